This design comes from an exercise in tuning for small area and a short achievable clock period on the open sky130 flow, not from production work. Function was checked by simulation only, so behaviour that the tests miss may differ from the original. The runs stand in the order in which they began. Some may have run side by side, so a run need not build on the results above it, and the first need not be the original design. The series may have gaps, and a smaller design here may also do less where the tests do not look. Power is estimated from default activity; no workload was simulated. No driver is modelled on the clock port, so clocking that relies on it looks cheaper here than on a real chip.

<file path="flow/run.sh">
#!/bin/bash
# synth_recipe.tcl (not shown) runs the flow's synth.tcl, then flattens the netlist and writes it again
# the make line also repeats each setting of config.mk as NAME=value (left out here)
make -C /OpenROAD-flow-scripts/flow DESIGN_CONFIG=/design/flow/config.mk WORK_HOME=/design/flow/orfs CLKGATE_MAP_FILE= SYNTH_SCRIPT=/design/flow/synth_recipe.tcl finish
</file>
<file path="flow/config.mk">
export PLATFORM = sky130hd
export DESIGN_NAME = spi_ram_ctrl
export DESIGN_NICKNAME = spi_ram_ctrl
export VERILOG_FILES = /design/flow/design.v
export SDC_FILE = /design/flow/constraint.sdc
export NUM_CORES = 4
export LEC_CHECK = 0
export CAP_MARGIN = 20
export CORE_MARGIN = 2
export CORE_UTILIZATION = 40
export SLEW_MARGIN = 20
</file>
<file path="flow/constraint.sdc">
create_clock -name core_clock -period 4.0 [get_ports {clk}]
set_input_delay 0.8000 -clock core_clock [delete_from_list [all_inputs] [get_ports {clk}]]
set_output_delay 0.8000 -clock core_clock [all_outputs]
set_load 0.01 [all_outputs]
</file>
<file path="flow/design.v">
`default_nettype none
module spi_ram_ctrl #(
  parameter int MEM_DEPTH = 256,
  parameter int ADDR_SIZE = 8
) (
  input  logic                 clk,
  input  logic                 rst_n,
  input  logic [ADDR_SIZE+1:0] din,
  input  logic                 rx_valid,
  output logic [ADDR_SIZE-1:0] dout,
  output logic                 tx_valid,
  output logic                 cmd_err
);
  localparam int                 c_IDX_W     = (MEM_DEPTH > 1) ? $clog2(MEM_DEPTH) : 1;
  localparam logic [ADDR_SIZE:0] c_DEPTH_EXT = (ADDR_SIZE+1)'(MEM_DEPTH);
  localparam logic [1:0]         c_WR_ADDR   = 2'b00;
  localparam logic [1:0]         c_WR_DATA   = 2'b01;
  localparam logic [1:0]         c_RD_ADDR   = 2'b10;
  localparam logic [1:0]         c_RD_DATA   = 2'b11;
  typedef enum logic [1:0] {
    RD_IDLE  = 2'd0,
    RD_ARMED = 2'd1,
    RD_TX    = 2'd2
  } rd_state_t;
  logic [ADDR_SIZE-1:0] mem [MEM_DEPTH];
  rd_state_t            rd_state_q;
  logic [ADDR_SIZE-1:0] wr_addr_q;
  logic [ADDR_SIZE-1:0] rd_addr_q;
  logic [ADDR_SIZE-1:0] dout_q;
  logic                 tx_valid_q;
  logic                 cmd_err_q;
  logic [1:0]           w_cmd;
  logic [ADDR_SIZE-1:0] w_payload;
  logic                 w_wr_in_range;
  logic                 w_rd_in_range;
  logic [ADDR_SIZE-1:0] w_wr_addr_d;
  logic [ADDR_SIZE-1:0] w_rd_addr_d;
  logic [ADDR_SIZE-1:0] w_rd_word;
  assign w_cmd     = din[ADDR_SIZE+1:ADDR_SIZE];
  assign w_payload = din[ADDR_SIZE-1:0];
  assign w_wr_in_range = ({1'b0, wr_addr_q} < c_DEPTH_EXT);
  assign w_rd_in_range = ({1'b0, rd_addr_q} < c_DEPTH_EXT);
  assign w_rd_word     = w_rd_in_range ? mem[rd_addr_q[c_IDX_W-1:0]] : '0;
  assign w_wr_addr_d = wr_addr_q + {{(ADDR_SIZE-1){1'b0}}, 1'b1};
  assign w_rd_addr_d = rd_addr_q + {{(ADDR_SIZE-1){1'b0}}, 1'b1};
  always_ff @(posedge clk) begin
    if (rst_n && rx_valid && (w_cmd == c_WR_DATA) && w_wr_in_range) begin
      mem[wr_addr_q[c_IDX_W-1:0]] <= w_payload;
    end
  end
  always_ff @(posedge clk) begin
    if (!rst_n) begin
      rd_state_q <= RD_IDLE;
      wr_addr_q  <= '0;
      rd_addr_q  <= '0;
      dout_q     <= '0;
      tx_valid_q <= 1'b0;
      cmd_err_q  <= 1'b0;
    end else if (rx_valid) begin
      tx_valid_q <= 1'b0;
      case (w_cmd)
        c_WR_ADDR: begin
          wr_addr_q <= w_payload;
          if (rd_state_q == RD_TX) rd_state_q <= RD_ARMED;
        end
        c_WR_DATA: begin
          if (!w_wr_in_range) cmd_err_q <= 1'b1;
          wr_addr_q <= w_wr_addr_d;
          if (rd_state_q == RD_TX) rd_state_q <= RD_ARMED;
        end
        c_RD_ADDR: begin
          rd_addr_q  <= w_payload;
          rd_state_q <= RD_ARMED;
        end
        default: begin
          tx_valid_q <= 1'b1;
          rd_addr_q  <= w_rd_addr_d;
          if (rd_state_q == RD_IDLE) begin
            dout_q    <= '0;
            cmd_err_q <= 1'b1;
          end else begin
            dout_q     <= w_rd_word;
            rd_state_q <= RD_TX;
            if (!w_rd_in_range) cmd_err_q <= 1'b1;
          end
        end
      endcase
    end
  end
  assign dout     = dout_q;
  assign tx_valid = tx_valid_q;
  assign cmd_err  = cmd_err_q;
endmodule
`default_nettype wire
</file>
==> flow_metrics.env, run 1 <==
export IMPL_yosys_top_cells_count="edfxtp_1, mux4_2, nor2_1"
export IMPL_regArea_mm2=0.0622
export IMPL_wl_per_cell_um=30.6
export IMPL_worst_ir_drop_vdd_mv=0.429
export IMPL_first_pass_iters=9
export IMPL_drc=0
export IMPL_h_tree_depth=4
export IMPL_max_slew_worst_pin_slew_ns=1.28
export IMPL_cts_sinks=2084
export IMPL_layout_drive_gt1_share=0.279
export IMPL_synth_top_area_share=0.757
export IMPL_rsz0062_at_grt="no"
export IMPL_rr_worst_depth=9
export IMPL_status="complete, no violations"
export IMPL_setup_viol_count_final=0
export IMPL_ys_ff_latch=2084
export IMPL_tritoncts="built"
export IMPL_worstHoldStart="rd_addr_q[7]"
export IMPL_cts_clk_slew_worst_paths_ns=0.06
export IMPL_synth_area_leaders="edfxtp_1, mux4_2, mux2i_1, nor2_1, dfxtp_1"
export IMPL_path_delay_family="compound AO/OA/AOI/OAI gates"
export IMPL_min_period_ns=3.72
export IMPL_num_fill_cells=16800
export IMPL_worst_setup_path_type="reg -> reg"
export IMPL_hold_buffers=0
export IMPL_synth_cell_area_mm2=0.0812
export IMPL_drv_cap=0
export IMPL_synth_cells=3951
export IMPL_worstHoldPathType="reg -> reg"
export IMPL_die_w_um=455
export IMPL_setup_tns_ns=0
export IMPL_p_total_mw=45.4
export IMPL_powerDensity_mw_per_mm2=483
export IMPL_nets=4438
export IMPL_area_delta_synth_final_pct=15.9
export IMPL_path_common_cell="buf_12"
export IMPL_post_route_util=0.466
export IMPL_worst_setup_path_end_kind="flop"
export IMPL_holdPathStages=2
export IMPL_ys_types=67
export IMPL_drt_iter0_markers=5426
export IMPL_antenna_found_initial=11
export IMPL_ant_nets=0
export IMPL_cts_resized=0
export IMPL_io_buffers=22
export IMPL_vias_per_cell=5.83
export IMPL_async_reset_ff_frac=0
export IMPL_slowest_delay_ns=1.12
export IMPL_yosysTopAreaCell="edfxtp_1"
export IMPL_path_depth=9
export IMPL_startpoint_type="flop"
export IMPL_wl_um=222000
export IMPL_core_mm2=0.202
export IMPL_std_cell_rows=165
export IMPL_die_height_um=455
export IMPL_critPathBufInv=3
export IMPL_dpl_cell_area_mm2=0.0875
export IMPL_num_antenna_cells=0
export IMPL_multi_input_area_mm2=0.0176
export IMPL_track_usage=0.216
export IMPL_yosysMostFrequentCell="edfxtp_1"
export IMPL_worst_skew_pair_late_latency_ns=0.84
export IMPL_fin_worst_skew_ns=0.0329
export IMPL_synth_flop_cell="edfxtp_1"
export IMPL_globalplace_congestion=0.879
export IMPL_grt_max_degree=116
export IMPL_grt_pass1_vias=42200
export IMPL_path_max_fanout=52
export IMPL_grt_overflow=0
export IMPL_synth_edf_count=2048
export IMPL_pin_count=23
export IMPL_maxSlewHeadroom=0.125
export IMPL_routed_via_count=42400
export IMPL_p_leak_nw=29.4
export IMPL_fmax_ghz=0.269
export IMPL_post_cts_buffers=0
export IMPL_dp_hpwl_um=141000
export IMPL_syn_mean_instance_area_um2=20.5
export IMPL_numCtsBuffers=210
export IMPL_dieArea_mm2=0.207
export IMPL_ys_warn_count=1
export IMPL_stdcell_area_mm2=0.0941
export IMPL_start_util=0.402
export IMPL_yosysSeqAreaShare=0.766
export IMPL_root_buffer="clkbuf_16"
export IMPL_clk_path_buf_depth=3
export IMPL_crit_path_top_delay_cell="a311oi_1"
export IMPL_worstPathArrival_ns=4.45
export IMPL_crit_required_ns=4.73
export IMPL_slew_violations=0
export IMPL_grt_pass1_wl_um=317000
export IMPL_cp_cell_sequence="buf_12 -> buf_4 -> buf_12 -> mux4_2 -> nand2_1 -> nand3_1 -> a311oi_1 -> nor3_1 -> a22o_1"
export IMPL_fin_crit_sh=0.929
export IMPL_hold_violations=0
## worst paths after layout
kind                                  end  slack, ns
worst max-delay path            dout_q[1]       0.28
worst min register to register       flop       0.54
worst max register to register  dout_q[1]       0.28
worst min-delay path                 flop       0.54
## area by class of cell
class                      count  area share
clock buffer                 271      0.0597
clock inverter               115      0.0104
inverter                      11    0.000492
multi-input combinational   1622       0.188
sequential                  2084       0.662
tap                         2672      0.0355
timing repair buffer         491      0.0447
## kinds of logic (layout without fill, tap and decap cells)
group                      count (synthesis)  after routing  share of synthesized area
AOI/OAI and AO/OA                        327            327                     0.0272
adders and majority gates                  5              5                   0.000771
buffers and inverters                    245            888                     0.0168
DFF                                     2084           2084                      0.766
muxes                                    656            656                      0.155
and+or+nand+nor                          634            634                     0.0334
## metrics by stage
| stage | hold slack (ns) | std cells | worst slack [ns] |
|---|---|---|---|
| after floorplan | 0.469 | 3951 | 1.19 |
| after global placement | 0.513 | 6880 | 0.289 |
| after detailed placement | 0.518 | 6880 | 0.284 |
| after CTS | 0.535 | 7266 | 0.262 |
| after global routing | 0.564 | 7266 | 0.211 |
| final | 0.541 | 7266 | 0.283 |
## layer usage
metal,GRT usage,up-vias,wire length (µm)
met2,0.334,2003,104000
met3,0.0443,392,19200
met1,0.307,22700,91800
met5,0,-,40
li1,-,17300,-
met4,0.0710,6,7750
## power breakdown
group,switching (mW),internal [mW],leakage (nW)
combinational,1.48,0.883,7.43
sequential,0.0394,24.0,18.7
clock,8.18,10.8,3.25
## worst reg2reg max path: stages (launching register included)
cell and delay [ns]:
dfxtp_4 0.38, buf_12 0.20, buf_4 0.21, buf_12 0.38, mux4_2 0.62, nand2_1 0.10
nand3_1 0.25, a311oi_1 1.12, nor3_1 0.14, a22o_1 0.23
## sequential cells by signal, summed over array words and instances (netlist names), named ones only
signal      cells
cmd_err_q       1
rd_addr_q       8
dout_q          8
wr_addr_q       8
tx_valid_q      1
mem          2048
rd_state_q      2
## layout by cell type (no fill, tap or decap), types with 49 or more instances in the layout
master	instances
clkbuf_16	213
clkbuf_1	51
buf_4	434
o22ai_1	66
a21oi_1	59
nor2_1	302
mux2i_1	166
clkinv_1	49
nand2_1	150
edfxtp_1	2048
nor3_1	51
mux4_2	483
==> run 2, diff against run 1 <==
==> flow/design.v (replaced) <==
`default_nettype none
module srm_or8 (
  input  logic [7:0] row,
  input  logic [7:0] col,
  output logic       y
);
  assign y = |(row & col);
endmodule
module srm_or32 (
  input  logic [31:0] a,
  output logic        y
);
  assign y = |a;
endmodule
module srm_nor2 (
  input  logic a, b,
  output logic y
);
  assign y = ~(a | b);
endmodule
module srm_rd_bit (
  input  logic [255:0] row,
  input  logic [255:0] col,
  output logic         y
);
  logic [31:0] l1;
  for (genvar i = 0; i < 32; i++) begin : g_l1
    srm_or8 u (.row(row[8*i +: 8]), .col(col[8*i +: 8]), .y(l1[i]));
  end
  srm_or32 u_l2 (.a(l1), .y(y));
endmodule
module spi_ram_ctrl #(
  parameter int MEM_DEPTH = 256,
  parameter int ADDR_SIZE = 8
) (
  input  logic                 clk,
  input  logic                 rst_n,
  input  logic [ADDR_SIZE+1:0] din,
  input  logic                 rx_valid,
  output logic [ADDR_SIZE-1:0] dout,
  output logic                 tx_valid,
  output logic                 cmd_err
);
  logic [1:0] w_cmd;
  logic [7:0] w_payload;
  logic       w_wr_data;
  assign w_cmd     = din[9:8];
  assign w_payload = din[7:0];
  assign w_wr_data = rst_n & rx_valid & (w_cmd == 2'b01);
  logic [7:0] wr_addr_q;
  logic       armed_q;
  logic [7:0] dout_q;
  logic       tx_valid_q;
  logic       cmd_err_q;
  logic [2047:0] mem_q;
  logic [15:0]  w_wlo_n, w_whi_n;
  logic [255:0] w_wrow;
  always_comb begin
    for (int i = 0; i < 16; i++) begin
      w_wlo_n[i] = ~(wr_addr_q[3:0] == 4'(i));
      w_whi_n[i] = ~((wr_addr_q[7:4] == 4'(i)) & w_wr_data);
    end
  end
  for (genvar r = 0; r < 256; r++) begin : g_wrow
    srm_nor2 u (.a(w_whi_n[r/16]), .b(w_wlo_n[r%16]), .y(w_wrow[r]));
  end
  for (genvar r = 0; r < 256; r++) begin : g_row
    always_ff @(posedge clk) begin
      if (w_wrow[r]) mem_q[r*8 +: 8] <= w_payload;
    end
  end
  logic [15:0]  rlo_n_q, rhi_n_q;
  logic [15:0]  w_rlo_n, w_rhi_n;
  logic [255:0] w_rrow;
  logic [7:0]   w_rd_word;
  assign w_rlo_n = rlo_n_q;
  assign w_rhi_n = rhi_n_q;
  for (genvar r = 0; r < 256; r++) begin : g_rrow
    srm_nor2 u (.a(w_rhi_n[r/16]), .b(w_rlo_n[r%16]), .y(w_rrow[r]));
  end
  for (genvar b = 0; b < 8; b++) begin : g_rbit
    logic [255:0] w_col;
    for (genvar r = 0; r < 256; r++) begin : g_col
      assign w_col[r] = mem_q[r*8 + b];
    end
    srm_rd_bit u (.row(w_rrow), .col(w_col), .y(w_rd_word[b]));
  end
  always_ff @(posedge clk) begin
    if (!rst_n) begin
      rlo_n_q <= ~16'd1;
      rhi_n_q <= '1;
    end else if (rx_valid && w_cmd == 2'b10) begin
      for (int i = 0; i < 16; i++) begin
        rlo_n_q[i] <= ~(w_payload[3:0] == 4'(i));
        rhi_n_q[i] <= ~(w_payload[7:4] == 4'(i));
      end
    end else if (rx_valid && w_cmd == 2'b11) begin
      rlo_n_q <= {rlo_n_q[14:0], rlo_n_q[15]};
      if (!rlo_n_q[15]) rhi_n_q <= {rhi_n_q[14:0], rhi_n_q[15]};
    end
  end
  always_ff @(posedge clk) begin
    if (!rst_n) begin
      wr_addr_q  <= '0;
      armed_q    <= 1'b0;
      dout_q     <= '0;
      tx_valid_q <= 1'b0;
      cmd_err_q  <= 1'b0;
    end else if (rx_valid) begin
      tx_valid_q <= (w_cmd == 2'b11);
      case (w_cmd)
        2'b00: wr_addr_q <= w_payload;
        2'b01: wr_addr_q <= wr_addr_q + 8'd1;
        2'b10: begin
          armed_q   <= 1'b1;
        end
        default: begin
          dout_q    <= w_rd_word;
          if (!armed_q) cmd_err_q <= 1'b1;
        end
      endcase
    end
  end
  assign dout     = dout_q;
  assign tx_valid = tx_valid_q;
  assign cmd_err  = cmd_err_q;
endmodule
`default_nettype wire
--- a/flow/config.mk
+++ b/flow/config.mk
@@ -7,5 +7,10 @@
 export LEC_CHECK = 0
 export CAP_MARGIN = 20
 export CORE_MARGIN = 2
-export CORE_UTILIZATION = 40
+export CORE_UTILIZATION = 60
+export CTS_CLUSTER_DIAMETER = 80
+export CTS_CLUSTER_SIZE = 25
+export SETUP_SLACK_MARGIN = 2.0
 export SLEW_MARGIN = 20
+export SYNTH_HIERARCHICAL = 1
+export SYNTH_MINIMUM_KEEP_SIZE = 0
==> flow_metrics.env, run 2 <==
export IMPL_grt_use_met3=0.0585
export IMPL_fin_worst_skew_ns=0.0297
export IMPL_min_period_ns=2.84
export IMPL_io_buffers=22
export IMPL_routed_via_count=45000
export IMPL_layout_common_cells="edfxtp_1, a22oi_1, buf_4"
export IMPL_setup_tns_ns=0
export IMPL_fin_crit_sh=0.710
export IMPL_top_usage_layer="met2"
export IMPL_startpoint_type="flop"
export IMPL_root_buffer="clkbuf_16"
export IMPL_rr_worst_depth=10
export IMPL_num_antenna_cells=0
export IMPL_die_height_um=360
export IMPL_maxSlewHeadroom=0.276
export IMPL_worst_skew_pair_late_latency_ns=0.73
export IMPL_rsz0062_at_grt="yes"
export IMPL_pin_count=23
export IMPL_ant_nets=0
export IMPL_grt_pass1_vias=43000
export IMPL_num_fill_cells=8074
export IMPL_syn_mean_instance_area_um2=17.8
export IMPL_wl_per_cell_um=34.1
export IMPL_std_cell_rows=130
export IMPL_die_w_um=360
export IMPL_layout_drive_gt1_share=0.225
export IMPL_vias_per_cell=6.96
export IMPL_synth_cell_area_mm2=0.0761
export IMPL_area_delta_synth_final_pct=16.0
export IMPL_yosys_top_cells_count="edfxtp_1, a22oi_1, nor2_1"
export IMPL_use_met1=0.482
export IMPL_globalplace_congestion=0.951
export IMPL_dieArea_mm2=0.130
export IMPL_core_mm2=0.126
export IMPL_dp_hpwl_um=137000
export IMPL_synth_flop_cell="edfxtp_1"
export IMPL_grt_pass1_wl_um=311000
export IMPL_grt_overflow=0
export IMPL_synth_area_leaders="edfxtp_1, a22oi_1, nor2_1, nand4_1, dfxtp_1"
export IMPL_wl_um=220000
export IMPL_worst_setup_path_end_kind="flop"
export IMPL_tritoncts="built"
export IMPL_nets=4784
export IMPL_slew_violations=0
export IMPL_clk_path_buf_depth=3
export IMPL_yosysMostFrequentCell="edfxtp_1"
export IMPL_yosysSeqAreaShare=0.822
export IMPL_grt_max_degree=112
export IMPL_use_met2=0.525
export IMPL_drc=0
export IMPL_drt_iter0_markers=6847
export IMPL_worst_setup_path_type="reg -> reg"
export IMPL_worstHoldPathType="reg -> reg"
export IMPL_ys_warn_count=7
export IMPL_worstPathArrival_ns=3.42
export IMPL_hold_buffers=0
export IMPL_hold_violations=0
export IMPL_powerDensity_mw_per_mm2=428
export IMPL_p_leak_nw=26.0
export IMPL_setup_viol_count_final=0
export IMPL_yosysTopAreaCell="edfxtp_1"
export IMPL_start_util=0.605
export IMPL_holdPathStages=2
export IMPL_p_total_mw=37.8
export IMPL_status="complete, no violations"
export IMPL_h_tree_depth=3
export IMPL_synth_cells=4276
export IMPL_crit_required_ns=4.57
export IMPL_first_pass_iters=6
export IMPL_drv_cap=0
export IMPL_async_reset_ff_frac=0
export IMPL_synth_edf_count=2048
export IMPL_largest_register_ffs=2048
export IMPL_fmax_ghz=0.352
export IMPL_antenna_found_initial=3
export IMPL_track_usage=0.338
export IMPL_synth_top_area_share=0.808
export IMPL_cts_clk_slew_worst_paths_ns=0.10
export IMPL_numCtsBuffers=97
export IMPL_final_common_cell="edfxtp_1"
export IMPL_top_regs="mem_q x2048, rhi_n_q x16, rlo_n_q x16"
export IMPL_ys_types=54
export IMPL_max_slew_worst_pin_slew_ns=1.08
export IMPL_worst_ir_drop_vdd_mv=0.444
export IMPL_ys_ff_latch=2099
export IMPL_path_max_fanout=8
export IMPL_cts_sinks=2099
-- run 2: cell types whose count changed after synthesis, sizes merged, moves of 42 or more --
cell	delta
buf	-110
nand2	-101
clkbuf	-96
mux2i	-165
mux4	-483
o22ai	-52
nor4	+62
nor2	+235
a22oi	+1005
nand4	+271
nor3	-42
-- run 2: path summary, 6_finish.rpt --
kind,from,endpoint,slack (ns)
setup / recovery,rlo_n_q[15],dout_q[5],1.16
hold reg to reg,dout_q[2],dout_q[2],0.50
setup reg to reg,rlo_n_q[15],dout_q[5],1.16
hold / removal,dout_q[2],dout_q[2],0.50
-- run 2: cells by family (layout without fill, tap and decap cells) --
group,count (synthesis),after routing,synth area share
DFF,2099,2099,0.822
and+or+nand+nor,1006,1006,0.0644
adders and majority gates,5,5,0.000822
muxes,1,1,0.000132
buffers and inverters,34,571,0.00212
AOI/OAI and AO/OA,1131,1131,0.111
-- run 2: stage by stage --
stage / std cells / setup slack (ns) / cell area (µm²) / utilization / hold slack [ns]
final: 6463 / 1.16 / 88300 / 0.702 / 0.501
after global routing: 6463 / 1.14 / 88300 / 0.702 / 0.489
after CTS: 6429 / 1.30 / 87100 / 0.693 / 0.457
after detailed placement: 6177 / 0.200 / 81100 / 0.645 / 0.475
after global placement: 6177 / 0.275 / 81100 / 0.645 / 0.464
after floorplan: 4276 / 1.41 / 76600 / - / 0.441
-- run 2: Yosys stat by module, one instance, submodules excluded, excerpt --
module	flops+latches	cells	times used	area [µm²]
srm_or32	0	11	8	75.1
srm_nor2	0	1	512	3.75
spi_ram_ctrl	2099	2396	1	64300
srm_or8	0	5	256	36.3
-- run 2: critical path: stages, from the launching register on --
cell     delay, ns
dfxtp_4       0.46
buf_12        0.17
nor2_2        0.10
a22oi_1       0.19
nand4_1       0.30
nor4_4        0.37
buf_4         0.19
nand4_1       0.39
or2_1         0.37
nand2_1       0.06
a21oi_1       0.05
-- run 2: power breakdown --
part / leakage, nW / internal [mW] / switching (mW)
logic: 5.76 / 0.716 / 1.67
registers: 18.8 / 24.1 / 0.0854
clock network: 1.36 / 4.75 / 6.46
total: 26.0 / 29.6 / 8.21
-- run 2: area by class of cell --
| class | count | area [µm²] | share of cell area |
|---|---|---|---|
| Timing Repair Buffer | 419 | 4420 | 0.0501 |
| Multi-Input combinational cell | 2143 | 16300 | 0.185 |
| Tap cell | 1650 | 2060 | 0.0234 |
| Sequential cell | 2099 | 62700 | 0.710 |
| Clock buffer | 127 | 2590 | 0.0294 |
| Clock inverter | 19 | 205 | 0.00232 |
| Inverter | 6 | 22.5 | 0.000255 |
-- run 2: what timing repair did --
action | in CTS | in global routing
endpoints found under the hold margin | 0 | 0
endpoints found under the setup margin | 2082 | 1478
setup buffers | 102 | 33
pin swaps | 126 | 105
resized for setup | 550 | 225
cloned | 4 | 1
-- run 2: routing by layer --
metal,routed length (µm),part of all wire,vias up
li1,-,-,19000
met3,22500,0.10,499
met2,103000,0.47,2591
met5,46,0.00021,-
met4,11100,0.050,6
met1,84200,0.38,22900
==> run 3, diff against run 2 <==
--- a/flow/design.v
+++ b/flow/design.v
@@ -1,16 +1,10 @@
 `default_nettype none
-module srm_or8 (
-  input  logic [7:0] row,
-  input  logic [7:0] col,
+module srm_or4 (
+  input  logic [3:0] row,
+  input  logic [3:0] col,
   output logic       y
 );
   assign y = |(row & col);
-endmodule
-module srm_or32 (
-  input  logic [31:0] a,
-  output logic        y
-);
-  assign y = |a;
 endmodule
 module srm_nor2 (
   input  logic a, b,
@@ -18,16 +12,40 @@
 );
   assign y = ~(a | b);
 endmodule
+module srm_nand2 (
+  input  logic a, b,
+  output logic y
+);
+  assign y = ~(a & b);
+endmodule
 module srm_rd_bit (
   input  logic [255:0] row,
   input  logic [255:0] col,
-  output logic         y
+  output logic [1:0]   y_n
 );
-  logic [31:0] l1;
-  for (genvar i = 0; i < 32; i++) begin : g_l1
-    srm_or8 u (.row(row[8*i +: 8]), .col(col[8*i +: 8]), .y(l1[i]));
+  logic [63:0] l1;     
+  logic [31:0] l2_n;   
+  logic [15:0] l3;     
+  logic [7:0]  l4_n;   
+  logic [3:0]  l5;     
+  for (genvar i = 0; i < 64; i++) begin : g_l1
+    srm_or4 u (.row(row[4*i +: 4]), .col(col[4*i +: 4]), .y(l1[i]));
   end
-  srm_or32 u_l2 (.a(l1), .y(y));
+  for (genvar i = 0; i < 32; i++) begin : g_l2
+    srm_nor2 u (.a(l1[2*i]), .b(l1[2*i+1]), .y(l2_n[i]));
+  end
+  for (genvar i = 0; i < 16; i++) begin : g_l3
+    srm_nand2 u (.a(l2_n[2*i]), .b(l2_n[2*i+1]), .y(l3[i]));
+  end
+  for (genvar i = 0; i < 8; i++) begin : g_l4
+    srm_nor2 u (.a(l3[2*i]), .b(l3[2*i+1]), .y(l4_n[i]));
+  end
+  for (genvar i = 0; i < 4; i++) begin : g_l5
+    srm_nand2 u (.a(l4_n[2*i]), .b(l4_n[2*i+1]), .y(l5[i]));
+  end
+  for (genvar i = 0; i < 2; i++) begin : g_l6
+    srm_nor2 u (.a(l5[2*i]), .b(l5[2*i+1]), .y(y_n[i]));
+  end
 endmodule
 module spi_ram_ctrl #(
   parameter int MEM_DEPTH = 256,
@@ -80,10 +98,12 @@
   end
   for (genvar b = 0; b < 8; b++) begin : g_rbit
     logic [255:0] w_col;
+    logic [1:0]   w_word_n;
     for (genvar r = 0; r < 256; r++) begin : g_col
       assign w_col[r] = mem_q[r*8 + b];
     end
-    srm_rd_bit u (.row(w_rrow), .col(w_col), .y(w_rd_word[b]));
+    srm_rd_bit u (.row(w_rrow), .col(w_col), .y_n(w_word_n));
+    assign w_rd_word[b] = ~&w_word_n;
   end
   always_ff @(posedge clk) begin
     if (!rst_n) begin
==> flow/flow/run.sh (new file) <==
#!/bin/bash
# Own layout flow: the standard ORFS flow (standard.sh, unchanged
# synthesis, floorplan, power grid, tap cells, placement, CTS and routing),
# with two settings changed through the environment:
#  - the input and output ports are buffered with buf_4 rather than the
#    delay-type buffer that buffer_ports picks by default;
#  - the pre-placement timing repair in floorplan is replaced by a plain
#    removal of synthesis buffers (timing is repaired after placement and
#    after CTS as usual).
# Each ORFS step writes its full log under orfs/logs/; make's own output is
# kept in make_finish.log in the work folder.
set -euo pipefail
export BUFFER_PORTS_ARGS="-buffer_cell sky130_fd_sc_hd__buf_4"
export REMOVE_ABC_BUFFERS=1
bash standard.sh finish > make_finish.log 2>&1
==> flow/standard.sh (new file) <==
#!/bin/bash
# synth_recipe.tcl (not shown) runs the flow's synth.tcl, then flattens the netlist and writes it again
# the make line also repeats each setting of config.mk as NAME=value (left out here)
make -C /OpenROAD-flow-scripts/flow DESIGN_CONFIG=/design/flow/config.mk WORK_HOME=/design/flow/orfs CLKGATE_MAP_FILE= SYNTH_SCRIPT=/design/flow/synth_recipe.tcl "${@:-finish}"
removed: flow/run.sh
==> flow_metrics.env, run 3 <==
export IMPL_final_cells=7083
export IMPL_crit_path_top_delay_cell="dfxtp_4"
export IMPL_globalplace_congestion=0.903
export IMPL_drv_cap=0
export IMPL_wl_per_cell_um=29.9
export IMPL_tritoncts="built"
export IMPL_ant_nets=0
export IMPL_largest_register_ffs=2048
export IMPL_root_buffer="clkbuf_16"
export IMPL_wl_um=211000
export IMPL_drt_iter0_markers=5958
export IMPL_min_period_ns=2.15
export IMPL_path_depth=10
export IMPL_slowest_delay_ns=0.45
export IMPL_num_fill_cells=8368
export IMPL_dpl_cell_count=6789
export IMPL_nets=5332
export IMPL_path_delay_family="simple AND/OR/NAND/NOR gates"
export IMPL_rr_worst_depth=10
export IMPL_critPathBufInv=1
export IMPL_grt_overflow=0
export IMPL_core_mm2=0.128
export IMPL_async_reset_ff_frac=0
export IMPL_start_util=0.606
export IMPL_synth_cells=4938
export IMPL_std_cell_rows=131
export IMPL_cts_sinks=2099
export IMPL_yosysTopAreaCell="edfxtp_1"
export IMPL_grt_max_degree=110
export IMPL_syn_mean_instance_area_um2=15.7
export IMPL_worst_ir_drop_vdd_mv=0.378
export IMPL_pin_count=23
export IMPL_fin_worst_skew_ns=0.0291
export IMPL_worstHoldPathType="in -> reg"
export IMPL_final_common_cell="edfxtp_1"
export IMPL_synth_edf_count=2048
export IMPL_worst_setup_path_type="reg -> reg"
export IMPL_cts_clk_slew_worst_paths_ns=0.10
export IMPL_die_w_um=364
export IMPL_antenna_found_initial=3
export IMPL_vias_per_cell=6.54
export IMPL_clk_path_buf_depth=3
export IMPL_yosysSeqAreaShare=0.805
export IMPL_ys_types=51
export IMPL_crit_required_ns=4.58
export IMPL_rsz0062_at_grt="yes"
export IMPL_yosys_top_cells_count="edfxtp_1, a22oi_1, nor2_1"
export IMPL_p_leak_nw=28.9
export IMPL_path_common_cell="nand2_2"
export IMPL_top_regs="mem_q x2048, rhi_n_q x16, rlo_n_q x16"
export IMPL_grt_pass1_wl_um=300000
export IMPL_h_tree_depth=3
export IMPL_setup_ws_ns=1.85
export IMPL_holdPathStages=2
export IMPL_startpoint_type="flop"
export IMPL_die_height_um=364
export IMPL_path_max_fanout=8
export IMPL_synth_flop_cell="edfxtp_1"
export IMPL_synth_top_area_share=0.792
export IMPL_holdWs_ns=0.325
export IMPL_setup_viol_count_final=0
export IMPL_setup_tns_ns=0
export IMPL_area_delta_synth_final_pct=16.6
export IMPL_slew_violations=0
export IMPL_powerDensity_mw_per_mm2=417
export IMPL_cp_cell_sequence="buf_12 -> nor2_2 -> a22oi_1 -> nand2_2 -> nor2_2 -> nand2_2 -> nor2_4 -> nand2_2 -> nor2_4 -> a311oi_1"
export IMPL_drc=0
export IMPL_ys_warn_count=7
export IMPL_fin_crit_sh=0.537
export IMPL_layout_drive_gt1_share=0.252
export IMPL_track_usage=0.319
export IMPL_fmax_ghz=0.465
export IMPL_worst_skew_pair_late_latency_ns=0.74
export IMPL_status="complete, no violations"
export IMPL_routed_via_count=46300
export IMPL_layout_common_cells="edfxtp_1, a22oi_1, nand2_1"
export IMPL_dieArea_mm2=0.132
export IMPL_grt_pass1_vias=44300
export IMPL_hold_violations=0
export IMPL_synth_area_leaders="edfxtp_1, a22oi_1, nor2_1, nand2_1, dfxtp_1"
export IMPL_pre_cts_ws_ns=0.0645
export IMPL_ys_ff_latch=2099
export IMPL_first_pass_iters=6
export IMPL_maxSlewHeadroom=0.375
export IMPL_yosysMostFrequentCell="edfxtp_1"
export IMPL_io_buffers=22
export IMPL_worstPathArrival_ns=2.73
export IMPL_worst_setup_path_end_kind="flop"
export IMPL_p_total_mw=37.8
export IMPL_max_slew_worst_pin_slew_ns=0.937
export IMPL_dp_hpwl_um=130000
export IMPL_synth_cell_area_mm2=0.0776
export IMPL_numCtsBuffers=96
run 3: per-stage QoR:
| step | utilization | instance area, µm² |
|---|---|---|
| 6_report | 0.707 | 90500 |
| 5_1_grt | 0.707 | 90500 |
| 4_1_cts | 0.692 | 88500 |
| 3_5_place_dp | 0.634 | 81200 |
| 3_3_place_gp | 0.634 | 81200 |
| 2_1_floorplan | - | 77500 |
run 3: worst register-to-register path, delay by kind of cell, from the launching register on:
family                 cells  cell delay (ns)
DFF                        1             0.45
AOI/OAI and AO/OA          2             0.35
and+or+nand+nor            7             1.00
buffers and inverters      1             0.19
run 3: cells by family after synthesis:
logic type                 count (synthesis)  share of synthesized area
adders and majority gates                  5                   0.000806
DFF                                     2099                      0.805
muxes                                      1                   0.000129
AOI/OAI and AO/OA                       1134                      0.108
buffers and inverters                     42                    0.00266
and+or+nand+nor                         1657                     0.0828
run 3: final cells by class:
cell class | count | area (µm²) | share of cell area
Inverter | 9 | 33.8 | 0.000373
Clock buffer | 125 | 2570 | 0.0284
Clock inverter | 11 | 136 | 0.00151
Sequential cell | 2099 | 62700 | 0.692
Multi-Input combinational cell | 2797 | 19400 | 0.214
Timing Repair Buffer | 311 | 3570 | 0.0394
Tap cell | 1729 | 2160 | 0.0239
Antenna cell | 2 | 5.00 | 0.0000553
run 3: what timing repair did:
action	in CTS	in global routing
hold endpoints to repair	0	0
gates resized for setup	1053	371
endpoints found under the setup margin	2050	1597
cloned	2	2
setup buffers	93	59
hold buffers	0	0
pin swaps	62	90
run 3: report_power, final:
group | total, mW | switching (mW) | leakage (nW) | internal, mW
registers | 24.2 | 0.117 | 18.8 | 24.1
clock network | 11.1 | 6.36 | 1.31 | 4.69
logic | 2.53 | 1.82 | 8.75 | 0.714
run 3: worst paths after layout:
check | from | end | slack [ns]
worst max-delay path | rlo_n_q[12] | dout_q[1] | 1.85
worst min-delay path | rst_n | rhi_n_q[6] | 0.33
worst max register to register | rlo_n_q[12] | dout_q[1] | 1.85
worst min register to register | armed_q | armed_q | 0.47
run 3: per-module statistics from Yosys (local to each module, per instance), a selection:
module	copies in the design	cell area, µm²
spi_ram_ctrl	1	64200
srm_nand2	160	3.75
srm_nor2	848	3.75
srm_or4	512	18.8
run 3: layer usage:
metal,routed length [µm],share of wire,GRT usage,vias to the layer above
met4,8440,0.040,0.122,4
met1,84400,0.40,0.462,23500
li1,-,-,-,20100
met3,19600,0.093,0.0472,350
met5,26,0.00012,0,-
met2,99000,0.47,0.497,2247
==> run 4, diff against run 3 <==
--- a/flow/design.v
+++ b/flow/design.v
@@ -87,14 +87,15 @@
       if (w_wrow[r]) mem_q[r*8 +: 8] <= w_payload;
     end
   end
-  logic [15:0]  rlo_n_q, rhi_n_q;
-  logic [15:0]  w_rlo_n, w_rhi_n;
+  logic [15:0]  rlo_n_q, rlo2_n_q, rhi_n_q;
   logic [255:0] w_rrow;
   logic [7:0]   w_rd_word;
-  assign w_rlo_n = rlo_n_q;
-  assign w_rhi_n = rhi_n_q;
   for (genvar r = 0; r < 256; r++) begin : g_rrow
-    srm_nor2 u (.a(w_rhi_n[r/16]), .b(w_rlo_n[r%16]), .y(w_rrow[r]));
+    if (r < 128) begin : g_a
+      srm_nor2 u (.a(rhi_n_q[r/16]), .b(rlo_n_q[r%16]), .y(w_rrow[r]));
+    end else begin : g_b
+      srm_nor2 u (.a(rhi_n_q[r/16]), .b(rlo2_n_q[r%16]), .y(w_rrow[r]));
+    end
   end
   for (genvar b = 0; b < 8; b++) begin : g_rbit
     logic [255:0] w_col;
@@ -107,15 +108,18 @@
   end
   always_ff @(posedge clk) begin
     if (!rst_n) begin
-      rlo_n_q <= ~16'd1;
-      rhi_n_q <= '1;
+      rlo_n_q  <= ~16'd1;
+      rlo2_n_q <= ~16'd1;
+      rhi_n_q  <= '1;
     end else if (rx_valid && w_cmd == 2'b10) begin
       for (int i = 0; i < 16; i++) begin
-        rlo_n_q[i] <= ~(w_payload[3:0] == 4'(i));
-        rhi_n_q[i] <= ~(w_payload[7:4] == 4'(i));
+        rlo_n_q[i]  <= ~(w_payload[3:0] == 4'(i));
+        rlo2_n_q[i] <= ~(w_payload[3:0] == 4'(i));
+        rhi_n_q[i]  <= ~(w_payload[7:4] == 4'(i));
       end
     end else if (rx_valid && w_cmd == 2'b11) begin
-      rlo_n_q <= {rlo_n_q[14:0], rlo_n_q[15]};
+      rlo_n_q  <= {rlo_n_q[14:0], rlo_n_q[15]};
+      rlo2_n_q <= {rlo2_n_q[14:0], rlo2_n_q[15]};
       if (!rlo_n_q[15]) rhi_n_q <= {rhi_n_q[14:0], rhi_n_q[15]};
     end
   end
==> flow_metrics.env, run 4 <==
export IMPL_numCtsBuffers=101
export IMPL_cp_startpoint="rlo2_n_q[8]"
export IMPL_slew_violations=0
export IMPL_dp_hpwl_um=132000
export IMPL_core_mm2=0.129
export IMPL_post_route_util=0.700
export IMPL_grt_pass1_vias=44800
export IMPL_antenna_found_initial=7
export IMPL_p_int_mw=29.9
export IMPL_vias_per_cell=6.51
export IMPL_first_pass_iters=6
export IMPL_ys_types=56
export IMPL_grt_pass1_wl_um=308000
export IMPL_yosysTopAreaCell="edfxtp_1"
export IMPL_synth_top_area_share=0.785
export IMPL_synth_flop_cell="edfxtp_1"
export IMPL_area_delta_synth_final_pct=15.7
export IMPL_pwr_share_clk=0.303
export IMPL_async_reset_ff_frac=0
export IMPL_p_leak_nw=29.5
export IMPL_setup_tns_ns=0
export IMPL_ant_nets=0
export IMPL_worst_skew_pair_late_latency_ns=0.75
export IMPL_synth_cells=5013
export IMPL_drc=0
export IMPL_power_frac_comb=0.063
export IMPL_wl_um=218000
export IMPL_yosysMostFrequentCell="edfxtp_1"
export IMPL_min_period_ns=2.14
export IMPL_rr_worst_depth=11
export IMPL_die_w_um=365
export IMPL_stdcell_area_mm2=0.0906
export IMPL_path_max_fanout=8
export IMPL_synth_cell_area_mm2=0.0783
export IMPL_setup_viol_count_final=0
export IMPL_min_to="mem_q[1219]"
export IMPL_h_tree_depth=3
export IMPL_dr_wl_met2_um=102000
export IMPL_cts_clk_slew_worst_paths_ns=0.10
export IMPL_yosys_top_cells_count="edfxtp_1, a22oi_1, nor2_1"
export IMPL_dpl_cell_area_mm2=0.0824
export IMPL_wl_per_cell_um=30.1
export IMPL_hold_buffers=0
export IMPL_r2r_end="dout_q[0]"
export IMPL_worstPathArrival_ns=2.73
export IMPL_crit_required_ns=4.59
export IMPL_worst_setup_path_type="reg -> reg"
export IMPL_globalplace_congestion=0.896
export IMPL_routed_via_count=47200
export IMPL_nets=5473
export IMPL_clk_path_buf_depth=3
export IMPL_yosysSeqAreaShare=0.802
export IMPL_startpoint_type="flop"
export IMPL_rsz0062_at_grt="yes"
export IMPL_maxSlewHeadroom=0.414
export IMPL_holdPathStages=1
export IMPL_layout_drive_gt1_share=0.215
export IMPL_wirelength_met1_um=87600
export IMPL_layout_common_cells="edfxtp_1, a22oi_1, nand2_1"
export IMPL_tritoncts="built"
export IMPL_start_util=0.605
export IMPL_synth_area_leaders="edfxtp_1, a22oi_1, nor2_1, nand2_1, dfxtp_1"
export IMPL_synth_edf_count=2048
export IMPL_max_slew_worst_pin_slew_ns=0.878
export IMPL_fin_crit_sh=0.534
export IMPL_grt_overflow=0
export IMPL_ys_ff_latch=2115
export IMPL_switching_share=0.223
export IMPL_dieArea_mm2=0.133
export IMPL_fin_worst_skew_ns=0.0308
export IMPL_p_seq_frac=0.634
export IMPL_status="complete, no violations"
export IMPL_largest_register_ffs=2048
export IMPL_worst_setup_path_end_kind="flop"
export IMPL_powerDensity_mw_per_mm2=425
export IMPL_drv_cap=0
export IMPL_reg2reg_from="rlo2_n_q[8]"
export IMPL_worstHoldPathType="in -> reg"
export IMPL_num_fill_cells=8778
export IMPL_io_buffers=22
export IMPL_root_buffer="clkbuf_16"
export IMPL_r2r_slack_ns=1.86
export IMPL_setup_ws_ns=1.86
export IMPL_pin_count=23
export IMPL_p_total_mw=38.5
export IMPL_worst_ir_drop_vdd_mv=0.423
export IMPL_std_cell_rows=132
export IMPL_drt_iter0_markers=6828
export IMPL_fmax_ghz=0.468
export IMPL_wl_met3_um=21700
export IMPL_hold_violations=0
export IMPL_ys_warn_count=7
export IMPL_track_usage=0.324
export IMPL_die_height_um=365
export IMPL_highest_signal_layer="met5"
export IMPL_p_sw_mw=8.57
export IMPL_cts_sinks=2115
export IMPL_syn_mean_instance_area_um2=15.6
export IMPL_worstHoldStart="din[3]"
export IMPL_pre_cts_ws_ns=0.788
export IMPL_grt_max_degree=112
export IMPL_final_common_cell="edfxtp_1"
run 4: cell count changes after synthesis, sizes merged, moves of 4 or more:
| cell | delta |
|---|---|
| o21ai | +19 |
| buf | +7 |
| a21oi | +8 |
| nand2 | +7 |
| o221ai | +4 |
| dfxtp | +16 |
| o22ai | +10 |
run 4: kinds of logic after synthesis:
family,synth area share
and+or+nand+nor,0.0832
muxes,0.000128
DFF,0.802
AOI/OAI and AO/OA,0.110
buffers and inverters,0.00334
adders and majority gates,0.000799
run 4: worst max path at each step:
stage / end / depth (start not counted) / slack [ns]
2_1_floorplan: mem_q[1664] / 4 / 1.54
3_3_place_gp: mem_q[1969] / 6 / 0.85
3_5_place_dp: mem_q[2027] / 6 / 0.79
4_1_cts: dout_q[0] / 10 / 1.87
5_1_grt: dout_q[1] / 9 / 1.83
6_report: dout_q[0] / 11 / 1.86
run 4: power groups by stage:
stage	logic, mW	registers, mW	clock network, mW
CTS	2.31	24.4	11.8
global route	2.52	24.4	12.5
finish	2.44	24.4	11.7
detailed placement	1.80	25.0	0
floorplan	0.615	24.9	0
global placement	1.78	25.0	0
run 4: per-layer routing:
layer / vias up / track usage
li1: 20600 / -
met1: 23900 / 0.482
met2: 2439 / 0.503
met3: 285 / 0.0529
met4: 6 / 0.0926
met5: - / 0
run 4: through the flow:
step | std cells | hold slack [ns]
6_report | 7244 | 0.450
5_1_grt | 7244 | 0.429
4_1_cts | 7217 | 0.410
3_5_place_dp | 6955 | 0.472
3_3_place_gp | 6955 | 0.458
2_1_floorplan | 4970 | 0.432
run 4: layout make-up:
class | instances | area (µm²) | area share
diodes | 1 | 2.50 | 0.0000276
clock buffers | 119 | 2680 | 0.0296
clock inverters | 30 | 288 | 0.00318
inverters | 9 | 37.5 | 0.000414
multi-input cells | 2846 | 18200 | 0.201
flip-flops and latches | 2115 | 63100 | 0.696
well taps | 1742 | 2180 | 0.0241
repair buffers | 382 | 4180 | 0.0461
run 4: critical path: stages (launching register included):
cell and delay, ns:
dfxtp_4 0.38, buf_6 0.16, buf_4 0.21, nor2_4 0.09, a22oi_1 0.23, nand2_1 0.13, nor2_1 0.11, nand2_1 0.12
nor2_2 0.13, nand2_1 0.14, nor2_2 0.19, a311oi_1 0.10
run 4: modules after synthesis, one instance, submodules excluded, excerpt:
module	cells inside	times used	cell area, µm²	flip-flops and latches
spi_ram_ctrl	2469	1	64900	2115
srm_or4	3	512	18.8	0
srm_nand2	1	160	3.75	0
srm_nor2	1	848	3.75	0
run 4: repair_timing:
item | in CTS | in global routing
pin swaps | 49 | 13
resized for setup | 867 | 187
endpoints found under the setup margin | 2054 | 1810
setup buffers | 110 | 24
gates cloned | 3 | 2
==> run 5, diff against run 4 <==
==> flow/flow/run.sh (replaced) <==
#!/bin/bash
# Own layout flow: the standard ORFS flow (standard.sh, unchanged
# synthesis, floorplan, power grid, tap cells, placement, CTS and routing),
# with three settings changed through the environment:
#  - the input and output ports are buffered with buf_4 rather than the
#    delay-type buffer that buffer_ports picks by default;
#  - the pre-placement timing repair in floorplan is replaced by a plain
#    removal of synthesis buffers (timing is repaired after placement and
#    after CTS as usual);
set -euo pipefail
export BUFFER_PORTS_ARGS="-buffer_cell sky130_fd_sc_hd__buf_4"
export REMOVE_ABC_BUFFERS=1
export CTS_ARGS="-sink_clustering_enable -repair_clock_nets -sink_clustering_size 25 -sink_clustering_max_diameter 80 -dont_use_dummy_load"
bash standard.sh finish > make_finish.log 2>&1
--- a/flow/config.mk
+++ b/flow/config.mk
@@ -14,3 +14,4 @@
 export SLEW_MARGIN = 20
 export SYNTH_HIERARCHICAL = 1
 export SYNTH_MINIMUM_KEEP_SIZE = 0
+export TNS_END_PERCENT = 5
==> flow_metrics.env, run 5 <==
export IMPL_antenna_found_initial=3
export IMPL_min_period_ns=2.15
export IMPL_grt_pass1_vias=44500
export IMPL_slew_violations=0
export IMPL_synth_edf_count=2048
export IMPL_final_common_cell="edfxtp_1"
export IMPL_cp_cell_sequence="inv_1 -> ha_4 -> nand2_4 -> buf_4 -> nor2_1 -> buf_4"
export IMPL_cts_clk_slew_worst_paths_ns=0.10
export IMPL_synth_cell_area_mm2=0.0783
export IMPL_ys_warn_count=7
export IMPL_largest_register_ffs=2048
export IMPL_grt_max_degree=112
export IMPL_ys_ff_latch=2115
export IMPL_layout_common_cells="edfxtp_1, a22oi_1, nand2_1"
export IMPL_synth_cells=5013
export IMPL_grt_pass1_wl_um=305000
export IMPL_path_common_cell="buf_4"
export IMPL_crit_required_ns=4.46
export IMPL_post_route_util=0.691
export IMPL_worst_skew_pair_late_latency_ns=0.75
export IMPL_synth_top_area_share=0.785
export IMPL_startpoint_type="flop"
export IMPL_first_pass_iters=8
export IMPL_vias_per_cell=6.50
export IMPL_yosysTopAreaCell="edfxtp_1"
export IMPL_std_cell_rows=132
export IMPL_drc=0
export IMPL_h_tree_depth=3
export IMPL_fin_crit_sh=0.537
export IMPL_syn_mean_instance_area_um2=15.6
export IMPL_die_w_um=365
export IMPL_crit_path_top_delay_cell="dfxtp_2"
export IMPL_yosysSeqAreaShare=0.802
export IMPL_track_usage=0.321
export IMPL_routed_via_count=46800
export IMPL_setup_tns_ns=0
export IMPL_worst_ir_drop_vdd_mv=0.421
export IMPL_dieArea_mm2=0.133
export IMPL_worst_setup_path_type="reg -> reg"
export IMPL_worstPathArrival_ns=2.61
export IMPL_async_reset_ff_frac=0
export IMPL_worst_setup_path_end_kind="flop"
export IMPL_ys_types=56
export IMPL_hold_violations=0
export IMPL_drv_cap=0
export IMPL_globalplace_congestion=0.896
export IMPL_layout_drive_gt1_share=0.204
export IMPL_root_buffer="clkbuf_16"
export IMPL_synth_area_leaders="edfxtp_1, a22oi_1, nor2_1, nand2_1, dfxtp_1"
export IMPL_num_antenna_cells=0
export IMPL_dp_hpwl_um=132000
export IMPL_status="complete, no violations"
export IMPL_rsz0062_at_grt="yes"
export IMPL_area_delta_synth_final_pct=14.2
export IMPL_maxSlewHeadroom=0.406
export IMPL_wl_um=216000
export IMPL_worstHoldPathType="in -> reg"
export IMPL_pin_count=23
export IMPL_fin_worst_skew_ns=0.0440
export IMPL_nets=5474
export IMPL_max_slew_worst_pin_slew_ns=0.892
export IMPL_powerDensity_mw_per_mm2=421
export IMPL_slowest_delay_ns=0.47
export IMPL_start_util=0.605
export IMPL_ant_nets=0
export IMPL_core_mm2=0.129
export IMPL_tritoncts="built"
export IMPL_io_buffers=22
export IMPL_cts_sinks=2115
export IMPL_wl_per_cell_um=30.0
export IMPL_die_height_um=365
export IMPL_drt_iter0_markers=6457
export IMPL_numCtsBuffers=101
export IMPL_grt_overflow=0
export IMPL_p_leak_nw=29.2
export IMPL_path_max_fanout=9
export IMPL_yosys_top_cells_count="edfxtp_1, a22oi_1, nor2_1"
export IMPL_r2r_slack_ns=1.85
export IMPL_clk_path_buf_depth=3
export IMPL_hold_buffers=0
export IMPL_yosysMostFrequentCell="edfxtp_1"
export IMPL_setup_viol_count_final=0
export IMPL_fmax_ghz=0.466
export IMPL_synth_flop_cell="edfxtp_1"
run 5: changes by cell type in the layout (fill, tap and decap cells not counted), moves of 6 or more:
cell      previous run  this run
a22oi_1            976       982
a22oi_2             48        42
buf_12              75        56
buf_4              246       284
buf_6               38        27
clkbuf_1            14         0
dfxtp_2              5        11
dfxtp_4             61        51
inv_6                6         0
inv_8                6         0
nand2_1            658       664
nor2_1             400       426
nor2_2             267       280
nor2_4             211       172
run 5: cell type report:
type	instances	area [µm²]
repair buffers	383	3820
inverters	9	37.5
multi-input cells	2846	17800
clock buffers	101	2530
well taps	1742	2180
flip-flops and latches	2115	63000
fillers	8938	40100
run 5: worst max-delay path: cells and delay by family (launching register included):
kind,cells,cell delay (ns)
fa+ha+maj,1,0.24
buf+inv,3,0.80
flops,1,0.47
simple gates,2,0.36
run 5: what timing repair did:
item,CTS,global route
setup buffers,91,47
endpoints found under the setup margin,2057,1978
pin swaps,37,9
endpoints found under the hold margin,0,0
gates cloned,1,1
resized for setup,743,165
run 5: modules after synthesis (local to each module, per instance), excerpt:
| module | cells | times used |
|---|---|---|
| srm_or4 | 3 | 512 |
| srm_nor2 | 1 | 848 |
| srm_nand2 | 1 | 160 |
| spi_ram_ctrl | 2469 | 1 |
run 5: path summary, 6_finish.rpt:
check,start,end,cells past startpoint
worst max register to register,wr_addr_q[1],mem_q[43],6
worst min-delay path,din[3],mem_q[1219],1
worst min register to register,armed_q,armed_q,2
worst max-delay path,wr_addr_q[1],mem_q[43],6
run 5: power breakdown:
part           switching, mW  internal, mW  leakage [nW]
Clock                   6.33          4.50          1.24
Combinational           1.71         0.653          8.97
Sequential             0.148          24.3          19.0
Total                   8.19          29.4          29.2
run 5: per-stage QoR:
| step | cells | total power [mW] | area (µm²) | hold WS (ns) | setup slack, ns |
|---|---|---|---|---|---|
| floorplan | 4970 | 25.5 | 78100 | 0.432 | 1.54 |
| global placement | 6955 | 26.8 | 82400 | 0.458 | 0.846 |
| detailed placement | 6955 | 26.8 | 82400 | 0.472 | 0.788 |
| CTS | 7148 | 37.6 | 88300 | 0.410 | 1.88 |
| global route | 7196 | 38.6 | 89400 | 0.428 | 1.80 |
| finish | 7196 | 37.6 | 89400 | 0.445 | 1.85 |
run 5: per-layer routing:
layer  global-route usage  vias to the layer above  wire, µm
li1                     -                    20500         -
met1                0.477                    23600     86800
met2                0.500                     2406    102000
met3               0.0510                      290     21300
met4               0.0888                        0      5860
met5                    0                        -         0
run 5: logic make-up (layout without fill, tap and decap cells):
| family | after synthesis | after routing | synth area share |
|---|---|---|---|
| AOI/OAI and AO/OA | 1175 | 1175 | 0.110 |
| adders and majority gates | 5 | 5 | 0.000799 |
| buffers and inverters | 52 | 493 | 0.00334 |
| DFF | 2115 | 2115 | 0.802 |
| muxes | 1 | 1 | 0.000128 |
| and+or+nand+nor | 1665 | 1665 | 0.0832 |
==> run 6, diff against run 5 <==
--- a/flow/flow/run.sh
+++ b/flow/flow/run.sh
@@ -10,5 +10,5 @@
 set -euo pipefail
 export BUFFER_PORTS_ARGS="-buffer_cell sky130_fd_sc_hd__buf_4"
 export REMOVE_ABC_BUFFERS=1
-export CTS_ARGS="-sink_clustering_enable -repair_clock_nets -sink_clustering_size 25 -sink_clustering_max_diameter 80 -dont_use_dummy_load"
+export CTS_ARGS="-sink_clustering_enable -repair_clock_nets -sink_clustering_size 30 -sink_clustering_max_diameter 90 -dont_use_dummy_load"
 bash standard.sh finish > make_finish.log 2>&1
--- a/flow/config.mk
+++ b/flow/config.mk
@@ -8,9 +8,9 @@
 export CAP_MARGIN = 20
 export CORE_MARGIN = 2
 export CORE_UTILIZATION = 60
-export CTS_CLUSTER_DIAMETER = 80
-export CTS_CLUSTER_SIZE = 25
-export SETUP_SLACK_MARGIN = 2.0
+export CTS_CLUSTER_DIAMETER = 90
+export CTS_CLUSTER_SIZE = 30
+export SETUP_SLACK_MARGIN = 2.2
 export SLEW_MARGIN = 20
 export SYNTH_HIERARCHICAL = 1
 export SYNTH_MINIMUM_KEEP_SIZE = 0
==> flow_metrics.env, run 6 <==
export IMPL_status="complete, no violations"
export IMPL_fin_worst_skew_ns=0.0428
export IMPL_core_mm2=0.129
export IMPL_grt_max_degree=112
export IMPL_powerDensity_mw_per_mm2=403
export IMPL_slowest_delay_ns=0.47
export IMPL_final_common_cell="edfxtp_1"
export IMPL_die_w_um=365
export IMPL_globalplace_congestion=0.896
export IMPL_grt_pass1_wl_um=309000
export IMPL_crit_path_top_delay_cell="dfxtp_4"
export IMPL_p_leak_nw=29.6
export IMPL_wl_um=221000
export IMPL_first_pass_iters=6
export IMPL_worstPathArrival_ns=2.66
export IMPL_dieArea_mm2=0.133
export IMPL_antenna_found_initial=2
export IMPL_drc=0
export IMPL_num_fill_cells=8648
export IMPL_tritoncts="built"
export IMPL_drt_iter0_markers=6762
export IMPL_min_period_ns=2.07
export IMPL_ys_ff_latch=2115
export IMPL_layout_drive_gt1_share=0.259
export IMPL_setup_viol_count_final=0
export IMPL_slew_violations=0
export IMPL_async_reset_ff_frac=0
export IMPL_hold_violations=0
export IMPL_path_common_cell="nor2_4"
export IMPL_pre_cts_ws_ns=0.788
export IMPL_fmax_ghz=0.483
export IMPL_numCtsBuffers=80
export IMPL_grt_pass1_vias=45000
export IMPL_hold_buffers=0
export IMPL_setup_ws_ns=1.93
export IMPL_ant_nets=0
export IMPL_synth_edf_count=2048
export IMPL_worstHoldStart="din[3]"
export IMPL_p_total_mw=36.9
export IMPL_synth_cell_area_mm2=0.0783
export IMPL_root_buffer="clkbuf_16"
export IMPL_cts_clk_slew_worst_paths_ns=0.11
export IMPL_routed_via_count=47400
export IMPL_ys_types=56
export IMPL_worst_skew_pair_late_latency_ns=0.73
export IMPL_drv_cap=0
export IMPL_die_height_um=365
export IMPL_maxSlewHeadroom=0.404
export IMPL_setup_tns_ns=0
export IMPL_reg2reg_from="rhi_n_q[3]"
export IMPL_nets=5508
export IMPL_worst_ir_drop_vdd_mv=0.374
export IMPL_vias_per_cell=6.55
export IMPL_wl_per_cell_um=30.5
export IMPL_io_buffers=22
export IMPL_max_slew_worst_pin_slew_ns=0.894
export IMPL_multi_input_area_mm2=0.0195
export IMPL_track_usage=0.326
export IMPL_yosysTopAreaCell="edfxtp_1"
export IMPL_fin_crit_sh=0.517
export IMPL_rsz0062_at_grt="yes"
export IMPL_h_tree_depth=3
export IMPL_layout_common_cells="edfxtp_1, a22oi_1, nand2_1"
export IMPL_syn_mean_instance_area_um2=15.6
export IMPL_synth_flop_cell="edfxtp_1"
export IMPL_pin_count=23
export IMPL_dp_hpwl_um=132000
export IMPL_worstHoldPathType="in -> reg"
export IMPL_worst_setup_path_type="reg -> reg"
export IMPL_worst_setup_path_end_kind="flop"
export IMPL_crit_required_ns=4.59
export IMPL_yosysSeqAreaShare=0.802
export IMPL_grt_overflow=0
export IMPL_path_max_fanout=8
export IMPL_ys_warn_count=7
export IMPL_std_cell_rows=132
export IMPL_startpoint_type="flop"
export IMPL_synth_top_area_share=0.785
export IMPL_cts_sinks=2115
export IMPL_cp_startpoint="rhi_n_q[3]"
export IMPL_yosys_top_cells_count="edfxtp_1, a22oi_1, nor2_1"
export IMPL_clk_path_buf_depth=3
export IMPL_synth_area_leaders="edfxtp_1, a22oi_1, nor2_1, nand2_1, dfxtp_1"
export IMPL_area_delta_synth_final_pct=16.9
export IMPL_largest_register_ffs=2048
export IMPL_synth_cells=5013
export IMPL_start_util=0.605
export IMPL_cp_cell_sequence="buf_4 -> buf_12 -> nor2_4 -> a22oi_1 -> nand2_1 -> nor2_1 -> nand2_1 -> nor2_4 -> nand2_4 -> nor2_4 -> a311oi_1"
export IMPL_yosysMostFrequentCell="edfxtp_1"
export IMPL_regArea_mm2=0.0631
## run 6: cell counts after synthesis
No cell type changed its count.
## run 6: kinds of logic after synthesis
family                   share of synthesized area
adder cells (fa/ha/maj)                   0.000799
AO/OA/AOI/OAI                                0.110
AND/OR/NAND/NOR                             0.0832
buffers and inverters                      0.00334
flip-flops                                   0.802
multiplexers                              0.000128
## run 6: layer usage
metal | vias up | wire [µm] | global-route usage
met2 | 2398 | 104000 | 0.506
li1 | 20600 | - | -
met3 | 318 | 21700 | 0.0530
met1 | 24100 | 88300 | 0.481
met5 | - | 0 | 0
met4 | 0 | 7050 | 0.102
## run 6: power by group
group	internal [mW]	total, mW	switching (mW)	leakage [nW]
registers	24.3	24.4	0.123	19.0
logic	0.794	2.68	1.89	9.70
clock network	3.63	9.79	6.16	0.986
## run 6: what timing repair did
action                                  in CTS  in global routing
pin swaps                                   79                 82
setup buffers                              132                 49
gates cloned                                12                  2
gates resized for setup                    983                406
endpoints found under the setup margin    2096               2089
## run 6: layout make-up
type | instances | area share
multi-input cells | 2847 | 0.213
well taps | 1742 | 0.0238
flip-flops and latches | 2115 | 0.689
diodes | 1 | 0.0000273
inverters | 9 | 0.000437
repair inverters | 1 | 0.0000547
repair buffers | 436 | 0.0524
clock buffers | 80 | 0.0219
## run 6: worst paths after layout
kind | to | slack [ns] | cells past startpoint
hold / removal | mem_q[1219] | 0.45 | 1
setup reg to reg | dout_q[3] | 1.93 | 11
setup / recovery | dout_q[3] | 1.93 | 11
hold reg to reg | armed_q | 0.50 | 2
## run 6: Yosys stat by module, one instance, submodules excluded, a selection
| module | flops+latches | cells inside | area [µm²] | copies in the design |
|---|---|---|---|---|
| srm_or4 | 0 | 3 | 18.8 | 512 |
| spi_ram_ctrl | 2115 | 2469 | 64900 | 1 |
| srm_nor2 | 0 | 1 | 3.75 | 848 |
| srm_nand2 | 0 | 1 | 3.75 | 160 |
## run 6: per-stage QoR
| step | instances | hold slack (ns) | util | cell area, µm² |
|---|---|---|---|---|
| after global placement | 6955 | 0.458 | 0.637 | 82400 |
| after global routing | 7230 | 0.442 | 0.707 | 91600 |
| after detailed placement | 6955 | 0.472 | 0.637 | 82400 |
| final | 7231 | 0.454 | 0.707 | 91600 |
| after floorplan | 4970 | 0.432 | - | 78100 |
| after CTS | 7179 | 0.422 | 0.691 | 89500 |
## run 6: critical path: cells and delay by family (launching register included)
| kind | cells | cell delay (ns) |
|---|---|---|
| simple gates | 7 | 0.88 |
| flops | 1 | 0.47 |
| buf+inv | 2 | 0.29 |
| compound gates | 2 | 0.27 |
==> run 7, diff against run 6 <==
--- a/flow/flow/run.sh
+++ b/flow/flow/run.sh
@@ -10,5 +10,5 @@
 set -euo pipefail
 export BUFFER_PORTS_ARGS="-buffer_cell sky130_fd_sc_hd__buf_4"
 export REMOVE_ABC_BUFFERS=1
-export CTS_ARGS="-sink_clustering_enable -repair_clock_nets -sink_clustering_size 30 -sink_clustering_max_diameter 90 -dont_use_dummy_load"
+export CTS_ARGS="-sink_clustering_enable -repair_clock_nets -sink_clustering_size 25 -sink_clustering_max_diameter 80 -dont_use_dummy_load"
 bash standard.sh finish > make_finish.log 2>&1
--- a/flow/config.mk
+++ b/flow/config.mk
@@ -8,9 +8,9 @@
 export CAP_MARGIN = 20
 export CORE_MARGIN = 2
 export CORE_UTILIZATION = 60
-export CTS_CLUSTER_DIAMETER = 90
-export CTS_CLUSTER_SIZE = 30
-export SETUP_SLACK_MARGIN = 2.2
+export CTS_CLUSTER_DIAMETER = 80
+export CTS_CLUSTER_SIZE = 25
+export SETUP_SLACK_MARGIN = 2.1
 export SLEW_MARGIN = 20
 export SYNTH_HIERARCHICAL = 1
 export SYNTH_MINIMUM_KEEP_SIZE = 0
==> flow_metrics.env, run 7 <==
export IMPL_fin_worst_skew_ns=0.0433
export IMPL_first_pass_iters=6
export IMPL_pin_count=23
export IMPL_layout_common_cells="edfxtp_1, a22oi_1, nand2_1"
export IMPL_worst_skew_pair_late_latency_ns=0.75
export IMPL_setup_viol_count_final=0
export IMPL_worst_setup_path_end_kind="flop"
export IMPL_track_usage=0.321
export IMPL_synth_cells=5013
export IMPL_pre_cts_ws_ns=0.788
export IMPL_ant_nets=0
export IMPL_num_antenna_cells=0
export IMPL_ys_ff_latch=2115
export IMPL_core_mm2=0.129
export IMPL_synth_cell_area_mm2=0.0783
export IMPL_grt_overflow=0
export IMPL_wl_per_cell_um=30.2
export IMPL_std_cell_rows=132
export IMPL_drv_cap=0
export IMPL_fmax_ghz=0.473
export IMPL_slew_violations=0
export IMPL_worstHoldPathType="in -> reg"
export IMPL_io_buffers=22
export IMPL_p_leak_nw=29.5
export IMPL_crit_required_ns=4.57
export IMPL_async_reset_ff_frac=0
export IMPL_drt_iter0_markers=6713
export IMPL_synth_flop_cell="edfxtp_1"
export IMPL_h_tree_depth=3
export IMPL_dp_hpwl_um=132000
export IMPL_p_total_mw=37.7
export IMPL_worst_setup_path_type="reg -> reg"
export IMPL_yosysSeqAreaShare=0.802
export IMPL_final_common_cell="edfxtp_1"
export IMPL_syn_mean_instance_area_um2=15.6
export IMPL_synth_top_area_share=0.785
export IMPL_synth_edf_count=2048
export IMPL_powerDensity_mw_per_mm2=417
export IMPL_cts_sinks=2115
export IMPL_setup_tns_ns=0
export IMPL_rsz0062_at_grt="yes"
export IMPL_vias_per_cell=6.53
export IMPL_holdWs_ns=0.440
export IMPL_die_w_um=365
export IMPL_ys_warn_count=7
export IMPL_layout_drive_gt1_share=0.228
export IMPL_grt_max_degree=112
export IMPL_min_period_ns=2.11
export IMPL_numCtsBuffers=101
export IMPL_start_util=0.605
export IMPL_nets=5498
export IMPL_post_route_util=0.699
export IMPL_tritoncts="built"
export IMPL_worstPathArrival_ns=2.69
export IMPL_routed_via_count=47100
export IMPL_antenna_found_initial=3
export IMPL_cts_clk_slew_worst_paths_ns=0.09
export IMPL_fin_crit_sh=0.528
export IMPL_wl_um=218000
export IMPL_root_buffer="clkbuf_16"
export IMPL_grt_pass1_wl_um=305000
export IMPL_rr_worst_depth=10
export IMPL_drc=0
export IMPL_die_height_um=365
export IMPL_setup_ws_ns=1.89
export IMPL_area_delta_synth_final_pct=15.6
export IMPL_ys_types=56
export IMPL_grt_pass1_vias=44600
export IMPL_yosys_top_cells_count="edfxtp_1, a22oi_1, nor2_1"
export IMPL_holdPathStages=1
export IMPL_path_max_fanout=18
export IMPL_yosysTopAreaCell="edfxtp_1"
export IMPL_dieArea_mm2=0.133
export IMPL_yosysMostFrequentCell="edfxtp_1"
export IMPL_status="complete, no violations"
export IMPL_startpoint_type="flop"
export IMPL_hold_violations=0
export IMPL_clk_path_buf_depth=3
export IMPL_maxSlewHeadroom=0.411
export IMPL_largest_register_ffs=2048
export IMPL_worst_ir_drop_vdd_mv=0.423
export IMPL_synth_area_leaders="edfxtp_1, a22oi_1, nor2_1, nand2_1, dfxtp_1"
export IMPL_max_slew_worst_pin_slew_ns=0.884
export IMPL_globalplace_congestion=0.896
run 7: through the flow:
stage | instance area, µm² | instances
final | 90600 | 7220
after global routing | 90600 | 7220
after CTS | 88600 | 7150
after detailed placement | 82400 | 6955
after global placement | 82400 | 6955
after floorplan | 78100 | 4970
run 7: metal layers:
| layer | track usage | routed length (µm) | vias up |
|---|---|---|---|
| met5 | 0 | 7 | - |
| met4 | 0.0909 | 6410 | 2 |
| met3 | 0.0462 | 21400 | 317 |
| met2 | 0.499 | 102000 | 2381 |
| met1 | 0.480 | 88000 | 23800 |
| li1 | - | - | 20600 |
run 7: timing repair:
action | 4_1_cts | 5_1_grt
setup buffers | 91 | 65
hold buffers | 0 | 0
pin swaps | 41 | 38
resized for setup | 770 | 330
gates cloned | 3 | 5
setup endpoints to repair | 2096 | 2046
run 7: cells by family (layout without fill, tap and decap cells):
kind of cell / after synthesis / in the layout / share of synthesized area
flip-flops: 2115 / 2115 / 0.802
AND/OR/NAND/NOR: 1665 / 1665 / 0.0832
AO/OA/AOI/OAI: 1175 / 1175 / 0.110
buffers and inverters: 52 / 517 / 0.00334
adder cells (fa/ha/maj): 5 / 5 / 0.000799
multiplexers: 1 / 1 / 0.000128
run 7: path summary, 6_finish.rpt:
check | start | to | slack [ns]
max | rhi_n_q[2] | dout_q[0] | 1.89
min reg2reg | armed_q | armed_q | 0.48
min | din[3] | mem_q[1219] | 0.44
max reg2reg | rhi_n_q[2] | dout_q[0] | 1.89
run 7: Yosys stat by module (local to each module, per instance), excerpt:
module        cell area (µm²)  flip-flops and latches  cells  times used
spi_ram_ctrl            64900                    2115   2469           1
srm_or4                  18.8                       0      3         512
srm_nand2                3.75                       0      1         160
srm_nor2                 3.75                       0      1         848
run 7: power breakdown:
| part | internal [mW] | total [mW] | switching (mW) |
|---|---|---|---|
| clock | 4.50 | 10.8 | 6.34 |
| sequential | 24.3 | 24.4 | 0.137 |
| combinational | 0.707 | 2.48 | 1.77 |
| total | 29.5 | 37.7 | 8.25 |
run 7: layout make-up:
| class | count | area (µm²) |
|---|---|---|
| well taps | 1742 | 2180 |
| clock buffers | 101 | 2530 |
| flip-flops and latches | 2115 | 63100 |
| inverters | 9 | 37.5 |
| multi-input cells | 2846 | 18400 |
| fillers | 8814 | 38900 |
| repair buffers | 407 | 4320 |
run 7: critical path: stages (launching register included):
cell      delay, ns
dfxtp_1        0.36
buf_12         0.20
nor2_2         0.13
a22oi_1        0.21
nand2_1        0.13
nor2_2         0.14
nand2_1        0.12
nor2_2         0.19
nand2_2        0.16
nor2_4         0.19
a311oi_1       0.10
==> run 8, diff against run 7 <==
--- a/flow/config.mk
+++ b/flow/config.mk
@@ -10,7 +10,7 @@
 export CORE_UTILIZATION = 60
 export CTS_CLUSTER_DIAMETER = 80
 export CTS_CLUSTER_SIZE = 25
-export SETUP_SLACK_MARGIN = 2.1
+export SETUP_SLACK_MARGIN = 2.2
 export SLEW_MARGIN = 20
 export SYNTH_HIERARCHICAL = 1
 export SYNTH_MINIMUM_KEEP_SIZE = 0
==> flow_metrics.env, run 8 <==
export IMPL_rsz0062_at_grt="yes"
export IMPL_globalplace_congestion=0.896
export IMPL_fin_worst_skew_ns=0.0456
export IMPL_dieArea_mm2=0.133
export IMPL_ant_nets=0
export IMPL_holdPathStages=1
export IMPL_layout_common_cells="edfxtp_1, a22oi_1, nand2_1"
export IMPL_root_buffer="clkbuf_16"
export IMPL_tritoncts="built"
export IMPL_worstHoldStart="din[3]"
export IMPL_synth_top_area_share=0.785
export IMPL_synth_flop_cell="edfxtp_1"
export IMPL_slew_violations=0
export IMPL_clk_path_buf_depth=3
export IMPL_drt_iter0_markers=6659
export IMPL_worstPathArrival_ns=2.61
export IMPL_fmax_ghz=0.464
export IMPL_h_tree_depth=3
export IMPL_antenna_found_initial=0
export IMPL_startpoint_type="input port"
export IMPL_rr_worst_depth=6
export IMPL_numCtsBuffers=101
export IMPL_drc=0
export IMPL_core_mm2=0.129
export IMPL_async_reset_ff_frac=0
export IMPL_synth_area_leaders="edfxtp_1, a22oi_1, nor2_1, nand2_1, dfxtp_1"
export IMPL_start_util=0.605
export IMPL_largest_register_ffs=2048
export IMPL_vias_per_cell=6.54
export IMPL_crit_required_ns=4.45
export IMPL_max_slew_worst_pin_slew_ns=0.895
export IMPL_layout_drive_gt1_share=0.251
export IMPL_ys_types=56
export IMPL_setup_tns_ns=0
export IMPL_nets=5550
export IMPL_die_height_um=365
export IMPL_drv_cap=0
export IMPL_synth_cell_area_mm2=0.0783
export IMPL_std_cell_rows=132
export IMPL_yosys_top_cells_count="edfxtp_1, a22oi_1, nor2_1"
export IMPL_ys_warn_count=7
export IMPL_worst_skew_pair_late_latency_ns=0.75
export IMPL_routed_via_count=47600
export IMPL_pin_count=23
export IMPL_min_to="mem_q[1219]"
export IMPL_first_pass_iters=9
export IMPL_area_delta_synth_final_pct=17.0
export IMPL_cts_clk_slew_worst_paths_ns=0.09
export IMPL_min_period_ns=2.15
export IMPL_r2r_slack_ns=1.86
export IMPL_r2r_end="mem_q[1682]"
export IMPL_fin_crit_sh=0.539
export IMPL_post_route_util=0.708
export IMPL_grt_max_degree=112
export IMPL_final_common_cell="edfxtp_1"
export IMPL_track_usage=0.321
export IMPL_synth_edf_count=2048
export IMPL_grt_pass1_wl_um=305000
export IMPL_worst_setup_path_type="in -> reg"
export IMPL_setup_viol_count_final=0
export IMPL_hold_violations=0
export IMPL_worstHoldPathType="in -> reg"
export IMPL_wl_per_cell_um=30.3
export IMPL_grt_pass1_vias=44700
export IMPL_wl_um=221000
export IMPL_worst_setup_path_end_kind="flop"
export IMPL_holdWs_ns=0.442
export IMPL_status="complete, no violations"
export IMPL_dpl_cell_area_mm2=0.0824
export IMPL_yosysMostFrequentCell="edfxtp_1"
export IMPL_synth_cells=5013
export IMPL_die_w_um=365
export IMPL_syn_mean_instance_area_um2=15.6
export IMPL_num_fill_cells=8657
export IMPL_p_leak_nw=29.9
export IMPL_maxSlewHeadroom=0.403
export IMPL_cts_sinks=2115
export IMPL_powerDensity_mw_per_mm2=413
export IMPL_dp_hpwl_um=132000
export IMPL_cp_cell_sequence="buf_8 -> nand2_4 -> nor4_4 -> buf_4 -> nand3_1 -> buf_4 -> nor2_2 -> buf_4"
export IMPL_critPathBufInv=4
export IMPL_worst_ir_drop_vdd_mv=0.422
export IMPL_path_max_fanout=28
export IMPL_ys_ff_latch=2115
export IMPL_io_buffers=22
export IMPL_path_delay_family="simple AND/OR/NAND/NOR gates"
export IMPL_crit_path_top_delay_cell="nor4_4"
export IMPL_grt_overflow=0
export IMPL_yosysSeqAreaShare=0.802
export IMPL_slowest_delay_ns=0.38
export IMPL_yosysTopAreaCell="edfxtp_1"
export IMPL_path_common_cell="buf_4"
export IMPL_stdcell_area_mm2=0.0917
export IMPL_reg2reg_from="wr_addr_q[5]"
## run 8: cell counts after synthesis
Identical to the previous run, type by type.
## run 8: cell families (layout without fill, tap and decap cells)
logic type	after synthesis	after routing	share of synthesized area
mux	1	1	0.000128
buf+inv	52	569	0.00334
simple gates	1665	1665	0.0832
compound gates	1175	1175	0.110
other cells	0	1	0
flops	2115	2115	0.802
fa+ha+maj	5	5	0.000799
## run 8: how the worst max path moves through the flow
stage                       end        start  cells past startpoint  slack, ns
CTS                     dout[6]    dout_q[6]                      1       1.91
detailed placement  mem_q[2027]       din[8]                      6       0.79
global placement    mem_q[1969]       din[8]                      6       0.85
finish              mem_q[1682]       din[8]                      8       1.85
global route          dout_q[0]  rhi_n_q[11]                     10       1.85
floorplan           mem_q[1664]        rst_n                      4       1.54
## run 8: final cells by class
| cell class | instances | area, µm² | area share |
|---|---|---|---|
| clock buffers | 101 | 2530 | 0.0276 |
| repair inverters | 1 | 5.00 | 0.0000546 |
| repair buffers | 458 | 4930 | 0.0537 |
| flip-flops and latches | 2115 | 63100 | 0.688 |
| diodes | 1 | 2.50 | 0.0000273 |
| multi-input cells | 2846 | 18900 | 0.206 |
| inverters | 9 | 40.0 | 0.000437 |
| well taps | 1742 | 2180 | 0.0238 |
## run 8: stage by stage
stage          total power [mW]  instances  setup slack [ns]
5_1_grt                    38.7       7272              1.85
3_3_place_gp               26.8       6955             0.846
2_1_floorplan              25.5       4970              1.54
3_5_place_dp               26.8       6955             0.788
4_1_cts                    37.6       7161              1.91
6_report                   37.8       7273              1.85
## run 8: where the power goes
group          switching (mW)  total (mW)  internal [mW]
sequential              0.136        24.4           24.3
clock                    6.35        10.8           4.50
combinational            1.82        2.56          0.743
## run 8: modules after synthesis, one instance, submodules excluded, excerpt
module	area (µm²)	cells
srm_nor2	3.75	1
spi_ram_ctrl	64900	2469
srm_or4	18.8	3
srm_nand2	3.75	1
## run 8: timing repair
| action | 4_1_cts | 5_1_grt |
|---|---|---|
| hold endpoints to repair | 0 | 0 |
| hold buffers | 0 | 0 |
| setup endpoints to repair | 2096 | 2081 |
| pin swaps | 45 | 56 |
| cloned | 3 | 8 |
| gates resized for setup | 785 | 459 |
| setup buffers | 102 | 103 |
## run 8: layer usage
layer  up-vias  share of wire  GRT usage
li1      20700              -          -
met1     24100           0.40      0.477
met2      2450           0.47      0.500
met3       323           0.10     0.0509
met4         0          0.030     0.0899
met5         -              0          0
==> run 9, diff against run 8 <==
--- a/flow/design.v
+++ b/flow/design.v
@@ -87,15 +87,14 @@
       if (w_wrow[r]) mem_q[r*8 +: 8] <= w_payload;
     end
   end
-  logic [15:0]  rlo_n_q, rlo2_n_q, rhi_n_q;
+  logic [15:0]  rlo_n_q, rhi_n_q;
+  logic [15:0]  w_rlo_n, w_rhi_n;
   logic [255:0] w_rrow;
   logic [7:0]   w_rd_word;
+  assign w_rlo_n = rlo_n_q;
+  assign w_rhi_n = rhi_n_q;
   for (genvar r = 0; r < 256; r++) begin : g_rrow
-    if (r < 128) begin : g_a
-      srm_nor2 u (.a(rhi_n_q[r/16]), .b(rlo_n_q[r%16]), .y(w_rrow[r]));
-    end else begin : g_b
-      srm_nor2 u (.a(rhi_n_q[r/16]), .b(rlo2_n_q[r%16]), .y(w_rrow[r]));
-    end
+    srm_nor2 u (.a(w_rhi_n[r/16]), .b(w_rlo_n[r%16]), .y(w_rrow[r]));
   end
   for (genvar b = 0; b < 8; b++) begin : g_rbit
     logic [255:0] w_col;
@@ -108,18 +107,15 @@
   end
   always_ff @(posedge clk) begin
     if (!rst_n) begin
-      rlo_n_q  <= ~16'd1;
-      rlo2_n_q <= ~16'd1;
-      rhi_n_q  <= '1;
+      rlo_n_q <= ~16'd1;
+      rhi_n_q <= '1;
     end else if (rx_valid && w_cmd == 2'b10) begin
       for (int i = 0; i < 16; i++) begin
-        rlo_n_q[i]  <= ~(w_payload[3:0] == 4'(i));
-        rlo2_n_q[i] <= ~(w_payload[3:0] == 4'(i));
-        rhi_n_q[i]  <= ~(w_payload[7:4] == 4'(i));
+        rlo_n_q[i] <= ~(w_payload[3:0] == 4'(i));
+        rhi_n_q[i] <= ~(w_payload[7:4] == 4'(i));
       end
     end else if (rx_valid && w_cmd == 2'b11) begin
-      rlo_n_q  <= {rlo_n_q[14:0], rlo_n_q[15]};
-      rlo2_n_q <= {rlo2_n_q[14:0], rlo2_n_q[15]};
+      rlo_n_q <= {rlo_n_q[14:0], rlo_n_q[15]};
       if (!rlo_n_q[15]) rhi_n_q <= {rhi_n_q[14:0], rhi_n_q[15]};
     end
   end
--- a/flow/config.mk
+++ b/flow/config.mk
@@ -10,7 +10,7 @@
 export CORE_UTILIZATION = 60
 export CTS_CLUSTER_DIAMETER = 80
 export CTS_CLUSTER_SIZE = 25
-export SETUP_SLACK_MARGIN = 2.2
+export SETUP_SLACK_MARGIN = 2.1
 export SLEW_MARGIN = 20
 export SYNTH_HIERARCHICAL = 1
 export SYNTH_MINIMUM_KEEP_SIZE = 0
==> flow_metrics.env, run 9 <==
export IMPL_fin_worst_skew_ns=0.0288
export IMPL_nets=5308
export IMPL_yosys_area_share_simple=0.0828
export IMPL_start_util=0.606
export IMPL_async_reset_ff_frac=0
export IMPL_reg2reg_from="wr_addr_q[7]"
export IMPL_path_max_fanout=16
export IMPL_path_delay_family="simple AND/OR/NAND/NOR gates"
export IMPL_yosys_top_cells_count="edfxtp_1, a22oi_1, nor2_1"
export IMPL_slew_violations=0
export IMPL_dp_hpwl_um=130000
export IMPL_min_period_ns=2.17
export IMPL_cp_cell_sequence="nor2b_4 -> buf_4 -> nand2_8 -> nor2_2"
export IMPL_wl_um=211000
export IMPL_synth_area_mux_share=0.000129
export IMPL_synth_area_leaders="edfxtp_1, a22oi_1, nor2_1, nand2_1, dfxtp_1"
export IMPL_core_mm2=0.128
export IMPL_die_w_um=364
export IMPL_critPathBufInv=1
export IMPL_r2r_end="mem_q[1274]"
export IMPL_pwr_share_clk=0.282
export IMPL_worstPathArrival_ns=2.54
export IMPL_maxSlewHeadroom=0.369
export IMPL_drt_iter0_markers=6021
export IMPL_setup_tns_ns=0
export IMPL_holdPathStages=2
export IMPL_dieArea_mm2=0.132
export IMPL_synthXorXnorAreaFrac=0
export IMPL_synth_cells=4938
export IMPL_largest_register_ffs=2048
export IMPL_p_leak_nw=28.6
export IMPL_drv_cap=0
export IMPL_fin_crit_sh=0.544
export IMPL_first_pass_iters=6
export IMPL_worst_setup_path_end_kind="flop"
export IMPL_switching_share=0.218
export IMPL_grt_pass1_wl_um=299000
export IMPL_crit_required_ns=4.37
export IMPL_max_slew_worst_pin_slew_ns=0.946
export IMPL_ant_nets=0
export IMPL_yosysSeqAreaShare=0.805
export IMPL_numCtsBuffers=96
export IMPL_power_frac_comb=0.066
export IMPL_hold_violations=0
export IMPL_clk_path_buf_depth=3
export IMPL_area_delta_synth_final_pct=15.2
export IMPL_ys_warn_count=7
export IMPL_ys_ff_latch=2099
export IMPL_cts_clk_slew_worst_paths_ns=0.09
export IMPL_antenna_found_initial=4
export IMPL_synthAdderAreaFrac=0.000806
export IMPL_startpoint_type="flop"
export IMPL_wl_per_cell_um=30.0
export IMPL_r2r_slack_ns=1.83
export IMPL_track_usage=0.318
export IMPL_vias_per_cell=6.56
export IMPL_p_total_mw=37.1
export IMPL_worstHoldPathType="in -> reg"
export IMPL_num_fill_cells=8499
export IMPL_synth_edf_count=2048
export IMPL_yosysTopAreaCell="edfxtp_1"
export IMPL_rr_worst_depth=4
export IMPL_setup_viol_count_final=0
export IMPL_crit_path_top_delay_cell="dfxtp_1"
export IMPL_p_seq_frac=0.652
export IMPL_std_cell_rows=131
export IMPL_synth_compound_area_frac=0.108
export IMPL_powerDensity_mw_per_mm2=415
export IMPL_worst_skew_pair_late_latency_ns=0.73
export IMPL_regArea_mm2=0.0627
export IMPL_p_sw_mw=8.09
export IMPL_top_regs="mem_q x2048, rhi_n_q x16, rlo_n_q x16"
export IMPL_worst_setup_path_type="reg -> reg"
export IMPL_min_to="rhi_n_q[6]"
export IMPL_synth_flop_cell="edfxtp_1"
export IMPL_status="complete, no violations"
export IMPL_synth_cell_area_mm2=0.0776
export IMPL_drc=0
export IMPL_multi_input_area_mm2=0.0189
export IMPL_tritoncts="built"
export IMPL_worstHoldStart="rst_n"
export IMPL_yosysMostFrequentCell="edfxtp_1"
export IMPL_pin_count=23
export IMPL_final_common_cell="edfxtp_1"
export IMPL_syn_mean_instance_area_um2=15.7
export IMPL_root_buffer="clkbuf_16"
export IMPL_synth_top_area_share=0.792
export IMPL_slowest_delay_ns=0.70
export IMPL_synth_comb_area_leader="compound AO/OA/AOI/OAI gates"
export IMPL_grt_pass1_vias=44000
export IMPL_grt_max_degree=110
export IMPL_rsz0062_at_grt="yes"
export IMPL_grt_overflow=0
export IMPL_globalplace_congestion=0.903
export IMPL_layout_drive_gt1_share=0.234
export IMPL_fmax_ghz=0.460
export IMPL_die_height_um=364
export IMPL_h_tree_depth=3
export IMPL_layout_common_cells="edfxtp_1, a22oi_1, nand2_1"
export IMPL_io_buffers=22
export IMPL_cts_sinks=2099
export IMPL_worst_ir_drop_vdd_mv=0.377
export IMPL_routed_via_count=46000
export IMPL_ys_types=51
export IMPL_p_int_mw=29.1
## run 9: cell count changes after synthesis, moves of 3 or more
| cell | delta |
|---|---|
| o21ai_0 | -18 |
| dfxtp_1 | -16 |
| o22ai_1 | -10 |
| a21oi_1 | -8 |
| nand2_1 | -6 |
| buf_4 | -5 |
| buf_2 | -4 |
| o221ai_1 | -4 |
| nand3_1 | -3 |
| o32ai_1 | -3 |
## run 9: power groups by stage
stage	logic, mW	clock network, mW	registers, mW
2_1_floorplan	0.590	0	24.7
3_3_place_gp	1.76	0	24.8
3_5_place_dp	1.77	0	24.8
4_1_cts	2.24	10.6	24.2
5_1_grt	2.53	11.3	24.2
6_report	2.45	10.5	24.2
## run 9: cell families (layout without fill, tap and decap cells)
| kind of cell | Yosys count | count (layout) |
|---|---|---|
| AOI/OAI and AO/OA | 1134 | 1134 |
| adders and majority gates | 5 | 5 |
| buffers and inverters | 42 | 392 |
| DFF | 2099 | 2099 |
| muxes | 1 | 1 |
| other | 0 | 2 |
| and+or+nand+nor | 1657 | 1657 |
## run 9: layout make-up
cell class                 instances  share of cell area
sequential                      2099               0.701
multi-input combinational       2797               0.212
tap                             1729              0.0242
timing repair buffer             287              0.0363
inverter                           9            0.000378
antenna                            2           0.0000559
clock buffer                      96              0.0269
## run 9: timing repair
item                                    4_1_cts  5_1_grt
resized for setup                           965      328
setup buffers                                91       38
endpoints found under the setup margin     2067     2029
gates cloned                                  2        1
pin swaps                                    58       36
hold buffers                                  0        0
## run 9: worst register-to-register path, cell delays in order, from the launching register on
cell and delay [ns]:
dfxtp_1 0.70, nor2b_4 0.37, buf_4 0.20, nand2_8 0.16, nor2_2 0.41
## run 9: layer usage
| metal | global-route usage | wire, µm | vias up | share of wire |
|---|---|---|---|---|
| met4 | 0.119 | 8050 | 4 | 0.038 |
| li1 | - | - | 20100 | - |
| met2 | 0.497 | 99000 | 2138 | 0.47 |
| met5 | 0 | 25 | - | 0.00012 |
| met3 | 0.0432 | 19200 | 343 | 0.091 |
| met1 | 0.464 | 84400 | 23500 | 0.40 |
## run 9: worst max-delay path by stage
stage                     slack (ns)  cells after the start          from           to
after floorplan                 1.47                      4        din[9]  mem_q[1664]
after global placement          0.28                      5        din[8]   mem_q[755]
after detailed placement        0.06                      5        din[8]   mem_q[147]
after CTS                       1.88                      1     dout_q[5]      dout[5]
after global routing            1.81                     10   rlo_n_q[10]    dout_q[2]
final                           1.83                      4  wr_addr_q[7]  mem_q[1274]
## run 9: Yosys stat by module (local to each module, per instance), excerpt
module,area (µm²),cells inside,times used,flip-flops and latches
srm_or4,18.8,3,512,0
srm_nand2,3.75,1,160,0
srm_nor2,3.75,1,848,0
spi_ram_ctrl,64200,2394,1,2099
## run 9: per-stage QoR
stage | cells | instance area (µm²) | hold WS [ns] | setup slack, ns | utilization
floorplan | 4905 | 77500 | 0.432 | 1.47 | -
global placement | 6789 | 81200 | 0.443 | 0.279 | 0.634
detailed placement | 6789 | 81200 | 0.453 | 0.0645 | 0.634
CTS | 6978 | 87800 | 0.350 | 1.88 | 0.686
global route | 7017 | 89500 | 0.337 | 1.81 | 0.699
finish | 7019 | 89500 | 0.343 | 1.83 | 0.699

[what the ideal ports hide]
In the flow no input, the clock included, has a driving cell. The finished layouts below were timed again as built, in two steps.
Step 1 sets driving cells, clkbuf_16 on the clock port and buf_2 on the other inputs (assumed; they add their load-dependent delay and slew).
Step 2 times the ports against the registers' clock, not the clock port: input delays grow and output delays shrink by t, the midpoint of the rising clock arrivals with the driver on.
Slacks: ideal ports / drivers / drivers and shift; pairs: ideal ports / drivers.
run	shift t [ns]	slack for setup (ns)	worst data-port slew with drivers (ns)
run 1	0.913	0.283 / 0.283 / 0.251	0.07
run 2	0.803	1.159 / 1.159 / 1.154	0.11
run 3	0.805	1.851 / 1.812 / 1.136	0.14
run 4	0.816	1.865 / 1.842 / 1.116	0.16
run 5	0.794	1.852 / 1.842 / 1.056	0.16
run 6	0.786	1.930 / 1.873 / 1.116	0.16
run 7	0.802	1.887 / 1.853 / 1.077	0.16
run 8	0.797	1.845 / 1.750 / 0.952	0.17
run 9	0.795	1.826 / 1.816 / 1.040	0.12
After both steps setup and hold are still met in every run listed. For run 8, which loses most, drivers alone change the setup slack by -0.095 ns; drivers and shift together by -0.893 ns.
